Background: an optimization exercise with open tools, aiming at small area. Do not read the settings as production practice. RTL that was checked went through simulation tests only; none was proved equivalent to the original. Runs are listed by start time; runs that overlapped did not see each other's results, and the first one shown may already differ from the original design. The series may have gaps, and a smaller design here may also do less where the tests do not look. No functional check of the RTL was part of run 3. No activity file was given, so power comes from the tool's default toggle rates.

--- run.sh ---
#!/bin/bash
# synth_recipe.tcl (not shown) runs the flow's synth.tcl, then flattens the netlist and writes it again
# the make line also repeats each setting of config.mk as NAME=value (left out here)
make -C /OpenROAD-flow-scripts/flow DESIGN_CONFIG=/design/flow/config.mk WORK_HOME=/design/flow/orfs CLKGATE_MAP_FILE= SYNTH_SCRIPT=/design/flow/synth_recipe.tcl finish
--- config.mk ---
export PLATFORM = sky130hd
export DESIGN_NAME = uxn_host_chip
export DESIGN_NICKNAME = uxn_host_chip
export VERILOG_FILES = /design/flow/design.v
export SDC_FILE = /design/flow/constraint.sdc
export NUM_CORES = 4
export LEC_CHECK = 0
export ABC_AREA = 1
export CAP_MARGIN = 20
export CORE_MARGIN = 2
export CORE_UTILIZATION = 40
export SLEW_MARGIN = 20
--- constraint.sdc ---
create_clock -name core_clock -period 10.0 [get_ports {ifclk}]
set_input_delay 2.0000 -clock core_clock [delete_from_list [all_inputs] [get_ports {ifclk}]]
set_output_delay 2.0000 -clock core_clock [all_outputs]
set_load 0.01 [all_outputs]
--- design.v ---
`default_nettype none
package host_pkg;
   typedef logic [15:0] term_addr_t;
   typedef logic [31:0] reg_addr_t;
   typedef logic [31:0] reg_data_t;
   typedef logic [15:0] xfer_status_t;
   typedef struct packed {
      term_addr_t term_addr;
      reg_addr_t  reg_addr;
      reg_data_t  reg_datai;
      logic       read_mode;
      logic       read;
      logic       write_mode;
      logic       write;
   } host_req_t;
   typedef struct packed {
      reg_data_t    reg_datao;
      logic         read_rdy;
      logic         write_rdy;
      xfer_status_t transfer_status;
   } host_rsp_t;
   localparam int HOST_REQ_W = 84;
   localparam int HOST_RSP_W = 50;
   localparam term_addr_t TERM_DRAM_BASE  = 16'h0010;
   localparam term_addr_t TERM_DRAM_CTRL  = 16'h0020;
   localparam term_addr_t TERM_DUMMY_FPGA = 16'h0030;
   localparam reg_data_t DUMMY_WORD = 32'hBBAA9988;
   localparam reg_addr_t CTRL_REG_CALIB  = 32'd0;
   localparam reg_addr_t CTRL_REG_ERRORS = 32'd1;
endpackage
`default_nettype wire
`default_nettype none
package mcb_pkg;
   localparam int NUM_PORTS = 4;
   typedef logic [29:0] byte_addr_t;
   typedef logic [5:0]  burst_len_t;
   typedef logic [31:0] mcb_data_t;
   typedef logic [NUM_PORTS-1:0] port_flags_t;
   typedef enum logic [2:0] {
      MCB_WRITE = 3'b000,
      MCB_READ  = 3'b001
   } mcb_instr_t;
   typedef struct packed {
      logic       cmd_en;
      mcb_instr_t cmd_instr;
      burst_len_t cmd_bl;
      byte_addr_t cmd_byte_addr;
      logic       wr_en;
      mcb_data_t  wr_data;
      logic       rd_en;
   } mcb_req_t;
   typedef struct packed {
      logic      cmd_full;
      logic      wr_full;
      logic      rd_empty;
      mcb_data_t rd_data;
      logic      wr_underrun;
      logic      rd_overflow;
   } mcb_rsp_t;
   localparam int MCB_REQ_W = 74;
   localparam int MCB_RSP_W = 37;
endpackage
`default_nettype wire
`default_nettype none
module uxn_host_chip (
   input  wire          ifclk,
   input  wire          rst,
   input  wire [15:0]   term_addr,
   input  wire [31:0]   reg_addr,
   input  wire [31:0]   reg_datai,
   input  wire          read_mode,
   input  wire          read,
   input  wire          write_mode,
   input  wire          write,
   output wire [31:0]   reg_datao,
   output wire          read_rdy,
   output wire          write_rdy,
   output wire [15:0]   transfer_status,
   input  wire          calib_done,
   output wire [3:0]    cmd_en,
   output wire [11:0]   cmd_instr,
   output wire [23:0]   cmd_bl,
   output wire [119:0]  cmd_byte_addr,
   output wire [3:0]    wr_en,
   output wire [127:0]  wr_data,
   output wire [3:0]    rd_en,
   input  wire [3:0]    cmd_full,
   input  wire [3:0]    wr_full,
   input  wire [3:0]    rd_empty,
   input  wire [127:0]  rd_data,
   input  wire [3:0]    wr_underrun,
   input  wire [3:0]    rd_overflow
);
   localparam logic [2:0] S_IDLE  = 3'b000;
   localparam logic [2:0] S_WDATA = 3'b001;
   localparam logic [2:0] S_WCMD  = 3'b011;
   localparam logic [2:0] S_RWAIT = 3'b100;
   localparam logic [2:0] S_RDISC = 3'b110;
   localparam logic [2:0] S_HOLD  = 3'b101;
   wire       is_dram  = (term_addr[15:2] == 14'h0004);
   wire       is_ctrl  = (term_addr == 16'h0020);
   wire       is_dummy = (term_addr == 16'h0030);
   wire [1:0] tp       = term_addr[1:0];
   wire       active   = is_dram & (read_mode | write_mode);
   logic        cnt_v;
   logic [1:0]  cnt_port;
   logic [15:0] word_idx;
   logic [15:0] xfer_cnt;
   wire        same       = is_dram & cnt_v & (cnt_port == tp);
   wire [15:0] word_idx_e = same ? word_idx : 16'd0;
   wire [15:0] xfer_cnt_e = same ? xfer_cnt : 16'd0;
   wire [27:0] cur_addr = reg_addr[27:0] + {12'd0, word_idx_e};
   logic [3:0] wrdy_p;
   logic [3:0] hold_p;
   logic [3:0] acc_p;
   logic [3:0] ird_p;
   logic [3:0] tk_p;
   for (genvar p = 0; p < 4; p++) begin : g_port
      logic [2:0]  st;
      logic [2:0]  st_n;
      logic [27:0] wr_addr;
      logic [31:0] wr_word;
      wire sel  = is_dram & (tp == p);
      wire rm   = sel & read_mode;
      wire wm   = sel & write_mode;
      wire idle  = (st == S_IDLE);
      wire wdata = (st == S_WDATA);
      wire wcmd  = (st == S_WCMD);
      wire rwait = (st == S_RWAIT);
      wire rdisc = (st == S_RDISC);
      wire hold  = (st == S_HOLD);
      wire wrdy  = idle & ~cmd_full[p] & ~wr_full[p];
      wire acc   = sel & write & wrdy;
      wire ird   = idle & rm & ~wm & ~cmd_full[p];
      wire iwr   = wcmd & ~cmd_full[p];
      wire drain = (rwait | rdisc) & ~rd_empty[p];
      always_comb begin
         case (st)
            S_IDLE:  st_n = acc ? S_WDATA : (ird ? S_RWAIT : S_IDLE);
            S_WDATA: st_n = wr_full[p] ? S_WDATA : S_WCMD;
            S_WCMD:  st_n = cmd_full[p] ? S_WCMD : S_IDLE;
            S_RWAIT: st_n = drain ? (rm ? S_HOLD : S_IDLE) : (rm ? S_RWAIT : S_RDISC);
            S_RDISC: st_n = drain ? S_IDLE : S_RDISC;
            S_HOLD:  st_n = (read | ~rm) ? S_IDLE : S_HOLD;
            default: st_n = S_IDLE;
         endcase
      end
      always_ff @(posedge ifclk) begin
         if (rst) st <= S_IDLE;
         else     st <= st_n;
      end
      always_ff @(posedge ifclk) begin
         if (idle) begin
            wr_addr <= cur_addr;
            wr_word <= reg_datai;
         end
      end
      assign wrdy_p[p] = wrdy;
      assign hold_p[p] = hold;
      assign acc_p[p]  = acc;
      assign ird_p[p]  = ird;
      assign tk_p[p]   = hold & sel & read;
      assign cmd_en[p]                 = iwr | ird;
      assign cmd_instr[p*3 +: 3]       = {2'b00, ~wcmd};
      assign cmd_bl[p*6 +: 6]          = 6'd0;
      assign cmd_byte_addr[p*30 +: 30] = {(wcmd ? wr_addr : cur_addr), 2'b00};
      assign wr_en[p]                  = wdata & ~wr_full[p];
      assign wr_data[p*32 +: 32]       = wr_word;
      assign rd_en[p]                  = drain;
   end
   wire sel_hold = is_dram & hold_p[tp];
   wire sel_wrdy = wrdy_p[tp];
   always_ff @(posedge ifclk) begin
      cnt_port <= tp;
      word_idx <= word_idx_e + {15'd0, (|acc_p) | (|ird_p)};
      xfer_cnt <= xfer_cnt_e + {15'd0, (|acc_p) | (|tk_p)};
      if (rst) cnt_v <= 1'b0;
      else     cnt_v <= active;
   end
   logic [31:0] rd_word;
   always_ff @(posedge ifclk) begin
      if (!sel_hold) rd_word <= rd_data[tp*32 +: 32];
   end
   logic       calib_q;
   logic [3:0] underrun_q;
   logic [3:0] overflow_q;
   always_ff @(posedge ifclk) begin
      if (rst) begin
         calib_q    <= 1'b0;
         underrun_q <= 4'd0;
         overflow_q <= 4'd0;
      end else begin
         calib_q    <= calib_done;
         underrun_q <= underrun_q | wr_underrun;
         overflow_q <= overflow_q | rd_overflow;
      end
   end
   logic [31:0] ctrl_data;
   always_comb begin
      case (reg_addr)
         32'd0:   ctrl_data = {31'd0, calib_q};
         32'd1:   ctrl_data = {24'd0, overflow_q, underrun_q};
         default: ctrl_data = 32'd0;
      endcase
   end
   assign reg_datao       = is_dram  ? rd_word :
                            is_dummy ? 32'hBBAA9988 :
                            is_ctrl  ? ctrl_data : 32'd0;
   assign read_rdy        = ~is_dram | sel_hold;
   assign write_rdy       = ~is_dram | sel_wrdy;
   assign transfer_status = xfer_cnt_e;
endmodule
`default_nettype wire
==> summary.md, run 1 <==
| Metric | Value |
|---|---|
| Nets | 2477 |
| Status | timing/DRC/antenna clean |
| Sw Share | 22.50% |
| Die Outline Area | 40830 sq um |
| Relative area change from synthesis to final layout | 44.85% |
| Number of flops mapped to enable cells by yosys | 272 |
| Pin count of the biggest net entering global routing | 61 |
| Std-Cell Core Area | 38650 sq um |
| Longest Clk Path Bufs | 3 |
| Setup ws final | 1.525 ns |
| Total track usage | 27.81% |
| Total placed instance area | 21500 sq um |
| Warnings, synthesis | 1 |
| Dpl cells | 2706 |
| Count of cells along the worst register-to-register path | 18 |
| Via count of the first global-routing pass | 13680 |
| Residual DRC count | 0 |
| Critical Path RT | 8.00 ns |
| Post-Route Utilization | 58.82% |
| Worst-margin pin slew | 1.105 ns |
| Gates resized, CTS repair | 0 |
| Drt via density | 4.907 |
| Cell depth of the worst min-delay path | 2 |
| Parity-gate share of the synthesized area counting xor and xnor cells | 1.523% |
| CTS Hold Bufs | 0 |
| Portion of the post-synthesis area used by sequential elements | 59.19% |
| Count of H-tree levels built during CTS | 2 |
| Final sum of negative setup slack | 0 ns |
| Compound-cell area share of the yosys netlist | 5.700% |
| Critical path class | input port to output pin |
| IO buf count | 540 |
| Number of ports placed on the die boundary | 581 |
| Library cells used by synthesis | 52 |
| Worst Hold Class | flop to flop |
| RSZ-0062 raised after global routing | false |
| Clock latency on the worst-skew pair | 0.55 ns |
| Initial core utilization | 40.61% |
| Crit path max fanout | 32 |
| Total via count in the routed design | 13650 |
| Psw | 737.2 uW |
| Number of cells in the finished layout apart from fillers | 2782 |
| Clock root buffer | sky130_fd_sc_hd__clkbuf_16 |
| Number of clock buffers inserted by TritonCTS | 39 |
| Shortest period the worst path allows | 8.475 ns |
| Share of the synthesized area in the top cell type | 52.04% |
| Post-CTS clock slew at the launch and capture registers of the worst setup and hold paths | 0.05 ns |
| Share of power burned in registers | 47.8% |
| Combinational family with the most area after synthesis | simple AND/OR/NAND/NOR gates |
| Final worst path period share | 84.75% |
| Routed Antenna Nets | 0 |
| Final RePlAce weighted congestion | 0.9074 |
| Async SR Flop Fraction | 0% |
| Total power | 3.277 mW |
| Core Rows | 72 |
| Post-synthesis share of cell area spent on full adders, half adders and majority gates | 1.084% |
| Ranking of synthesized cells by instance count | sky130_fd_sc_hd__nand2_1, sky130_fd_sc_hd__edfxtp_1, sky130_fd_sc_hd__inv_1, sky130_fd_sc_hd__nor2_1, sky130_fd_sc_hd__nand3_1 |
| Critical Path Start Type | input port |
| Worst setup EP type | output pin |
| Max Cap Violations | 0 |
| Place WS | 1.514 ns |
| Post-route cell area | 22730 sq um |
| Arrival time at the worst endpoint | 6.48 ns |
| Gate Count Post-Synth | 1684 |
| Largest area contributor in the synthesized netlist | sky130_fd_sc_hd__edfxtp_1 |
| Iteration-0 DRC Markers | 738 |
| Simple-gate area share of the yosys netlist | 23.97% |
| Worst voltage drop across the vdd grid | 0.1347 mV |
| Hold violation total from the final report | 0 |
| Worst hold slack | 0.4768 ns |
| Placed wire-length estimate after detailed placement | 42750 microns |
| Multi-input gate area in the final layout | 5239 sq um |
| Combinational power share | 11.0% |
| Reported leakage power | 9.746 nW |
| Clock power share | 41.2% |
| Peak Freq | 0.1180 GHz |
| Total setup violations reported at the end of the flow | 0 |
| Routed WL per cell | 20.57 microns |
| Combined area of all synthesized cells | 15690 sq um |
| Sequential cell area | 9289 sq um |
| Total wire length | 57240 microns |
| # Post-CTS Setup Buffers | 0 |
| Max-slew violation count | 0 |
| Vertical extent of the die | 202.1 microns |
| Top flip-flop cell by instance count after synthesis | sky130_fd_sc_hd__edfxtp_1 |
| Relative slew slack | 26.31% |
| Synthesis-stage register bit count | 328 |
| Post-synthesis mux area share | 0% |
| Leading post-synthesis cells by cell area | sky130_fd_sc_hd__edfxtp_1, sky130_fd_sc_hd__nand2_1, sky130_fd_sc_hd__dfxtp_1 |
| Global-route wire length before repair | 85130 microns |
| Detailed-routing iteration count for the pre-antenna-repair pass | 5 |
| Clock tree from TritonCTS | built |
| Total global routing overflow | 0 |
| Chip width | 202.1 microns |
| Power density normalized to cell area | 144.2 nW/um^2 |
| Synthesized area per cell | 9.319 sq um |
| Clock net sink count | 328 |
| P_int | 2.540 mW |
| Cell with the most instances after synthesis | sky130_fd_sc_hd__nand2_1 |
| Initial antenna violation count | 4 |
| Proportion of layout cells with a drive suffix above 1 | 6.062% |
| Fill cell total of the finished layout | 3402 |
| Largest clock skew in the final design | 0.01946 ns |
==> critical path, stage by stage <==
cell and delay (ns):
sky130_fd_sc_hd__clkdlybuf4s50_1 0.61, sky130_fd_sc_hd__inv_2 0.07, sky130_fd_sc_hd__nand2_1 0.08, sky130_fd_sc_hd__nand3_1 0.11
sky130_fd_sc_hd__nor2_4 0.38, sky130_fd_sc_hd__nand2_4 0.33, sky130_fd_sc_hd__nor2_1 0.25, sky130_fd_sc_hd__ha_1 0.20
sky130_fd_sc_hd__inv_1 0.06, sky130_fd_sc_hd__fa_1 0.39, sky130_fd_sc_hd__o21ai_0 0.19, sky130_fd_sc_hd__nand2_1 0.08
sky130_fd_sc_hd__nand2_1 0.12, sky130_fd_sc_hd__nand2_1 0.07, sky130_fd_sc_hd__nand2_1 0.18, sky130_fd_sc_hd__nand3_1 0.12
sky130_fd_sc_hd__nand2_2 0.15, sky130_fd_sc_hd__nand2_1 0.09, sky130_fd_sc_hd__nand4_1 0.16, sky130_fd_sc_hd__nand3_1 0.10
sky130_fd_sc_hd__nand2_1 0.08, sky130_fd_sc_hd__clkdlybuf4s50_1 0.63
==> worst paths after layout <==
kind | from | to | slack, ns
worst min register to register | underrun_q[3] | underrun_q[3] | 0.48
worst max-delay path | term_addr[0] | cmd_byte_addr[80] | 1.52
worst max register to register | cnt_port[0] | g_port[1].wr_addr[12] | 6.01
worst min-delay path | underrun_q[3] | underrun_q[3] | 0.48
==> layer usage <==
metal | global-route usage [%] | routed length, microns | vias to the layer above
li1 | - | - | 6606
met1 | 32.87 | 22280 | 6471
met2 | 49.62 | 29130 | 489
met3 | 6.708 | 4189 | 84
met4 | 9.034 | 1625 | 2
met5 | 0 | 13 | -
==> flip-flops by register name, indices dropped and copies added (netlist names) <==
register,count
underrun_q,4
cnt_v,1
rd_word,32
g_port.st,12
word_idx,16
overflow_q,4
g_port.wr_addr,112
g_port.wr_word,128
xfer_cnt,16
calib_q,1
cnt_port,2
==> cells in the final DEF (no fill, tap or decap), types with 13 or more instances in the layout <==
cell type,n
sky130_fd_sc_hd__edfxtp_1,272
sky130_fd_sc_hd__nor2_2,17
sky130_fd_sc_hd__dfxtp_1,56
sky130_fd_sc_hd__clkbuf_16,41
sky130_fd_sc_hd__a22oi_1,54
sky130_fd_sc_hd__nand4_1,25
sky130_fd_sc_hd__conb_1,40
sky130_fd_sc_hd__nand2_1,505
sky130_fd_sc_hd__nor3_1,29
sky130_fd_sc_hd__nand3_1,105
sky130_fd_sc_hd__inv_1,196
sky130_fd_sc_hd__clkdlybuf4s50_1,540
sky130_fd_sc_hd__o21ai_0,50
sky130_fd_sc_hd__inv_2,16
sky130_fd_sc_hd__buf_4,13
sky130_fd_sc_hd__clkbuf_1,14
sky130_fd_sc_hd__nor2_1,146
==> area by class of cell <==
class | count | share of cell area, %
antenna | 4 | 0.04403
inverter | 214 | 3.556
multi-input combinational | 1092 | 23.05
timing repair buffer | 554 | 24.27
sequential | 328 | 40.86
clock buffer | 57 | 4.866
clock inverter | 15 | 0.5009
tap | 518 | 2.851
==> logic make-up after synthesis <==
kind of cell             Yosys count
AO/OA/AOI/OAI                    139
XOR/XNOR                          23
adder cells (fa/ha/maj)           13
buffers and inverters            303
flip-flops                       328
other                              1
AND/OR/NAND/NOR                  877
==> power groups by stage <==
stage | Combinational (mW) | Sequential [mW] | Clock, mW
after CTS | 0.364 | 1.57 | 1.37
after floorplan | 0.109 | 1.61 | 0
after global placement | 0.360 | 1.59 | 0
after global routing | 0.386 | 1.57 | 1.43
final | 0.361 | 1.57 | 1.35
after detailed placement | 0.362 | 1.59 | 0
==> run 2, diff against run 1 <==
--- a/design.v
+++ b/design.v
@@ -109,7 +109,44 @@
    wire        same       = is_dram & cnt_v & (cnt_port == tp);
    wire [15:0] word_idx_e = same ? word_idx : 16'd0;
    wire [15:0] xfer_cnt_e = same ? xfer_cnt : 16'd0;
-   wire [27:0] cur_addr = reg_addr[27:0] + {12'd0, word_idx_e};
+   logic [27:0]  cur_addr;
+   logic [27:16] all1;
+   logic [7:0]   s_h0;
+   logic [7:0]   s_h1;
+   wire          c8;
+   wire          c_h0;
+   wire          c_h1;
+   wire          c16;
+   uxn_add8 add_lo (
+      .a  (reg_addr[7:0]),
+      .b  (word_idx_e[7:0]),
+      .ci (1'b0),
+      .s  (cur_addr[7:0]),
+      .co (c8)
+   );
+   uxn_add8 add_h0 (
+      .a  (reg_addr[15:8]),
+      .b  (word_idx_e[15:8]),
+      .ci (1'b0),
+      .s  (s_h0),
+      .co (c_h0)
+   );
+   uxn_add8 add_h1 (
+      .a  (reg_addr[15:8]),
+      .b  (word_idx_e[15:8]),
+      .ci (1'b1),
+      .s  (s_h1),
+      .co (c_h1)
+   );
+   assign cur_addr[15:8] = c8 ? s_h1 : s_h0;
+   assign c16            = c8 ? c_h1 : c_h0;
+   assign all1[16] = 1'b1;
+   for (genvar i = 17; i < 28; i++) begin : g_all1
+      assign all1[i] = all1[i-1] & reg_addr[i-1];
+   end
+   for (genvar i = 16; i < 28; i++) begin : g_ainc
+      assign cur_addr[i] = reg_addr[i] ^ (c16 & all1[i]);
+   end
    logic [3:0] wrdy_p;
    logic [3:0] hold_p;
    logic [3:0] acc_p;
@@ -118,7 +155,7 @@
    for (genvar p = 0; p < 4; p++) begin : g_port
       logic [2:0]  st;
       logic [2:0]  st_n;
-      logic [27:0] wr_addr;
+      logic [27:0] wr_addr_n;    
       logic [31:0] wr_word;
       wire sel  = is_dram & (tp == p);
       wire rm   = sel & read_mode;
@@ -151,7 +188,7 @@
       end
       always_ff @(posedge ifclk) begin
          if (idle) begin
-            wr_addr <= cur_addr;
+            wr_addr_n <= ~cur_addr;
             wr_word <= reg_datai;
          end
       end
@@ -163,17 +200,29 @@
       assign cmd_en[p]                 = iwr | ird;
       assign cmd_instr[p*3 +: 3]       = {2'b00, ~wcmd};
       assign cmd_bl[p*6 +: 6]          = 6'd0;
-      assign cmd_byte_addr[p*30 +: 30] = {(wcmd ? wr_addr : cur_addr), 2'b00};
+      assign cmd_byte_addr[p*30 +: 30] = {(wcmd ? ~wr_addr_n : cur_addr), 2'b00};
       assign wr_en[p]                  = wdata & ~wr_full[p];
       assign wr_data[p*32 +: 32]       = wr_word;
       assign rd_en[p]                  = drain;
    end
    wire sel_hold = is_dram & hold_p[tp];
    wire sel_wrdy = wrdy_p[tp];
+   wire [16:0] wi_c;
+   wire [16:0] xc_c;
+   wire [15:0] word_idx_n;
+   wire [15:0] xfer_cnt_n;
+   assign wi_c[0] = (|acc_p) | (|ird_p);
+   assign xc_c[0] = (|acc_p) | (|tk_p);
+   for (genvar i = 0; i < 16; i++) begin : g_inc
+      assign word_idx_n[i] = word_idx_e[i] ^ wi_c[i];
+      assign wi_c[i+1]     = word_idx_e[i] & wi_c[i];
+      assign xfer_cnt_n[i] = xfer_cnt_e[i] ^ xc_c[i];
+      assign xc_c[i+1]     = xfer_cnt_e[i] & xc_c[i];
+   end
    always_ff @(posedge ifclk) begin
       cnt_port <= tp;
-      word_idx <= word_idx_e + {15'd0, (|acc_p) | (|ird_p)};
-      xfer_cnt <= xfer_cnt_e + {15'd0, (|acc_p) | (|tk_p)};
+      word_idx <= word_idx_n;
+      xfer_cnt <= xfer_cnt_n;
       if (rst) cnt_v <= 1'b0;
       else     cnt_v <= active;
    end
@@ -210,4 +259,19 @@
    assign write_rdy       = ~is_dram | sel_wrdy;
    assign transfer_status = xfer_cnt_e;
 endmodule
+module uxn_add8 (
+   input  wire [7:0] a,
+   input  wire [7:0] b,
+   input  wire       ci,
+   output wire [7:0] s,
+   output wire       co
+);
+   wire [8:0] c;
+   assign c[0] = ci;
+   for (genvar i = 0; i < 8; i++) begin : g_bit
+      assign s[i]   = a[i] ^ b[i] ^ c[i];
+      assign c[i+1] = (a[i] & b[i]) | (c[i] & (a[i] ^ b[i]));
+   end
+   assign co = c[8];
+endmodule
 `default_nettype wire
==> flow/run.sh (new file) <==
#!/bin/bash
# Standard ORFS layout, with the smallest buffer on the ports.
set -euo pipefail
export BUFFER_PORTS_ARGS="-buffer_cell sky130_fd_sc_hd__buf_1"
bash standard.sh synth > synth.log 2>&1
bash standard.sh > layout.log 2>&1
==> standard.sh (new file) <==
#!/bin/bash
# synth_recipe.tcl (not shown) runs the flow's synth.tcl, then flattens the netlist and writes it again
# the make line also repeats each setting of config.mk as NAME=value (left out here)
make -C /OpenROAD-flow-scripts/flow DESIGN_CONFIG=/design/flow/config.mk WORK_HOME=/design/flow/orfs CLKGATE_MAP_FILE= SYNTH_SCRIPT=/design/flow/synth_recipe.tcl "${@:-finish}"
--- a/config.mk
+++ b/config.mk
@@ -5,8 +5,13 @@
 export SDC_FILE = /design/flow/constraint.sdc
 export NUM_CORES = 4
 export LEC_CHECK = 0
-export ABC_AREA = 1
+export ABC_AREA = 0
 export CAP_MARGIN = 20
 export CORE_MARGIN = 2
 export CORE_UTILIZATION = 40
+export CTS_BUF_LIST = sky130_fd_sc_hd__clkbuf_16
+export CTS_CLUSTER_DIAMETER = 100
+export CTS_CLUSTER_SIZE = 30
 export SLEW_MARGIN = 20
+export SYNTH_HIERARCHICAL = 1
+export SYNTH_MINIMUM_KEEP_SIZE = 0
removed: run.sh
==> run 2 against run 1 <==
Against the previous run: synthesized area down 6.3%; hold slack better by 0.0038 ns; cell count down 24%; core utilization fell by 10 points; die area shrank 6.1%; sequential share of layout area grew 12 points; largest power group unchanged.
==> summary.md, run 2 <==
| Metric | Value |
|---|---|
| CTS Hold Bufs | 0 (unchanged) |
| Worst voltage drop across the vdd grid | 0.1908 mV (was 0.1347 mV) |
| Critical Path Start Type | input port (unchanged) |
| Worst Hold Class | flop to flop (unchanged) |
| Sequential cell area | 9289 sq um (unchanged) |
| Cell with the largest stage delay on the worst path | sky130_fd_sc_hd__xor2_1 (was sky130_fd_sc_hd__clkdlybuf4s50_1) |
| Chip width | 195.8 microns (was 202.1 microns) |
| Die Outline Area | 38330 sq um (was 40830 sq um) |
| Grt met1 use | 30.94% (was 32.87%) |
| Total via count in the routed design | 10930 (was 13650) |
| Critical Path Max Stage Delay | 0.50 ns (was 0.63 ns) |
| Placed wire-length estimate after detailed placement | 36920 microns (was 42750 microns) |
| Multi-input gate area in the final layout | 4807 sq um (was 5239 sq um) |
| Initial core utilization | 40.38% (was 40.61%) |
| Hold violation total from the final report | 0 (unchanged) |
| Count of H-tree levels built during CTS | 1 (was 2) |
| Global-route wire length before repair | 68250 microns (was 85130 microns) |
| Max-slew violation count | 0 (unchanged) |
| Total global routing overflow | 0 (unchanged) |
| Setup ws final | 0.4948 ns (was 1.525 ns) |
| Max Cap Violations | 0 (unchanged) |
| Clock tree from TritonCTS | built (unchanged) |
| Reported leakage power | 6.856 nW (was 9.746 nW) |
| Total track usage | 24.27% (was 27.81%) |
| RSZ-0062 raised after global routing | false (unchanged) |
| Fill cell total of the finished layout | 3361 (was 3402) |
| Vertical extent of the die | 195.8 microns (was 202.1 microns) |
| Post-synthesis mux area share | 6.821% (was 0%) |
| Final worst path period share | 95.05% (was 84.75%) |
| Met3 layer usage reported by global route | 7.134% (was 6.708%) |
| Final RePlAce weighted congestion | 0.8551 (was 0.9074) |
| Relative area change from synthesis to final layout | 19.94% (was 44.85%) |
| Peak Freq | 0.1052 GHz (was 0.1180 GHz) |
| Critical-path cell list | buf_1 -> nor2b_1 -> nand4_1 -> nor2_2 -> and2_1 -> fa_1 -> fa_1 -> fa_1 -> fa_1 -> fa_1 -> inv_1 -> fa_1 -> inv_1 -> fa_1 -> inv_1 -> fa_1 -> inv_1 -> mux2i_4 -> nor4_4 -> nand2_1 -> xor2_1 -> mux2i_1 -> buf_1 (was clkdlybuf4s50_1 -> inv_2 -> nand2_1 -> nand3_1 -> nor2_4 -> nand2_4 -> nor2_1 -> ha_1 -> inv_1 -> fa_1 -> o21ai_0 -> nand2_1 -> nand2_1 -> nand2_1 -> nand2_1 -> nand3_1 -> nand2_2 -> nand2_1 -> nand4_1 -> nand3_1 -> nand2_1 -> clkdlybuf4s50_1) |
| Arrival time at the worst endpoint | 7.51 ns (was 6.48 ns) |
| Combinational family with the most area after synthesis | simple AND/OR/NAND/NOR gates (unchanged) |
| Std-Cell Core Area | 36430 sq um (was 38650 sq um) |
| Power density normalized to cell area | 148.3 nW/um^2 (was 144.2 nW/um^2) |
| Post-CTS clock slew at the launch and capture registers of the worst setup and hold paths | 0.11 ns (was 0.05 ns) |
| Leading post-synthesis cells by cell area | sky130_fd_sc_hd__edfxtp_1, sky130_fd_sc_hd__dfxtp_1, sky130_fd_sc_hd__mux4_2 (was sky130_fd_sc_hd__edfxtp_1, sky130_fd_sc_hd__nand2_1, sky130_fd_sc_hd__dfxtp_1) |
| Share of the synthesized area in the top cell type | 55.52% (was 52.04%) |
| Gate Count Post-Synth | 1120 (was 1684) |
| Critical Path RT | 8.00 ns (about the same) |
| Combined area of all synthesized cells | 14710 sq um (was 15690 sq um) |
| Library cells used by synthesis | 62 (was 52) |
| Total setup violations reported at the end of the flow | 0 (unchanged) |
| Drt via density | 5.139 (was 4.907) |
| IO buf count | 540 (unchanged) |
| Cell with the most instances after synthesis | sky130_fd_sc_hd__edfxtp_1 (was sky130_fd_sc_hd__nand2_1) |
| Place WS | 0.2163 ns (was 1.514 ns) |
| Pin count of the biggest net entering global routing | 64 (was 61) |
| Warnings, synthesis | 7 (was 1) |
| Total wire length | 48500 microns (was 57240 microns) |
| Initial antenna violation count | 4 (unchanged) |
| Routed WL per cell | 22.81 microns (was 20.57 microns) |
| Worst path most repeated cell | sky130_fd_sc_hd__fa_1 (was sky130_fd_sc_hd__nand2_1) |
| Longest Clk Path Bufs | 3 (unchanged) |
| Residual DRC count | 0 (unchanged) |
| Number of cells in the finished layout apart from fillers | 2126 (was 2782) |
| Most flops, register | g_port.wr_word (unchanged) |
| Async SR Flop Fraction | 0% (unchanged) |
| Clock latency on the worst-skew pair | 0.54 ns (was 0.55 ns) |
| Proportion of layout cells with a drive suffix above 1 | 6.767% (was 6.062%) |
| Parity-gate share of the synthesized area counting xor and xnor cells | 0.9440% (was 1.523%) |
| Nets | 1935 (was 2477) |
| Clock root buffer | sky130_fd_sc_hd__clkbuf_16 (unchanged) |
| Worst path top cell family by delay | adder cells (was simple AND/OR/NAND/NOR gates) |
| Largest registers | g_port.wr_word x128, g_port.wr_addr_n x112, rd_word x32 (was g_port.wr_word x128, g_port.wr_addr x112, rd_word x32) |
| Number of ports placed on the die boundary | 581 (unchanged) |
| Clock net sink count | 328 (unchanged) |
| Peak-usage layer in the global routing report | met2 (unchanged) |
| Dpl cells | 2095 (was 2706) |
| Routed Antenna Nets | 0 (unchanged) |
| Crit path max fanout | 9 (was 32) |
| Largest area contributor in the synthesized netlist | sky130_fd_sc_hd__edfxtp_1 (unchanged) |
| Simple-gate area share of the yosys netlist | 11.66% (was 23.97%) |
| Top flip-flop cell by instance count after synthesis | sky130_fd_sc_hd__edfxtp_1 (unchanged) |
| Number of clock buffers inserted by TritonCTS | 16 (was 39) |
| Number of buffers and inverters on the critical path | 6 (was 4) |
| Number of flops mapped to enable cells by yosys | 272 (unchanged) |
| Highest-count cells in the layout ignoring fill and taps | sky130_fd_sc_hd__buf_1, sky130_fd_sc_hd__edfxtp_1, sky130_fd_sc_hd__nor2_1, sky130_fd_sc_hd__nand2_1, sky130_fd_sc_hd__a21oi_1 (was sky130_fd_sc_hd__clkdlybuf4s50_1, sky130_fd_sc_hd__nand2_1, sky130_fd_sc_hd__edfxtp_1, sky130_fd_sc_hd__inv_1, sky130_fd_sc_hd__nor2_1) |
| Synthesis-stage register bit count | 328 (unchanged) |
| Iteration-0 DRC Markers | 869 (was 738) |
| Detailed-routing iteration count for the pre-antenna-repair pass | 5 (unchanged) |
| Max reg flops | 128 (unchanged) |
| Core Rows | 70 (was 72) |
| Met2 GRT Util | 39.21% (was 49.62%) |
| Commonest non-fill, non-tap cell in the layout | sky130_fd_sc_hd__buf_1 (was sky130_fd_sc_hd__clkdlybuf4s50_1) |
| Portion of the post-synthesis area used by sequential elements | 63.14% (was 59.19%) |
| Worst setup EP type | output pin (unchanged) |
| Shortest period the worst path allows | 9.505 ns (was 8.475 ns) |
| Via count of the first global-routing pass | 10400 (was 13680) |
| Relative slew slack | 30.43% (was 26.31%) |
| Post-synthesis share of cell area spent on full adders, half adders and majority gates | 5.902% (was 1.084%) |
| Status | timing/DRC/antenna clean (unchanged) |
| Synthesized area per cell | 13.14 sq um (was 9.319 sq um) |
| Worst-margin pin slew | 1.044 ns (was 1.105 ns) |
| Critical path class | input port to output pin (unchanged) |
| Final sum of negative setup slack | 0 ns (unchanged) |
| Largest clock skew in the final design | 0.04247 ns (was 0.01946 ns) |
| Compound-cell area share of the yosys netlist | 5.979% (was 5.700%) |
| Ranking of synthesized cells by instance count | sky130_fd_sc_hd__edfxtp_1, sky130_fd_sc_hd__nor2_1, sky130_fd_sc_hd__nand2_1, sky130_fd_sc_hd__a21oi_1, sky130_fd_sc_hd__inv_1 (was sky130_fd_sc_hd__nand2_1, sky130_fd_sc_hd__edfxtp_1, sky130_fd_sc_hd__inv_1, sky130_fd_sc_hd__nor2_1, sky130_fd_sc_hd__nand3_1) |
[run 2: area by class of cell]
| class | count | share of cell area (%) |
|---|---|---|
| repair buffers | 560 | 12.39 |
| diodes | 3 | 0.04254 |
| clock buffers | 16 | 2.269 |
| well taps | 468 | 3.318 |
| flip-flops and latches | 328 | 52.64 |
| multi-input cells | 670 | 27.24 |
| clock inverters | 12 | 0.6169 |
| inverters | 69 | 1.475 |
[run 2: final timing paths]
| check | from | end | slack [ns] | cells after the start |
|---|---|---|---|---|
| max | term_addr[4] | cmd_byte_addr[89] | 0.49 | 23 |
| min | underrun_q[3] | underrun_q[3] | 0.48 | 2 |
| max reg2reg | cnt_port[0] | g_port[1].wr_addr_n[27] | 4.39 | 20 |
| min reg2reg | underrun_q[3] | underrun_q[3] | 0.48 | 2 |
[run 2: modules after synthesis, one instance, submodules excluded]
module / copies in the design / cells inside
uxn_add8: 3 / 18
uxn_host_chip: 1 / 1066
[run 2: what timing repair did]
item / CTS / global route
hold endpoints to repair: 0 / 0
setup endpoints to repair: 0 / 5
gates resized for setup: 0 / 2
setup buffers: 0 / 0
[run 2: metal layers]
layer	wire length [microns]	vias up
met5	24	-
met2	22960	520
met1	18860	5352
met4	2068	4
met3	4579	75
li1	-	4974
[run 2: metrics by stage]
stage                     area [sq um]  power [mW]  utilization [%]  hold slack (ns)
after detailed placement         17110       1.874            46.97           0.4627
after global placement           17100       1.869            46.93           0.4523
after floorplan                  14870       1.742                -           0.4377
final                            17650       2.618            48.43           0.4806
after global routing             17640       2.706            48.42           0.5085
after CTS                        17620       2.642            48.37           0.4895
[run 2: where the power goes]
group / internal, mW / switching (mW)
logic: 0.0925 / 0.176
clock network: 0.316 / 0.459
registers: 1.55 / 0.0217
total: 1.96 / 0.657
[run 2: kinds of logic after synthesis]
logic type | Yosys count
adder cells (fa/ha/maj) | 55
multiplexers | 58
AO/OA/AOI/OAI | 158
other | 2
flip-flops | 328
AND/OR/NAND/NOR | 341
XOR/XNOR | 15
buffers and inverters | 163
[run 2: worst reg2reg max path, stage by stage (launching register included)]
cell and delay, ns:
sky130_fd_sc_hd__dfxtp_1 0.33, sky130_fd_sc_hd__xnor2_1 0.11, sky130_fd_sc_hd__nand3_1 0.20, sky130_fd_sc_hd__nor2_2 0.08, sky130_fd_sc_hd__and2_1 0.20, sky130_fd_sc_hd__fa_1 0.41
sky130_fd_sc_hd__fa_1 0.39, sky130_fd_sc_hd__fa_1 0.40, sky130_fd_sc_hd__fa_1 0.42, sky130_fd_sc_hd__fa_1 0.37, sky130_fd_sc_hd__inv_1 0.08, sky130_fd_sc_hd__fa_1 0.17
sky130_fd_sc_hd__inv_1 0.05, sky130_fd_sc_hd__fa_1 0.36, sky130_fd_sc_hd__inv_1 0.08, sky130_fd_sc_hd__fa_1 0.16, sky130_fd_sc_hd__inv_1 0.20, sky130_fd_sc_hd__mux2i_4 0.35
sky130_fd_sc_hd__nor4_4 0.38, sky130_fd_sc_hd__nand2_1 0.11, sky130_fd_sc_hd__xor2_1 0.50
==> run 3, diff against run 2 <==
--- a/design.v
+++ b/design.v
@@ -92,11 +92,11 @@
    input  wire [3:0]    rd_overflow
 );
    localparam logic [2:0] S_IDLE  = 3'b000;
-   localparam logic [2:0] S_WDATA = 3'b001;
+   localparam logic [2:0] S_WDATA = 3'b111;
    localparam logic [2:0] S_WCMD  = 3'b011;
-   localparam logic [2:0] S_RWAIT = 3'b100;
-   localparam logic [2:0] S_RDISC = 3'b110;
-   localparam logic [2:0] S_HOLD  = 3'b101;
+   localparam logic [2:0] S_RWAIT = 3'b101;
+   localparam logic [2:0] S_RDISC = 3'b100;
+   localparam logic [2:0] S_HOLD  = 3'b001;
    wire       is_dram  = (term_addr[15:2] == 14'h0004);
    wire       is_ctrl  = (term_addr == 16'h0020);
    wire       is_dummy = (term_addr == 16'h0030);
@@ -140,10 +140,10 @@
    );
    assign cur_addr[15:8] = c8 ? s_h1 : s_h0;
    assign c16            = c8 ? c_h1 : c_h0;
-   assign all1[16] = 1'b1;
-   for (genvar i = 17; i < 28; i++) begin : g_all1
-      assign all1[i] = all1[i-1] & reg_addr[i-1];
-   end
+   uxn_ones12 ones_hi (
+      .a   (reg_addr[26:16]),
+      .all (all1)
+   );
    for (genvar i = 16; i < 28; i++) begin : g_ainc
       assign cur_addr[i] = reg_addr[i] ^ (c16 & all1[i]);
    end
@@ -259,6 +259,15 @@
    assign write_rdy       = ~is_dram | sel_wrdy;
    assign transfer_status = xfer_cnt_e;
 endmodule
+module uxn_ones12 (
+   input  wire [26:16] a,
+   output wire [27:16] all
+);
+   assign all[16] = 1'b1;
+   for (genvar i = 17; i < 28; i++) begin : g_all
+      assign all[i] = all[i-1] & a[i-1];
+   end
+endmodule
 module uxn_add8 (
    input  wire [7:0] a,
    input  wire [7:0] b,
==> flow/run.sh (replaced) <==
#!/bin/bash
# ORFS layout as standard.sh runs it, with two changes:
#  - the ports get the smallest buffer (buf_1) instead of the default choice;
#  - ABC's area script is replaced by flow/abc_area.script (a choice-based
#    area mapper). Registers are mapped before ABC runs, so they stay exactly
#    those of the standard synthesis.
set -euo pipefail
here=$(pwd)
rm -rf "$here/scripts_x"
cp -r "$FLOW_HOME/scripts" "$here/scripts_x"
cp "$here/flow/abc_area.script" "$here/scripts_x/abc_area.script"
export SCRIPTS_DIR="$here/scripts_x"
export BUFFER_PORTS_ARGS="-buffer_cell sky130_fd_sc_hd__buf_1"
bash standard.sh synth > synth.log 2>&1
bash standard.sh > layout.log 2>&1
==> flow/abc_area.script (new file) <==
strash
balance
rewrite
refactor
balance
rewrite -z
rewrite -z
balance
refactor -z
rewrite -z
balance
dch -f
amap
topo
--- a/config.mk
+++ b/config.mk
@@ -5,7 +5,7 @@
 export SDC_FILE = /design/flow/constraint.sdc
 export NUM_CORES = 4
 export LEC_CHECK = 0
-export ABC_AREA = 0
+export ABC_AREA = 1
 export CAP_MARGIN = 20
 export CORE_MARGIN = 2
 export CORE_UTILIZATION = 40
==> run 3 against run 2 <==
Against the previous run: still clean on timing, DRC and antenna; final area down 5.4%; maximum frequency rose by 0.66%; clock power shrank 9.6%; setup slack better by 0.062 ns; critical path type unchanged; largest power group unchanged.
==> summary.md, run 3 <==
| Metric | Value |
|---|---|
| Status | timing/DRC/antenna clean (unchanged) |
| Power density normalized to cell area | 150.3 nW/um^2 (was 148.3 nW/um^2) |
| Highest-count cells in the layout ignoring fill and taps | sky130_fd_sc_hd__buf_1, sky130_fd_sc_hd__edfxtp_1, sky130_fd_sc_hd__o22ai_1, sky130_fd_sc_hd__nor2_1, sky130_fd_sc_hd__clkinv_1 (was sky130_fd_sc_hd__buf_1, sky130_fd_sc_hd__edfxtp_1, sky130_fd_sc_hd__nor2_1, sky130_fd_sc_hd__nand2_1, sky130_fd_sc_hd__a21oi_1) |
| Relative slew slack | 31.96% (was 30.43%) |
| Post-CTS clock slew at the launch and capture registers of the worst setup and hold paths | 0.09 ns (was 0.11 ns) |
| Die Outline Area | 35470 sq um (was 38330 sq um) |
| Synthesized area per cell | 13.70 sq um (was 13.14 sq um) |
| Via count of the first global-routing pass | 10240 (was 10400) |
| Longest Clk Path Bufs | 3 (unchanged) |
| Routed WL per cell | 21.55 microns (was 22.81 microns) |
| Max reg flops | 128 (unchanged) |
| Worst-margin pin slew | 1.021 ns (was 1.044 ns) |
| Largest clock skew in the final design | 0.02499 ns (was 0.04247 ns) |
| Async SR Flop Fraction | 0% (unchanged) |
| Global-route wire length before repair | 63250 microns (was 68250 microns) |
| Nets | 1857 (was 1935) |
| Chip width | 188.3 microns (was 195.8 microns) |
| Detailed-routing iteration count for the pre-antenna-repair pass | 4 (was 5) |
| Dpl cells | 1999 (was 2095) |
| Total setup violations reported at the end of the flow | 0 (unchanged) |
| Total global routing overflow | 0 (unchanged) |
| Placed wire-length estimate after detailed placement | 31710 microns (was 36920 microns) |
| Synthesis-stage register bit count | 328 (unchanged) |
| Final worst path period share | 94.43% (was 95.05%) |
| Met2 GRT Util | 44.89% (was 39.21%) |
| Final sum of negative setup slack | 0 ns (unchanged) |
| Residual DRC count | 0 (unchanged) |
| Met3 layer usage reported by global route | 4.004% (was 7.134%) |
| Ranking of synthesized cells by instance count | sky130_fd_sc_hd__edfxtp_1, sky130_fd_sc_hd__o22ai_1, sky130_fd_sc_hd__nor2_1, sky130_fd_sc_hd__clkinv_1, sky130_fd_sc_hd__dfxtp_1 (was sky130_fd_sc_hd__edfxtp_1, sky130_fd_sc_hd__nor2_1, sky130_fd_sc_hd__nand2_1, sky130_fd_sc_hd__a21oi_1, sky130_fd_sc_hd__inv_1) |
| Max-slew violation count | 0 (unchanged) |
| Worst Hold Class | flop to flop (unchanged) |
| Combined area of all synthesized cells | 13590 sq um (was 14710 sq um) |
| Number of clock buffers inserted by TritonCTS | 15 (was 16) |
| Post-Route Utilization | 49.80% (was 48.43%) |
| Initial core utilization | 40.53% (was 40.38%) |
| Simple-gate area share of the yosys netlist | 8.948% (was 11.66%) |
| Cell with the most instances after synthesis | sky130_fd_sc_hd__edfxtp_1 (unchanged) |
| Reported leakage power | 5.937 nW (was 6.856 nW) |
| Post-synthesis mux area share | 0% (was 6.821%) |
| Core Rows | 67 (was 70) |
| Parity-gate share of the synthesized area counting xor and xnor cells | 0% (was 0.9440%) |
| Post-synthesis share of cell area spent on full adders, half adders and majority gates | 6.297% (was 5.902%) |
| Number of ports placed on the die boundary | 581 (unchanged) |
| Worst setup EP type | output pin (unchanged) |
| Worst voltage drop across the vdd grid | 0.1072 mV (was 0.1908 mV) |
| Pin count of the biggest net entering global routing | 62 (was 64) |
| Warnings, synthesis | 7 (unchanged) |
| Clock net sink count | 328 (unchanged) |
| Share of the synthesized area in the top cell type | 60.09% (was 55.52%) |
| Total track usage | 23.69% (was 24.27%) |
| Proportion of layout cells with a drive suffix above 1 | 3.617% (was 6.767%) |
| Shortest period the worst path allows | 9.443 ns (was 9.505 ns) |
| Critical Path RT | 8.00 ns (about the same) |
| Commonest non-fill, non-tap cell in the layout | sky130_fd_sc_hd__buf_1 (unchanged) |
| Combinational family with the most area after synthesis | compound AO/OA/AOI/OAI gates (was simple AND/OR/NAND/NOR gates) |
| Compound-cell area share of the yosys netlist | 12.05% (was 5.979%) |
| Vertical extent of the die | 188.3 microns (was 195.8 microns) |
| Most flops, register | g_port.wr_word (unchanged) |
| Arrival time at the worst endpoint | 7.44 ns (was 7.51 ns) |
| Worst hold slack | 0.4827 ns (was 0.4806 ns) |
| Clock tree from TritonCTS | built (unchanged) |
| Gate Count Post-Synth | 992 (was 1120) |
| # Post-CTS Setup Buffers | 0 (unchanged) |
| Library cells used by synthesis | 35 (was 62) |
| Peak-usage layer in the global routing report | met2 (unchanged) |
| Initial antenna violation count | 3 (was 4) |
| Total power | 2.510 mW (was 2.618 mW) |
| Clock root buffer | sky130_fd_sc_hd__clkbuf_16 (unchanged) |
| Count of H-tree levels built during CTS | 1 (unchanged) |
| Total via count in the routed design | 10500 (was 10930) |
| Relative area change from synthesis to final layout | 22.87% (was 19.94%) |
| Fill cell total of the finished layout | 3117 (was 3361) |
| Reg-to-reg slack, setup | 4.64 ns (was 4.39 ns) |
| Routed Antenna Nets | 0 (unchanged) |
| RSZ-0062 raised after global routing | false (unchanged) |
| Leading post-synthesis cells by cell area | sky130_fd_sc_hd__edfxtp_1, sky130_fd_sc_hd__o22ai_1, sky130_fd_sc_hd__dfxtp_1 (was sky130_fd_sc_hd__edfxtp_1, sky130_fd_sc_hd__dfxtp_1, sky130_fd_sc_hd__mux4_2) |
| Hold violation total from the final report | 0 (unchanged) |
| Crit path max fanout | 12 (was 9) |
| Drt via density | 5.178 (was 5.139) |
| IO buf count | 540 (unchanged) |
| Largest registers | g_port.wr_word x128, g_port.wr_addr_n x112, rd_word x32 (unchanged) |
| Peak Freq | 0.1059 GHz (was 0.1052 GHz) |
| Total wire length | 43680 microns (was 48500 microns) |
| Critical path class | input port to output pin (unchanged) |
| Largest area contributor in the synthesized netlist | sky130_fd_sc_hd__edfxtp_1 (unchanged) |
| Final RePlAce weighted congestion | 0.8763 (was 0.8551) |
| Top flip-flop cell by instance count after synthesis | sky130_fd_sc_hd__edfxtp_1 (unchanged) |
| Max Cap Violations | 0 (unchanged) |
| Std-Cell Core Area | 33530 sq um (was 36430 sq um) |
| Iteration-0 DRC Markers | 514 (was 869) |
| Number of cells in the finished layout apart from fillers | 2027 (was 2126) |
| Number of flops mapped to enable cells by yosys | 272 (unchanged) |
| Clock latency on the worst-skew pair | 0.51 ns (was 0.54 ns) |
| Grt met1 use | 26.94% (was 30.94%) |
| Portion of the post-synthesis area used by sequential elements | 68.34% (was 63.14%) |
| Critical Path Start Type | input port (unchanged) |
==> run 3: routing by layer <==
metal  vias up  share of wire, %
met3        59               7.0
met1      5107                36
met4         0               3.0
met2       468                54
li1       4861                 -
met5         -                 0
==> run 3: path summary, 6_finish.rpt <==
| check | from | endpoint | cells after the start |
|---|---|---|---|
| worst max-delay path | term_addr[0] | cmd_byte_addr[110] | 26 |
| worst max register to register | cnt_port[1] | g_port[0].wr_addr_n[17] | 21 |
| worst min-delay path | overflow_q[0] | overflow_q[0] | 2 |
| worst min register to register | overflow_q[0] | overflow_q[0] | 2 |
==> run 3: timing repair <==
action / in CTS / in global routing
gates resized for setup: 0 / 13
hold buffers: 0 / 0
setup endpoints to repair: 0 / 36
==> run 3: per-stage QoR <==
step | setup WS [ns] | cell area [sq um]
2_1_floorplan | 0.09966 | 13760
3_3_place_gp | 0.3281 | 16240
3_5_place_dp | 0.1720 | 16240
4_1_cts | 0.1476 | 16670
5_1_grt | 0.003292 | 16700
6_report | 0.5570 | 16700
==> run 3: where the power goes <==
part | leakage [nW] | total, mW | switching, mW | internal [mW]
clock | 0.234 | 0.700 | 0.416 | 0.285
combinational | 2.38 | 0.233 | 0.154 | 0.0798
sequential | 3.32 | 1.58 | 0.0223 | 1.55
==> run 3: layout make-up <==
cell class | instances | area, sq um | share of cell area, %
Sequential cell | 328 | 9289 | 55.62
Multi-Input combinational cell | 596 | 3961 | 23.72
Timing Repair Buffer | 564 | 2207 | 13.22
Tap cell | 448 | 560.5 | 3.357
Clock buffer | 15 | 375.4 | 2.248
Inverter | 63 | 236.5 | 1.416
Clock inverter | 10 | 62.56 | 0.3746
Antenna cell | 3 | 7.507 | 0.04495
==> run 3: Yosys stat by module, one instance, submodules excluded <==
module,copies in the design,cells inside
uxn_host_chip,1,925
uxn_add8,3,18
uxn_ones12,1,13
==> run 3: critical path: stages <==
cell and delay, ns:
sky130_fd_sc_hd__buf_1 0.16, sky130_fd_sc_hd__clkinv_1 0.23, sky130_fd_sc_hd__nor2_1 0.15, sky130_fd_sc_hd__a221oi_1 0.07
sky130_fd_sc_hd__o2111ai_2 0.11, sky130_fd_sc_hd__nor2b_1 0.11, sky130_fd_sc_hd__fa_1 0.43, sky130_fd_sc_hd__fa_1 0.40
sky130_fd_sc_hd__fa_1 0.39, sky130_fd_sc_hd__fa_1 0.41, sky130_fd_sc_hd__fa_1 0.39, sky130_fd_sc_hd__clkinv_1 0.07
sky130_fd_sc_hd__fa_1 0.16, sky130_fd_sc_hd__clkinv_1 0.08, sky130_fd_sc_hd__fa_1 0.37, sky130_fd_sc_hd__clkinv_1 0.06
sky130_fd_sc_hd__fa_1 0.20, sky130_fd_sc_hd__clkinv_1 0.26, sky130_fd_sc_hd__clkinv_1 0.25, sky130_fd_sc_hd__o22ai_1 0.10
sky130_fd_sc_hd__buf_4 0.19, sky130_fd_sc_hd__nor2b_1 0.15, sky130_fd_sc_hd__nand2_1 0.06, sky130_fd_sc_hd__o21ai_1 0.28
sky130_fd_sc_hd__o22ai_1 0.19, sky130_fd_sc_hd__buf_1 0.16
==> run 3: logic make-up after synthesis <==
logic type / Yosys count
AND/OR/NAND/NOR: 241
AO/OA/AOI/OAI: 257
buffers and inverters: 109
adder cells (fa/ha/maj): 54
other: 3
flip-flops: 328
==> run 4, diff against run 3 <==
--- a/design.v
+++ b/design.v
@@ -117,24 +117,21 @@
    wire          c_h0;
    wire          c_h1;
    wire          c16;
-   uxn_add8 add_lo (
+   uxn_add8 #(.CI(1'b0)) add_lo (
       .a  (reg_addr[7:0]),
       .b  (word_idx_e[7:0]),
-      .ci (1'b0),
       .s  (cur_addr[7:0]),
       .co (c8)
    );
-   uxn_add8 add_h0 (
+   uxn_add8 #(.CI(1'b0)) add_h0 (
       .a  (reg_addr[15:8]),
       .b  (word_idx_e[15:8]),
-      .ci (1'b0),
       .s  (s_h0),
       .co (c_h0)
    );
-   uxn_add8 add_h1 (
+   uxn_add8 #(.CI(1'b1)) add_h1 (
       .a  (reg_addr[15:8]),
       .b  (word_idx_e[15:8]),
-      .ci (1'b1),
       .s  (s_h1),
       .co (c_h1)
    );
@@ -268,15 +265,16 @@
       assign all[i] = all[i-1] & a[i-1];
    end
 endmodule
-module uxn_add8 (
+module uxn_add8 #(
+   parameter logic CI = 1'b0
+) (
    input  wire [7:0] a,
    input  wire [7:0] b,
-   input  wire       ci,
    output wire [7:0] s,
    output wire       co
 );
    wire [8:0] c;
-   assign c[0] = ci;
+   assign c[0] = CI;
    for (genvar i = 0; i < 8; i++) begin : g_bit
       assign s[i]   = a[i] ^ b[i] ^ c[i];
       assign c[i+1] = (a[i] & b[i]) | (c[i] & (a[i] ^ b[i]));
==> run 4 against run 3 <==
Against the previous run: flip-flop and latch count unchanged; power fell by 0.25%; hold slack improved by 0.0047 ns; sequential share of layout area hardly changed; synthesized cell count grew 0.60%; critical path type unchanged; first-iteration DRC count grew 18%.
==> summary.md, run 4 <==
| Metric | Value |
|---|---|
| Clock root buffer | sky130_fd_sc_hd__clkbuf_16 (unchanged) |
| Worst Hold Class | flop to flop (unchanged) |
| Most flops, register | g_port.wr_word (unchanged) |
| Synthesis-stage register bit count | 328 (unchanged) |
| Max Cap Violations | 0 (unchanged) |
| Crit path max fanout | 12 (unchanged) |
| Count of H-tree levels built during CTS | 1 (unchanged) |
| Total track usage | 23.11% (was 23.69%) |
| Top flip-flop cell by instance count after synthesis | sky130_fd_sc_hd__edfxtp_1 (unchanged) |
| Nets | 1860 (was 1857) |
| Vertical extent of the die | 188.3 microns (about the same) |
| Largest registers | g_port.wr_word x128, g_port.wr_addr_n x112, rd_word x32 (unchanged) |
| IO buf count | 540 (unchanged) |
| Library cells used by synthesis | 35 (unchanged) |
| Parity-gate share of the synthesized area counting xor and xnor cells | 0% (unchanged) |
| Cell with the largest stage delay on the worst path | sky130_fd_sc_hd__o21ai_0 (was sky130_fd_sc_hd__fa_1) |
| Cell with the most instances after synthesis | sky130_fd_sc_hd__edfxtp_1 (unchanged) |
| Total global routing overflow | 0 (unchanged) |
| # Post-CTS Setup Buffers | 0 (unchanged) |
| Initial antenna violation count | 5 (was 3) |
| Longest Clk Path Bufs | 3 (unchanged) |
| Largest area contributor in the synthesized netlist | sky130_fd_sc_hd__edfxtp_1 (unchanged) |
| Simple-gate area share of the yosys netlist | 8.950% (was 8.948%) |
| Hold violation total from the final report | 0 (unchanged) |
| Power density normalized to cell area | 150.0 nW/um^2 (was 150.3 nW/um^2) |
| Number of flops mapped to enable cells by yosys | 272 (unchanged) |
| Ranking of synthesized cells by instance count | sky130_fd_sc_hd__edfxtp_1, sky130_fd_sc_hd__o22ai_1, sky130_fd_sc_hd__nor2_1, sky130_fd_sc_hd__clkinv_1, sky130_fd_sc_hd__dfxtp_1 (unchanged) |
| Pin count of the biggest net entering global routing | 61 (was 62) |
| Final RePlAce weighted congestion | 0.8544 (was 0.8763) |
| Residual DRC count | 0 (unchanged) |
| Number of buffers and inverters on the critical path | 11 (was 9) |
| Worst voltage drop across the vdd grid | 0.1174 mV (was 0.1072 mV) |
| CTS Hold Bufs | 0 (unchanged) |
| Arrival time at the worst endpoint | 7.56 ns (was 7.44 ns) |
| Combined area of all synthesized cells | 13590 sq um (about the same) |
| Post-CTS clock slew at the launch and capture registers of the worst setup and hold paths | 0.11 ns (was 0.09 ns) |
| Shortest period the worst path allows | 9.559 ns (was 9.443 ns) |
| Clock net sink count | 328 (unchanged) |
| Gate Count Post-Synth | 998 (was 992) |
| Number of clock buffers inserted by TritonCTS | 15 (unchanged) |
| Proportion of layout cells with a drive suffix above 1 | 3.483% (was 3.617%) |
| Reported leakage power | 5.915 nW (was 5.937 nW) |
| Critical Path RT | 8.00 ns (about the same) |
| Worst-margin pin slew | 1.033 ns (was 1.021 ns) |
| Max reg flops | 128 (unchanged) |
| Total power | 2.503 mW (was 2.510 mW) |
| Routed Antenna Nets | 0 (unchanged) |
| Compound-cell area share of the yosys netlist | 12.08% (was 12.05%) |
| Clock tree from TritonCTS | built (unchanged) |
| Gates resized, CTS repair | 0 (unchanged) |
| Number of ports placed on the die boundary | 581 (unchanged) |
| Max-slew violation count | 0 (unchanged) |
| Worst setup EP type | output pin (unchanged) |
| Worst path top cell family by delay | adder cells (unchanged) |
| RSZ-0062 raised after global routing | false (unchanged) |
| Total setup violations reported at the end of the flow | 0 (unchanged) |
| Detailed-routing iteration count for the pre-antenna-repair pass | 4 (unchanged) |
| Largest clock skew in the final design | 0.01476 ns (was 0.02499 ns) |
| Std-Cell Core Area | 33530 sq um (unchanged) |
| Post-synthesis share of cell area spent on full adders, half adders and majority gates | 6.133% (was 6.297%) |
| Iteration-0 DRC Markers | 609 (was 514) |
| Relative slew slack | 30.38% (was 31.96%) |
| Warnings, synthesis | 7 (unchanged) |
| Core Rows | 67 (unchanged) |
| Chip width | 188.3 microns (about the same) |
| Die Outline Area | 35460 sq um (was 35470 sq um) |
| Initial core utilization | 40.52% (was 40.53%) |
| Async SR Flop Fraction | 0% (unchanged) |
| Total wire length | 43100 microns (was 43680 microns) |
| Synthesized area per cell | 13.62 sq um (was 13.70 sq um) |
| Critical Path Start Type | input port (unchanged) |
| Share of the synthesized area in the top cell type | 60.11% (was 60.09%) |
| Post-synthesis mux area share | 0% (unchanged) |
| Final sum of negative setup slack | 0 ns (unchanged) |
| Leading post-synthesis cells by cell area | sky130_fd_sc_hd__edfxtp_1, sky130_fd_sc_hd__o22ai_1, sky130_fd_sc_hd__dfxtp_1 (unchanged) |
| Routed WL per cell | 21.21 microns (was 21.55 microns) |
| Critical path class | input port to output pin (unchanged) |
| Highest-count cells in the layout ignoring fill and taps | sky130_fd_sc_hd__buf_1, sky130_fd_sc_hd__edfxtp_1, sky130_fd_sc_hd__o22ai_1, sky130_fd_sc_hd__nor2_1, sky130_fd_sc_hd__clkinv_1 (unchanged) |
| Total via count in the routed design | 10540 (was 10500) |
| Status | timing/DRC/antenna clean (unchanged) |
| Drt via density | 5.189 (was 5.178) |
| Portion of the post-synthesis area used by sequential elements | 68.36% (was 68.34%) |
| Combinational family with the most area after synthesis | compound AO/OA/AOI/OAI gates (unchanged) |
| Final worst path period share | 95.59% (was 94.43%) |
| Clock latency on the worst-skew pair | 0.50 ns (was 0.51 ns) |
| Critical Path Max Stage Delay | 0.80 ns (was 0.43 ns) |
| Global-route wire length before repair | 61790 microns (was 63250 microns) |
| Via count of the first global-routing pass | 10070 (was 10240) |
| Peak Freq | 0.1046 GHz (was 0.1059 GHz) |
| Relative area change from synthesis to final layout | 22.85% (was 22.87%) |
| Commonest non-fill, non-tap cell in the layout | sky130_fd_sc_hd__buf_1 (unchanged) |
| Placed wire-length estimate after detailed placement | 31350 microns (was 31710 microns) |
-- run 4: worst min-delay path: cells and delay by family (launching register included) --
kind,cells,cell delay [ns]
flip-flops,1,0.35
AND/OR/NAND/NOR,2,0.12
-- run 4: path summary, 6_finish.rpt --
check	to	from	slack, ns	depth (start not counted)
worst min-delay path	overflow_q[2]	overflow_q[2]	0.49	2
worst max register to register	xfer_cnt[15]	g_port[1].st[2]	4.28	22
worst min register to register	overflow_q[2]	overflow_q[2]	0.49	2
worst max-delay path	cmd_byte_addr[85]	term_addr[0]	0.44	27
-- run 4: Yosys stat by module, one instance, submodules excluded, excerpt --
module	times used	flops+latches	cells
uxn_ones12	1	0	13
uxn_host_chip	1	328	927
-- run 4: where the power goes --
part | internal, mW | switching [mW] | total [mW]
logic | 0.0724 | 0.138 | 0.210
registers | 1.54 | 0.0192 | 1.56
clock network | 0.310 | 0.420 | 0.730
-- run 4: logic make-up after synthesis --
| group | after synthesis |
|---|---|
| AOI/OAI and AO/OA | 258 |
| adders and majority gates | 54 |
| buffers and inverters | 114 |
| DFF | 328 |
| other | 2 |
| and+or+nand+nor | 242 |
-- run 4: per-stage QoR --
stage                     instances  hold slack (ns)  worst slack, ns  instance area (sq um)  util [%]
after floorplan                1037           0.4382           0.1681                  13750         -
after global placement         2002           0.4512           0.4919                  16220     48.37
after detailed placement       2002           0.4655           0.3260                  16220     48.37
after CTS                      2027           0.4925           0.2838                  16680     49.74
after global routing           2031           0.5269          0.02397                  16690     49.77
final                          2032           0.4874           0.4409                  16690     49.78
-- run 4: per-layer routing --
metal | part of all wire (%) | GRT usage, % | vias to the layer above | wire (microns)
li1 | - | - | 4890 | -
met1 | 36 | 25.83 | 5112 | 15490
met2 | 54 | 44.02 | 483 | 23300
met3 | 6.9 | 4.153 | 59 | 2964
met4 | 3.1 | 7.843 | 0 | 1348
met5 | 0 | 0 | - | 0
-- run 4: layout make-up --
class / instances / area, sq um
antenna: 5 / 12.51
clock buffer: 15 / 375.4
clock inverter: 10 / 85.08
fill: 3090 / 16840
inverter: 68 / 255.2
multi-input combinational: 595 / 3915
sequential: 328 / 9289
tap: 448 / 560.5
timing repair buffer: 563 / 2200
==> run 5, diff against run 4 <==
--- a/flow/run.sh
+++ b/flow/run.sh
@@ -11,5 +11,6 @@
 cp "$here/flow/abc_area.script" "$here/scripts_x/abc_area.script"
 export SCRIPTS_DIR="$here/scripts_x"
 export BUFFER_PORTS_ARGS="-buffer_cell sky130_fd_sc_hd__buf_1"
+export RECOVER_POWER=100
 bash standard.sh synth > synth.log 2>&1
 bash standard.sh > layout.log 2>&1
==> flow/abc_area.script (replaced) <==
strash
&get -n
&syn2
&synch2
&put
dch -f
amap
topo
--- a/config.mk
+++ b/config.mk
@@ -6,12 +6,12 @@
 export NUM_CORES = 4
 export LEC_CHECK = 0
 export ABC_AREA = 1
-export CAP_MARGIN = 20
+export CAP_MARGIN = 0
 export CORE_MARGIN = 2
 export CORE_UTILIZATION = 40
 export CTS_BUF_LIST = sky130_fd_sc_hd__clkbuf_16
 export CTS_CLUSTER_DIAMETER = 100
 export CTS_CLUSTER_SIZE = 30
-export SLEW_MARGIN = 20
+export SLEW_MARGIN = 0
 export SYNTH_HIERARCHICAL = 1
 export SYNTH_MINIMUM_KEEP_SIZE = 0
==> run 5 against run 4 <==
Against the previous run: now fails the layout checks on max-capacitance violations, max-slew violations; global-route usage grew 1.1 points; sequential power is essentially flat; clock power shrank 4.1%; sequential share of layout area grew 0.36 points; core utilization shrank 0.32 points; first-iteration DRC count shrank 3.4%; maximum frequency grew 0.95%; synthesized area is essentially flat; critical path type unchanged; largest power group unchanged.
==> summary.md, run 5 <==
| Metric | Value |
|---|---|
| Initial core utilization | 40.55% (was 40.52%) |
| Endpoint, Worst Hold | underrun_q[1] (was overflow_q[2]) |
| Number of buffers and inverters on the critical path | 8 (was 11) |
| Fill cell total of the finished layout | 3089 (was 3090) |
| Residual DRC count | 0 (unchanged) |
| Total global routing overflow | 0 (unchanged) |
| Count of cells along the worst register-to-register path | 25 (was 22) |
| Ranking of synthesized cells by instance count | sky130_fd_sc_hd__edfxtp_1, sky130_fd_sc_hd__o22ai_1, sky130_fd_sc_hd__nor2_1, sky130_fd_sc_hd__clkinv_1, sky130_fd_sc_hd__nor2b_1 (was sky130_fd_sc_hd__edfxtp_1, sky130_fd_sc_hd__o22ai_1, sky130_fd_sc_hd__nor2_1, sky130_fd_sc_hd__clkinv_1, sky130_fd_sc_hd__dfxtp_1) |
| Setup ws final | 0.5310 ns (was 0.4409 ns) |
| Post-CTS clock slew at the launch and capture registers of the worst setup and hold paths | 0.11 ns (about the same) |
| Peak Freq | 0.1056 GHz (was 0.1046 GHz) |
| Number of ports placed on the die boundary | 581 (unchanged) |
| Async SR Flop Fraction | 0% (unchanged) |
| Largest area contributor in the synthesized netlist | sky130_fd_sc_hd__edfxtp_1 (unchanged) |
| Count of H-tree levels built during CTS | 1 (unchanged) |
| Critical-path cell list | clkbuf_1 -> clkinv_1 -> nor2_1 -> a211oi_1 -> nand3_1 -> nor2b_1 -> ha_1 -> fa_1 -> fa_1 -> fa_1 -> fa_1 -> clkinv_1 -> fa_1 -> clkinv_1 -> fa_1 -> clkinv_1 -> fa_1 -> clkinv_1 -> o22ai_1 -> buf_4 -> nor2b_1 -> o21ai_0 -> o22ai_1 -> buf_1 |
| Cell with the most instances after synthesis | sky130_fd_sc_hd__edfxtp_1 (unchanged) |
| Clock latency on the worst-skew pair | 0.51 ns (was 0.50 ns) |
| Total wire length | 44400 microns (was 43100 microns) |
| Shortest period the worst path allows | 9.469 ns (was 9.559 ns) |
| Die Outline Area | 35480 sq um (was 35460 sq um) |
| Largest clock skew in the final design | 0.02366 ns (was 0.01476 ns) |
| Worst-margin pin slew | 4.117 ns (was 1.033 ns) |
| Placed wire-length estimate after detailed placement | 32890 microns (was 31350 microns) |
| Gate Count Post-Synth | 1007 (was 998) |
| Cell depth of the worst min-delay path | 2 (unchanged) |
| Max-slew violation count | 381 (was 0) |
| Cell with the largest stage delay on the worst path | sky130_fd_sc_hd__o21ai_0 (unchanged) |
| Largest registers | g_port.wr_word x128, g_port.wr_addr_n x112, rd_word x32 (unchanged) |
| Gates resized, CTS repair | 0 (unchanged) |
| Reported leakage power | 5.829 nW (was 5.915 nW) |
| Relative slew slack | -174.4% (was 30.38%) |
| Chip width | 188.4 microns (was 188.3 microns) |
| Nets | 1871 (was 1860) |
| Final sum of negative setup slack | 0 ns (unchanged) |
| Share of the synthesized area in the top cell type | 60.07% (was 60.11%) |
| Vertical extent of the die | 188.4 microns (was 188.3 microns) |
| IO buf count | 540 (unchanged) |
| Clock root buffer | sky130_fd_sc_hd__clkbuf_16 (unchanged) |
| Portion of the post-synthesis area used by sequential elements | 68.32% (was 68.36%) |
| Worst setup EP type | output pin (unchanged) |
| Clock net sink count | 328 (unchanged) |
| Combined area of all synthesized cells | 13600 sq um (was 13590 sq um) |
| Iteration-0 DRC Markers | 588 (was 609) |
| RSZ-0062 raised after global routing | false (unchanged) |
| Core Rows | 67 (unchanged) |
| Warnings, synthesis | 7 (unchanged) |
| Pin count of the biggest net entering global routing | 61 (unchanged) |
| Layout Check Failures | max-capacitance violations, max-slew violations |
| Total setup violations reported at the end of the flow | 0 (unchanged) |
| Worst Hold Class | flop to flop (unchanged) |
| Total track usage | 24.18% (was 23.11%) |
| Number of clock buffers inserted by TritonCTS | 15 (unchanged) |
| Final worst path period share | 94.69% (was 95.59%) |
| # Post-CTS Setup Buffers | 0 (unchanged) |
| Critical Path Start Type | input port (unchanged) |
| Place WS | 0.3071 ns (was 0.3260 ns) |
| Critical path class | input port to output pin (unchanged) |
| Relative area change from synthesis to final layout | 21.98% (was 22.85%) |
| Leading post-synthesis cells by cell area | sky130_fd_sc_hd__edfxtp_1, sky130_fd_sc_hd__o22ai_1, sky130_fd_sc_hd__dfxtp_1 (unchanged) |
| Reg-to-reg slack, setup | 3.83 ns (was 4.28 ns) |
| Number of flops mapped to enable cells by yosys | 272 (unchanged) |
| Drt via density | 5.214 (was 5.189) |
| Synthesized area per cell | 13.50 sq um (was 13.62 sq um) |
| Proportion of layout cells with a drive suffix above 1 | 2.014% (was 3.483%) |
| Critical Path RT | 8.00 ns (about the same) |
| Library cells used by synthesis | 33 (was 35) |
| Longest Clk Path Bufs | 3 (unchanged) |
| Highest-count cells in the layout ignoring fill and taps | sky130_fd_sc_hd__buf_1, sky130_fd_sc_hd__edfxtp_1, sky130_fd_sc_hd__o22ai_1, sky130_fd_sc_hd__nor2_1, sky130_fd_sc_hd__clkinv_1 (unchanged) |
| Top flip-flop cell by instance count after synthesis | sky130_fd_sc_hd__edfxtp_1 (unchanged) |
| Worst voltage drop across the vdd grid | 0.1014 mV (was 0.1174 mV) |
| Crit path max fanout | 12 (unchanged) |
| Routed Antenna Nets | 0 (unchanged) |
| Critical hold path startpoint | underrun_q[1] (was overflow_q[2]) |
| Total via count in the routed design | 10640 (was 10540) |
| Worst path most repeated cell | sky130_fd_sc_hd__fa_1 |
| Arrival time at the worst endpoint | 7.47 ns (was 7.56 ns) |
| Synthesis-stage register bit count | 328 (unchanged) |
| Detailed-routing iteration count for the pre-antenna-repair pass | 5 (was 4) |
| Commonest non-fill, non-tap cell in the layout | sky130_fd_sc_hd__buf_1 (unchanged) |
| Destination of the worst register-to-register timing path | xfer_cnt[15] (unchanged) |
| Crit Reg-Reg Startpoint | g_port[0].st[2] (was g_port[1].st[2]) |
| Worst path top cell family by delay | adder cells (unchanged) |
| Via count of the first global-routing pass | 10250 (was 10070) |
| Status | finished with violations (was timing/DRC/antenna clean) |
| Routed WL per cell | 21.75 microns (was 21.21 microns) |
| Final RePlAce weighted congestion | 0.9464 (was 0.8544) |
| Std-Cell Core Area | 33530 sq um (unchanged) |
| Critical Path Max Stage Delay | 0.61 ns (was 0.80 ns) |
| Clock tree from TritonCTS | built (unchanged) |
| Initial antenna violation count | 5 (unchanged) |
| Hold violation total from the final report | 0 (unchanged) |
| Max Cap Violations | 9 (was 0) |
| Most flops, register | g_port.wr_word (unchanged) |
| Global-route wire length before repair | 64340 microns (was 61790 microns) |
| CTS Hold Bufs | 0 (unchanged) |
| Power density normalized to cell area | 149.4 nW/um^2 (was 150.0 nW/um^2) |
| Max reg flops | 128 (unchanged) |
run 5: metal layers:
layer / wire, microns / vias to the layer above / track usage, % / share of wire (%)
li1: - / 4909 / - / -
met2: 23500 / 503 / 45.06 / 53
met3: 3321 / 72 / 4.973 / 7.5
met1: 16000 / 5155 / 27.24 / 36
met4: 1566 / 2 / 8.804 / 3.5
met5: 13 / - / 0 / 0.029
run 5: Yosys stat by module (local to each module, per instance), excerpt:
module	cell area (sq um)	flops+latches	cells inside
uxn_host_chip	12910	328	929
uxn_ones12	97.59	0	20
run 5: worst max-delay path by stage:
stage,start,end,slack [ns],cells after the start
floorplan,term_addr[11],cmd_byte_addr[109],0.008,22
global placement,term_addr[0],cmd_byte_addr[83],0.48,24
detailed placement,term_addr[0],cmd_byte_addr[83],0.31,24
CTS,term_addr[0],cmd_byte_addr[83],0.29,24
global route,term_addr[0],cmd_byte_addr[52],0.005,24
finish,term_addr[0],cmd_byte_addr[57],0.53,24
run 5: power breakdown:
group / switching, mW / internal, mW / leakage [nW] / total [mW]
clock network: 0.417 / 0.284 / 0.228 / 0.700
registers: 0.0185 / 1.54 / 3.32 / 1.56
logic: 0.142 / 0.0732 / 2.28 / 0.215
run 5: cells by family after synthesis:
group,share of synthesized area (%)
flip-flops,68.32
AO/OA/AOI/OAI,12.19
AND/OR/NAND/NOR,8.586
buffers and inverters,4.721
adder cells (fa/ha/maj),6.129
other,0.05523
run 5: worst min-delay path, stage by stage, from the launching register on:
cell	delay (ns)
sky130_fd_sc_hd__dfxtp_1	0.34
sky130_fd_sc_hd__nor2_1	0.05
sky130_fd_sc_hd__nor2_1	0.06
run 5: final cells by class:
type	instances	area (sq um)	share of cell area (%)
Inverter	79	296.5	1.788
Tap cell	448	560.5	3.380
Clock buffer	15	375.4	2.263
Multi-Input combinational cell	593	3839	23.14
Timing Repair Buffer	565	2158	13.01
Antenna cell	4	10.01	0.06035
Clock inverter	9	57.56	0.3470
Sequential cell	328	9289	56.00
run 5: per-stage QoR:
step           instances  cell area (sq um)  hold slack [ns]  utilization, %  total power [mW]
6_report            2041              16590           0.4799           49.46             2.478
5_1_grt             2040              16580           0.5119           49.46             2.575
3_3_place_gp        2013              16220           0.4426           48.36             1.809
4_1_cts             2037              16650           0.4807           49.65             2.503
3_5_place_dp        2013              16220           0.4539           48.36             1.812
2_1_floorplan       1046              13750           0.4304               -             1.702
==> run 6, diff against run 5 <==
--- a/design.v
+++ b/design.v
@@ -249,9 +249,9 @@
          default: ctrl_data = 32'd0;
       endcase
    end
-   assign reg_datao       = is_dram  ? rd_word :
-                            is_dummy ? 32'hBBAA9988 :
-                            is_ctrl  ? ctrl_data : 32'd0;
+   assign reg_datao       = ({32{is_dram}}  & rd_word)       |
+                            ({32{is_dummy}} & 32'hBBAA9988) |
+                            ({32{is_ctrl}}  & ctrl_data);
    assign read_rdy        = ~is_dram | sel_hold;
    assign write_rdy       = ~is_dram | sel_wrdy;
    assign transfer_status = xfer_cnt_e;
--- a/flow/run.sh
+++ b/flow/run.sh
@@ -11,6 +11,5 @@
 cp "$here/flow/abc_area.script" "$here/scripts_x/abc_area.script"
 export SCRIPTS_DIR="$here/scripts_x"
 export BUFFER_PORTS_ARGS="-buffer_cell sky130_fd_sc_hd__buf_1"
-export RECOVER_POWER=100
 bash standard.sh synth > synth.log 2>&1
 bash standard.sh > layout.log 2>&1
--- a/config.mk
+++ b/config.mk
@@ -6,12 +6,12 @@
 export NUM_CORES = 4
 export LEC_CHECK = 0
 export ABC_AREA = 1
-export CAP_MARGIN = 0
+export CAP_MARGIN = 20
 export CORE_MARGIN = 2
 export CORE_UTILIZATION = 40
 export CTS_BUF_LIST = sky130_fd_sc_hd__clkbuf_16
 export CTS_CLUSTER_DIAMETER = 100
 export CTS_CLUSTER_SIZE = 30
-export SLEW_MARGIN = 0
+export SLEW_MARGIN = 20
 export SYNTH_HIERARCHICAL = 1
 export SYNTH_MINIMUM_KEEP_SIZE = 0
==> run 6 against run 5 <==
Against the previous run: via count up 0.86%; clock-buffer cell count unchanged; clock skew down 0.0021 ns; die area down 0.48%; power up 0.61%; critical path type unchanged; wire length up 2.8%; highest routed layer unchanged; largest power group unchanged; synthesized area down 0.49%; sequential power about the same; now clean on timing, DRC and antenna.
==> summary.md, run 6 <==
| Metric | Value |
|---|---|
| Status | timing/DRC/antenna clean (was finished with violations) |
| # Post-CTS Setup Buffers | 0 (unchanged) |
| Vertical extent of the die | 187.9 microns (was 188.4 microns) |
| Chip width | 187.9 microns (was 188.4 microns) |
| Placed wire-length estimate after detailed placement | 33450 microns (was 32890 microns) |
| Worst-margin pin slew | 1.024 ns (was 4.117 ns) |
| Via count of the first global-routing pass | 10230 (was 10250) |
| Cell with the most instances after synthesis | sky130_fd_sc_hd__edfxtp_1 (unchanged) |
| Most flops, register | g_port.wr_word (unchanged) |
| Commonest non-fill, non-tap cell in the layout | sky130_fd_sc_hd__buf_1 (unchanged) |
| Max-slew violation count | 0 (was 381) |
| Clock net sink count | 328 (unchanged) |
| Combined area of all synthesized cells | 13530 sq um (was 13600 sq um) |
| Top flip-flop cell by instance count after synthesis | sky130_fd_sc_hd__edfxtp_1 (unchanged) |
| Residual DRC count | 0 (unchanged) |
| Total via count in the routed design | 10730 (was 10640) |
| CTS Hold Bufs | 0 (unchanged) |
| Shortest period the worst path allows | 9.457 ns (was 9.469 ns) |
| Total wire length | 45630 microns (was 44400 microns) |
| Max reg flops | 128 (unchanged) |
| Proportion of layout cells with a drive suffix above 1 | 3.232% (was 2.014%) |
| Pin count of the biggest net entering global routing | 63 (was 61) |
| Total track usage | 25.07% (was 24.18%) |
| P_int | 1.906 mW (was 1.901 mW) |
| Cell depth of the worst min-delay path | 2 (unchanged) |
| Std-Cell Core Area | 33450 sq um (was 33530 sq um) |
| Largest area contributor in the synthesized netlist | sky130_fd_sc_hd__edfxtp_1 (unchanged) |
| Number of clock buffers inserted by TritonCTS | 15 (unchanged) |
| Cell with the largest stage delay on the worst path | sky130_fd_sc_hd__o21ai_0 (unchanged) |
| Post-CTS clock slew at the launch and capture registers of the worst setup and hold paths | 0.11 ns (about the same) |
| IO buf count | 540 (unchanged) |
| Worst setup EP type | output pin (unchanged) |
| Relative area change from synthesis to final layout | 22.72% (was 21.98%) |
| Number of cells in the finished layout apart from fillers | 2029 (was 2041) |
| WP depth | 25 (was 24) |
| Synthesized area per cell | 13.58 sq um (was 13.50 sq um) |
| Critical Path Max Stage Delay | 0.77 ns (was 0.61 ns) |
| Gates resized, CTS repair | 0 (unchanged) |
| Total power | 2.493 mW (was 2.478 mW) |
| Worst path top cell family by delay | adder cells (unchanged) |
| Number of flops mapped to enable cells by yosys | 272 (unchanged) |
| Gate Count Post-Synth | 996 (was 1007) |
| Share of the synthesized area in the top cell type | 60.37% (was 60.07%) |
| Final RePlAce weighted congestion | 0.8753 (was 0.9464) |
| Iteration-0 DRC Markers | 684 (was 588) |
| Reported leakage power | 5.867 nW (was 5.829 nW) |
| Clock root buffer | sky130_fd_sc_hd__clkbuf_16 (unchanged) |
| Library cells used by synthesis | 33 (unchanged) |
| Core Rows | 67 (unchanged) |
| Initial antenna violation count | 4 (was 5) |
| Number of buffers and inverters on the critical path | 9 (was 8) |
| Leading post-synthesis cells by cell area | sky130_fd_sc_hd__edfxtp_1, sky130_fd_sc_hd__o22ai_1, sky130_fd_sc_hd__dfxtp_1 (unchanged) |
| Total setup violations reported at the end of the flow | 0 (unchanged) |
| Nets | 1858 (was 1871) |
| Critical path class | input port to output pin (unchanged) |
| Routed WL per cell | 22.49 microns (was 21.75 microns) |
| Worst Hold Class | flop to flop (unchanged) |
| Peak Freq | 0.1057 GHz (was 0.1056 GHz) |
| RSZ-0062 raised after global routing | false (unchanged) |
| Async SR Flop Fraction | 0% (unchanged) |
| Fill cell total of the finished layout | 3051 (was 3089) |
| Detailed-routing iteration count for the pre-antenna-repair pass | 5 (unchanged) |
| Max Cap Violations | 0 (was 9) |
| Largest registers | g_port.wr_word x128, g_port.wr_addr_n x112, rd_word x32 (unchanged) |
| Total global routing overflow | 0 (unchanged) |
| Longest Clk Path Bufs | 3 (unchanged) |
| Die Outline Area | 35310 sq um (was 35480 sq um) |
| Portion of the post-synthesis area used by sequential elements | 68.65% (was 68.32%) |
| Largest clock skew in the final design | 0.02160 ns (was 0.02366 ns) |
| Warnings, synthesis | 7 (unchanged) |
| Count of H-tree levels built during CTS | 1 (unchanged) |
| Initial core utilization | 40.45% (was 40.55%) |
| Crit path max fanout | 29 (was 12) |
| Ranking of synthesized cells by instance count | sky130_fd_sc_hd__edfxtp_1, sky130_fd_sc_hd__o22ai_1, sky130_fd_sc_hd__nor2_1, sky130_fd_sc_hd__clkinv_1, sky130_fd_sc_hd__nor2b_1 (unchanged) |
| Number of ports placed on the die boundary | 581 (unchanged) |
| Relative slew slack | 31.71% (was -174.4%) |
| Highest-count cells in the layout ignoring fill and taps | sky130_fd_sc_hd__buf_1, sky130_fd_sc_hd__edfxtp_1, sky130_fd_sc_hd__o22ai_1, sky130_fd_sc_hd__nor2_1, sky130_fd_sc_hd__clkinv_1 (unchanged) |
| Psw | 587.8 uW (was 577.4 uW) |
| Worst hold slack | 0.4835 ns (was 0.4799 ns) |
| Clock latency on the worst-skew pair | 0.52 ns (was 0.51 ns) |
| Share of power burned in registers | 62.7% (was 63.1%) |
| Final sum of negative setup slack | 0 ns (unchanged) |
| Drt via density | 5.290 (was 5.214) |
| Routed Antenna Nets | 0 (unchanged) |
| Critical Path RT | 8.00 ns (about the same) |
| Worst voltage drop across the vdd grid | 0.09978 mV (was 0.1014 mV) |
| Clock power share | 28.5% (was 28.3%) |
| Hold violation total from the final report | 0 (unchanged) |
| Final worst path period share | 94.57% (was 94.69%) |
| Clock tree from TritonCTS | built (unchanged) |
| Critical Path Start Type | input port (unchanged) |
| Combinational power share | 8.8% (was 8.7%) |
| Arrival time at the worst endpoint | 7.46 ns (was 7.47 ns) |
| Power density normalized to cell area | 150.2 nW/um^2 (was 149.4 nW/um^2) |
| Sw Share | 23.58% (was 23.30%) |
| Global-route wire length before repair | 66120 microns (was 64340 microns) |
| Dpl cells | 2000 (was 2013) |
| Count of cells along the worst register-to-register path | 22 (was 25) |
| Worst path most repeated cell | sky130_fd_sc_hd__fa_1 (unchanged) |
| Synthesis-stage register bit count | 328 (unchanged) |
## run 6: cell count changes after synthesis, sizes merged, moves of 3 or more
| cell | previous run | this run |
|---|---|---|
| nand3 | 6 | 9 |
| or4 | 7 | 3 |
| o22a | 5 | 0 |
| a22o | 0 | 5 |
| o21a | 5 | 0 |
| a31oi | 4 | 7 |
| or2 | 7 | 3 |
| nor4 | 6 | 12 |
| clkinv | 79 | 75 |
| or3 | 3 | 0 |
| nor2 | 87 | 84 |
## run 6: cells by family after synthesis
family                   count (synthesis)  synth area share [%]
AO/OA/AOI/OAI                          259                 12.14
adder cells (fa/ha/maj)                 54                 6.159
buffers and inverters                  121                 4.633
flip-flops                             328                 68.65
other                                    2               0.05550
AND/OR/NAND/NOR                        232                 8.359
## run 6: path summary, 6_finish.rpt
| path | from | end | slack, ns |
|---|---|---|---|
| worst max-delay path | term_addr[0] | cmd_byte_addr[58] | 0.54 |
| worst min-delay path | underrun_q[2] | underrun_q[2] | 0.48 |
| worst max register to register | cnt_port[1] | g_port[0].wr_addr_n[26] | 4.42 |
| worst min register to register | underrun_q[2] | underrun_q[2] | 0.48 |
## run 6: final cells by class
cell class | count | area, sq um | area share [%]
diodes | 3 | 7.507 | 0.04521
clock buffers | 15 | 375.4 | 2.261
clock inverters | 11 | 78.83 | 0.4747
inverters | 75 | 281.5 | 1.695
multi-input cells | 586 | 3812 | 22.96
flip-flops and latches | 328 | 9289 | 55.94
well taps | 448 | 560.5 | 3.376
repair buffers | 563 | 2200 | 13.25
## run 6: power by group through the flow
stage,combinational [mW],clock (mW),sequential [mW]
final,0.218,0.711,1.56
after detailed placement,0.218,0,1.60
after global placement,0.215,0,1.59
after global routing,0.239,0.781,1.57
after floorplan,0.0956,0,1.61
after CTS,0.218,0.733,1.56
## run 6: layer usage
layer | vias to the layer above | global-route usage (%) | wire (microns)
li1 | 4873 | - | -
met1 | 5227 | 31.33 | 17470
met2 | 559 | 43.55 | 23100
met3 | 72 | 5.353 | 3763
met4 | 2 | 7.935 | 1278
met5 | - | 0 | 16
## run 6: modules after synthesis, one instance, submodules excluded, a selection
module	area, sq um	copies in the design	cells inside
uxn_ones12	97.59	1	20
uxn_host_chip	12850	1	918
## run 6: stage by stage
step | util, % | cell area, sq um | setup slack (ns)
2_1_floorplan | - | 13690 | 0.2694
3_3_place_gp | 48.26 | 16140 | 0.5823
3_5_place_dp | 48.26 | 16140 | 0.3363
4_1_cts | 49.62 | 16600 | 0.3316
5_1_grt | 49.64 | 16600 | 0.02596
6_report | 49.64 | 16600 | 0.5429
## run 6: tightest hold or removal path, cell delays in order, from the launching register on
cell	delay [ns]
sky130_fd_sc_hd__dfxtp_1	0.33
sky130_fd_sc_hd__nor2_1	0.08
sky130_fd_sc_hd__nor2_1	0.04
==> run 7, diff against run 6 <==
==> flow/run.sh (replaced) <==
#!/bin/bash
# ORFS layout as standard.sh runs it, with three changes:
#  - the ports get the smallest buffer (buf_1) instead of the default choice;
#  - ABC's area script is replaced by flow/abc_area.script (a choice-based
#    area mapper). Registers are mapped before ABC runs, so they stay exactly
#    those of the standard synthesis;
#  - the constant outputs share the one tie cell synthesis gives them
#    instead of one tie cell each.
set -euo pipefail
here=$(pwd)
rm -rf "$here/scripts_x"
cp -r "$FLOW_HOME/scripts" "$here/scripts_x"
cp "$here/flow/abc_area.script" "$here/scripts_x/abc_area.script"
export SCRIPTS_DIR="$here/scripts_x"
export BUFFER_PORTS_ARGS="-buffer_cell sky130_fd_sc_hd__buf_1"
export SKIP_REPAIR_TIE_FANOUT=1
bash standard.sh synth > synth.log 2>&1
bash standard.sh > layout.log 2>&1
==> run 7 against run 6 <==
Against the previous run: setup slack lost 0.20 ns; final area shrank 1.1%; critical path depth unchanged; clock power down 6.5%; critical endpoint is now cmd_byte_addr[53]; highest routed layer unchanged; flip-flop and latch count is the same; clock skew increased by 0.0079 ns; wire length shrank 3.9%; synthesized cell count unchanged; sequential share of layout area is 0.60 points higher.
==> summary.md, run 7 <==
| Metric | Value |
|---|---|
| Total wire length | 43870 microns (was 45630 microns) |
| Critical Path RT | 8.00 ns (about the same) |
| Total setup violations reported at the end of the flow | 0 (unchanged) |
| Post-synthesis mux area share | 0% (unchanged) |
| Parity-gate share of the synthesized area counting xor and xnor cells | 0% (unchanged) |
| Max Cap Violations | 0 (unchanged) |
| Iteration-0 DRC Markers | 653 (was 684) |
| Cell with the most instances after synthesis | sky130_fd_sc_hd__edfxtp_1 (unchanged) |
| Critical hold path startpoint | underrun_q[0] (was underrun_q[2]) |
| Final worst path period share | 96.58% (was 94.57%) |
| Simple-gate area share of the yosys netlist | 8.360% (unchanged) |
| Relative area change from synthesis to final layout | 21.43% (was 22.72%) |
| Number of flops mapped to enable cells by yosys | 272 (unchanged) |
| Worst setup EP type | output pin (unchanged) |
| Crit path max fanout | 12 (was 29) |
| Placed wire-length estimate after detailed placement | 31910 microns (was 33450 microns) |
| Largest registers | g_port.wr_word x128, g_port.wr_addr_n x112, rd_word x32 (unchanged) |
| Compound-cell area share of the yosys netlist | 12.14% (unchanged) |
| Post-synthesis share of cell area spent on full adders, half adders and majority gates | 6.159% (unchanged) |
| Multi-input gate area in the final layout | 3666 sq um (was 3812 sq um) |
| Via count of the first global-routing pass | 9888 (was 10230) |
| Pin count of the biggest net entering global routing | 62 (was 63) |
| M1 WL | 16590 microns (was 17470 microns) |
| Post-Route Utilization | 49.12% (was 49.64%) |
| Clock net sink count | 328 (unchanged) |
| Library cells used by synthesis | 33 (unchanged) |
| Highest-count cells in the layout ignoring fill and taps | sky130_fd_sc_hd__buf_1, sky130_fd_sc_hd__edfxtp_1, sky130_fd_sc_hd__o22ai_1, sky130_fd_sc_hd__nor2_1, sky130_fd_sc_hd__clkinv_1 (unchanged) |
| Worst Hold Class | flop to flop (unchanged) |
| Hold violation total from the final report | 0 (unchanged) |
| Detailed-routing iteration count for the pre-antenna-repair pass | 5 (unchanged) |
| Crit Reg-Reg Startpoint | cnt_port[1] (unchanged) |
| Std-Cell Core Area | 33450 sq um (unchanged) |
| Power density normalized to cell area | 148.9 nW/um^2 (was 150.2 nW/um^2) |
| Routed WL per cell | 22.09 microns (was 22.49 microns) |
| Combined area of all synthesized cells | 13530 sq um (unchanged) |
| Vertical extent of the die | 187.9 microns (unchanged) |
| Highest Signal Layer | met5 (unchanged) |
| Peak Freq | 0.1035 GHz (was 0.1057 GHz) |
| Total global routing overflow | 0 (unchanged) |
| Portion of the post-synthesis area used by sequential elements | 68.65% (unchanged) |
| Number of ports placed on the die boundary | 581 (unchanged) |
| Leading post-synthesis cells by cell area | sky130_fd_sc_hd__edfxtp_1, sky130_fd_sc_hd__o22ai_1, sky130_fd_sc_hd__dfxtp_1 (unchanged) |
| Clock latency on the worst-skew pair | 0.52 ns (about the same) |
| Status | timing/DRC/antenna clean (unchanged) |
| Initial core utilization | 40.45% (unchanged) |
| Initial antenna violation count | 3 (was 4) |
| Synthesized area per cell | 13.58 sq um (unchanged) |
| Worst-margin pin slew | 1.018 ns (was 1.024 ns) |
| Total via count in the routed design | 10510 (was 10730) |
| Endpoint, Worst Hold | underrun_q[0] (was underrun_q[2]) |
| Top flip-flop cell by instance count after synthesis | sky130_fd_sc_hd__edfxtp_1 (unchanged) |
| IO buf count | 540 (unchanged) |
| Drt via density | 5.291 (was 5.290) |
| CTS Hold Bufs | 0 (unchanged) |
| Synthesis-stage register bit count | 328 (unchanged) |
| Chip width | 187.9 microns (unchanged) |
| Largest clock skew in the final design | 0.02950 ns (was 0.02160 ns) |
| Combinational family with the most area after synthesis | compound AO/OA/AOI/OAI gates (unchanged) |
| Nets | 1817 (was 1858) |
| Final sum of negative setup slack | 0 ns (unchanged) |
| Gate Count Post-Synth | 996 (unchanged) |
| Destination of the worst register-to-register timing path | g_port[1].wr_addr_n[21] (was g_port[0].wr_addr_n[26]) |
| Max-slew violation count | 0 (unchanged) |
| Commonest non-fill, non-tap cell in the layout | sky130_fd_sc_hd__buf_1 (unchanged) |
| Met2 wire len | 22040 microns (was 23100 microns) |
| Clock root buffer | sky130_fd_sc_hd__clkbuf_16 (unchanged) |
| Final RePlAce weighted congestion | 0.9340 (was 0.8753) |
| Sequential cell area | 9289 sq um (unchanged) |
| Die Outline Area | 35310 sq um (unchanged) |
| Longest Clk Path Bufs | 3 (unchanged) |
| Proportion of layout cells with a drive suffix above 1 | 2.930% (was 3.232%) |
| Cell depth of the worst min-delay path | 2 (unchanged) |
| Post-CTS clock slew at the launch and capture registers of the worst setup and hold paths | 0.11 ns (about the same) |
| Reg-to-reg slack, setup | 4.49 ns (was 4.42 ns) |
| Count of H-tree levels built during CTS | 1 (unchanged) |
| Ranking of synthesized cells by instance count | sky130_fd_sc_hd__edfxtp_1, sky130_fd_sc_hd__o22ai_1, sky130_fd_sc_hd__nor2_1, sky130_fd_sc_hd__clkinv_1, sky130_fd_sc_hd__nor2b_1 (unchanged) |
| Arrival time at the worst endpoint | 7.66 ns (was 7.46 ns) |
| Critical path origin | term_addr[10] (was term_addr[0]) |
| Critical Path Start Type | input port (unchanged) |
| Reported leakage power | 5.729 nW (was 5.867 nW) |
| Met3 wirelength from detailed routing | 3533 microns (was 3763 microns) |
| Async SR Flop Fraction | 0% (unchanged) |
| Residual DRC count | 0 (unchanged) |
| Most flops, register | g_port.wr_word (unchanged) |
| Share of the synthesized area in the top cell type | 60.37% (unchanged) |
| Core Rows | 67 (unchanged) |
| Global-route wire length before repair | 62690 microns (was 66120 microns) |
| Worst voltage drop across the vdd grid | 0.09680 mV (was 0.09978 mV) |
| Clock tree from TritonCTS | built (unchanged) |
| Routed Antenna Nets | 0 (unchanged) |
| Count of cells along the worst register-to-register path | 21 (was 22) |
| Relative slew slack | 32.13% (was 31.71%) |
| Total track usage | 23.71% (was 25.07%) |
| Number of clock buffers inserted by TritonCTS | 14 (was 15) |
| Total power | 2.447 mW (was 2.493 mW) |
| Shortest period the worst path allows | 9.658 ns (was 9.457 ns) |
| RSZ-0062 raised after global routing | false (unchanged) |
| Warnings, synthesis | 7 (unchanged) |
| Critical path class | input port to output pin (unchanged) |
| Largest area contributor in the synthesized netlist | sky130_fd_sc_hd__edfxtp_1 (unchanged) |
| Fill cell total of the finished layout | 3081 (was 3051) |
| Max reg flops | 128 (unchanged) |
## run 7: cell counts after synthesis
Identical to the previous run, type by type.
## run 7: metal layers
| metal | global-route usage, % | up-vias |
|---|---|---|
| met5 | 0 | - |
| met3 | 4.978 | 82 |
| met1 | 29.09 | 5061 |
| met4 | 8.752 | 2 |
| li1 | - | 4825 |
| met2 | 41.27 | 538 |
## run 7: cells by family after synthesis
logic type | after synthesis
AND/OR/NAND/NOR | 232
adder cells (fa/ha/maj) | 54
other | 2
flip-flops | 328
AO/OA/AOI/OAI | 259
buffers and inverters | 121
## run 7: layout make-up
type,count,share of cell area (%)
Antenna cell,2,0.03046
Inverter,75,1.714
Tap cell,448,3.412
Sequential cell,328,56.54
Clock inverter,10,0.3046
Clock buffer,14,2.132
Timing Repair Buffer,562,13.56
Multi-Input combinational cell,547,22.31
## run 7: modules after synthesis (local to each module, per instance), excerpt
module	cell area [sq um]	cells inside	times used	flip-flops and latches
uxn_host_chip	12850	918	1	328
uxn_ones12	97.59	20	1	0
## run 7: through the flow
step | worst slack [ns] | instance area [sq um] | hold slack (ns) | cells
after floorplan | 0.2694 | 13550 | 0.4343 | 996
after global placement | 0.3240 | 15970 | 0.4476 | 1958
after detailed placement | 0.2369 | 15970 | 0.4585 | 1958
after CTS | 0.2637 | 16370 | 0.4832 | 1982
after global routing | 0.03709 | 16430 | 0.5148 | 1986
final | 0.3423 | 16430 | 0.4799 | 1986
## run 7: worst max path at each step
| stage | to | slack (ns) | cells after the start |
|---|---|---|---|
| 2_1_floorplan | cmd_byte_addr[108] | 0.27 | 21 |
| 3_3_place_gp | cmd_byte_addr[78] | 0.32 | 25 |
| 3_5_place_dp | cmd_byte_addr[50] | 0.24 | 25 |
| 4_1_cts | cmd_byte_addr[50] | 0.26 | 25 |
| 5_1_grt | cmd_byte_addr[53] | 0.04 | 25 |
| 6_report | cmd_byte_addr[53] | 0.34 | 25 |
## run 7: report_power, final
part	leakage (nW)	internal, mW	switching [mW]
Combinational	2.18	0.0742	0.145
Sequential	3.32	1.54	0.0187
Clock	0.224	0.263	0.402
## run 7: critical path, stage by stage
cell and delay [ns]:
sky130_fd_sc_hd__buf_1 0.07, sky130_fd_sc_hd__nor4_1 0.68, sky130_fd_sc_hd__nand2_1 0.22, sky130_fd_sc_hd__nor3_4 0.20
sky130_fd_sc_hd__nand3_2 0.19, sky130_fd_sc_hd__nor2b_1 0.24, sky130_fd_sc_hd__ha_1 0.19, sky130_fd_sc_hd__fa_1 0.19
sky130_fd_sc_hd__fa_1 0.19, sky130_fd_sc_hd__fa_1 0.20, sky130_fd_sc_hd__fa_1 0.17, sky130_fd_sc_hd__clkinv_1 0.07
sky130_fd_sc_hd__fa_1 0.36, sky130_fd_sc_hd__clkinv_1 0.06, sky130_fd_sc_hd__fa_1 0.16, sky130_fd_sc_hd__clkinv_1 0.07
sky130_fd_sc_hd__fa_1 0.36, sky130_fd_sc_hd__clkinv_1 0.07, sky130_fd_sc_hd__clkinv_1 0.19, sky130_fd_sc_hd__o22ai_1 0.29
sky130_fd_sc_hd__buf_4 0.26, sky130_fd_sc_hd__nor2b_1 0.07, sky130_fd_sc_hd__o21ai_0 0.73, sky130_fd_sc_hd__o22ai_1 0.21
sky130_fd_sc_hd__buf_1 0.20
## run 7: repair_timing
item,4_1_cts,5_1_grt
setup endpoints to repair,0,1
hold endpoints to repair,0,0
gates resized for setup,0,1
setup buffers,0,0
==> run 8, diff against run 7 <==
==> flow/run.sh (replaced) <==
#!/bin/bash
set -euo pipefail
here=$(pwd)
rm -rf "$here/scripts_x"
cp -r "$FLOW_HOME/scripts" "$here/scripts_x"
cp "$here/flow/abc_area.script" "$here/scripts_x/abc_area.script"
export SCRIPTS_DIR="$here/scripts_x"
export BUFFER_PORTS_ARGS="-buffer_cell sky130_fd_sc_hd__buf_1"
export SKIP_REPAIR_TIE_FANOUT=1
export CTS_ARGS="-sink_clustering_enable -repair_clock_nets -sink_clustering_size 30 -sink_clustering_max_diameter 100 -buf_list sky130_fd_sc_hd__clkbuf_16 -dont_use_dummy_load"
bash standard.sh synth > synth.log 2>&1
bash standard.sh > layout.log 2>&1
==> run 8 against run 7 <==
Against the previous run: non-clock buffer count unchanged; maximum frequency about the same; sequential power about the same; power shrank 0.91%; synthesized area is the same; clock power decreased by 3.3%; final area is 0.29% lower; clock skew rose by 0.025 ns; via count fell by 0.55%.
==> summary.md, run 8 <==
| Metric | Value |
|---|---|
| Status | timing/DRC/antenna clean (unchanged) |
| Library cells used by synthesis | 33 (unchanged) |
| RSZ-0062 raised after global routing | false (unchanged) |
| Number of flops mapped to enable cells by yosys | 272 (unchanged) |
| Max Cap Violations | 0 (unchanged) |
| Highest-count cells in the layout ignoring fill and taps | sky130_fd_sc_hd__buf_1, sky130_fd_sc_hd__edfxtp_1, sky130_fd_sc_hd__o22ai_1, sky130_fd_sc_hd__nor2_1, sky130_fd_sc_hd__clkinv_1 (unchanged) |
| Total setup violations reported at the end of the flow | 0 (unchanged) |
| Drt via density | 5.286 (was 5.291) |
| Async SR Flop Fraction | 0% (unchanged) |
| Power density normalized to cell area | 148.0 nW/um^2 (was 148.9 nW/um^2) |
| Routed Antenna Nets | 0 (unchanged) |
| Relative area change from synthesis to final layout | 21.07% (was 21.43%) |
| Worst voltage drop across the vdd grid | 0.09593 mV (was 0.09680 mV) |
| Via count of the first global-routing pass | 9874 (was 9888) |
| Leading post-synthesis cells by cell area | sky130_fd_sc_hd__edfxtp_1, sky130_fd_sc_hd__o22ai_1, sky130_fd_sc_hd__dfxtp_1 (unchanged) |
| Worst-margin pin slew | 1.012 ns (was 1.018 ns) |
| Number of ports placed on the die boundary | 581 (unchanged) |
| Total power | 2.425 mW (was 2.447 mW) |
| Largest registers | g_port.wr_word x128, g_port.wr_addr_n x112, rd_word x32 (unchanged) |
| Total wire length | 43830 microns (was 43870 microns) |
| Die Outline Area | 35310 sq um (unchanged) |
| Longest Clk Path Bufs | 3 (unchanged) |
| Total via count in the routed design | 10450 (was 10510) |
| Iteration-0 DRC Markers | 653 (unchanged) |
| Nets | 1817 (unchanged) |
| Global-route wire length before repair | 62710 microns (was 62690 microns) |
| Total track usage | 23.74% (was 23.71%) |
| Clock tree from TritonCTS | built (unchanged) |
| Largest clock skew in the final design | 0.05442 ns (was 0.02950 ns) |
| Vertical extent of the die | 187.9 microns (unchanged) |
| Worst setup EP type | output pin (unchanged) |
| Arrival time at the worst endpoint | 7.66 ns (about the same) |
| Share of the synthesized area in the top cell type | 60.37% (unchanged) |
| Crit path max fanout | 12 (unchanged) |
| Final RePlAce weighted congestion | 0.9340 (unchanged) |
| Hold violation total from the final report | 0 (unchanged) |
| Most flops, register | g_port.wr_word (unchanged) |
| Initial core utilization | 40.45% (unchanged) |
| Proportion of layout cells with a drive suffix above 1 | 2.883% (was 2.930%) |
| Final worst path period share | 96.57% (was 96.58%) |
| Critical Path RT | 8.00 ns (about the same) |
| Warnings, synthesis | 7 (unchanged) |
| Residual DRC count | 0 (unchanged) |
| Combined area of all synthesized cells | 13530 sq um (unchanged) |
| Max-slew violation count | 0 (unchanged) |
| Top flip-flop cell by instance count after synthesis | sky130_fd_sc_hd__edfxtp_1 (unchanged) |
| Worst hold slack | 0.4794 ns (was 0.4799 ns) |
| Worst Hold Class | flop to flop (unchanged) |
| Chip width | 187.9 microns (unchanged) |
| Placed wire-length estimate after detailed placement | 31910 microns (unchanged) |
| Critical path class | input port to output pin (unchanged) |
| Relative slew slack | 32.52% (was 32.13%) |
| IO buf count | 540 (unchanged) |
| Synthesized area per cell | 13.58 sq um (unchanged) |
| Largest area contributor in the synthesized netlist | sky130_fd_sc_hd__edfxtp_1 (unchanged) |
| Max reg flops | 128 (unchanged) |
| Clock root buffer | sky130_fd_sc_hd__clkbuf_16 (unchanged) |
| Ranking of synthesized cells by instance count | sky130_fd_sc_hd__edfxtp_1, sky130_fd_sc_hd__o22ai_1, sky130_fd_sc_hd__nor2_1, sky130_fd_sc_hd__clkinv_1, sky130_fd_sc_hd__nor2b_1 (unchanged) |
| Portion of the post-synthesis area used by sequential elements | 68.65% (unchanged) |
| Pin count of the biggest net entering global routing | 62 (unchanged) |
| Count of H-tree levels built during CTS | 1 (unchanged) |
| Synthesis-stage register bit count | 328 (unchanged) |
| Shortest period the worst path allows | 9.657 ns (was 9.658 ns) |
| Cell with the most instances after synthesis | sky130_fd_sc_hd__edfxtp_1 (unchanged) |
| Routed WL per cell | 22.17 microns (was 22.09 microns) |
| Core Rows | 67 (unchanged) |
| Clock latency on the worst-skew pair | 0.52 ns (about the same) |
| Detailed-routing iteration count for the pre-antenna-repair pass | 5 (unchanged) |
| Reported leakage power | 5.678 nW (was 5.729 nW) |
| Number of clock buffers inserted by TritonCTS | 14 (unchanged) |
| # Post-CTS Setup Buffers | 0 (unchanged) |
| Total global routing overflow | 0 (unchanged) |
| Peak Freq | 0.1036 GHz (was 0.1035 GHz) |
| Final sum of negative setup slack | 0 ns (unchanged) |
| Commonest non-fill, non-tap cell in the layout | sky130_fd_sc_hd__buf_1 (unchanged) |
| Critical Path Start Type | input port (unchanged) |
| Initial antenna violation count | 3 (unchanged) |
| Gate Count Post-Synth | 996 (unchanged) |
| Clock net sink count | 328 (unchanged) |
| Post-CTS clock slew at the launch and capture registers of the worst setup and hold paths | 0.11 ns (about the same) |
| Std-Cell Core Area | 33450 sq um (unchanged) |
-- run 8: cell counts after synthesis --
No cell type changed its count.
-- run 8: final cells by class --
| cell class | count | area [sq um] |
|---|---|---|
| well taps | 448 | 560.5 |
| inverters | 75 | 281.5 |
| fillers | 3085 | 17070 |
| flip-flops and latches | 328 | 9289 |
| repair buffers | 562 | 2227 |
| clock buffers | 14 | 350.3 |
| diodes | 3 | 7.507 |
| multi-input cells | 547 | 3666 |
-- run 8: where the power goes --
| group | switching [mW] | total, mW | internal, mW |
|---|---|---|---|
| sequential | 0.0188 | 1.56 | 1.54 |
| clock | 0.388 | 0.643 | 0.255 |
| combinational | 0.145 | 0.219 | 0.0742 |
| total | 0.551 | 2.42 | 1.87 |
-- run 8: cell families after synthesis --
logic type / after synthesis / synth area share (%)
fa+ha+maj: 54 / 6.159
compound gates: 259 / 12.14
flops: 328 / 68.65
simple gates: 232 / 8.359
buf+inv: 121 / 4.633
other cells: 2 / 0.05550
-- run 8: worst max-delay path: stages --
cell	delay, ns
sky130_fd_sc_hd__buf_1	0.07
sky130_fd_sc_hd__nor4_1	0.68
sky130_fd_sc_hd__nand2_1	0.22
sky130_fd_sc_hd__nor3_4	0.19
sky130_fd_sc_hd__nand3_2	0.19
sky130_fd_sc_hd__nor2b_1	0.24
sky130_fd_sc_hd__ha_1	0.19
sky130_fd_sc_hd__fa_1	0.19
sky130_fd_sc_hd__fa_1	0.19
sky130_fd_sc_hd__fa_1	0.19
sky130_fd_sc_hd__fa_1	0.17
sky130_fd_sc_hd__clkinv_1	0.07
sky130_fd_sc_hd__fa_1	0.36
sky130_fd_sc_hd__clkinv_1	0.06
sky130_fd_sc_hd__fa_1	0.16
sky130_fd_sc_hd__clkinv_1	0.07
sky130_fd_sc_hd__fa_1	0.36
sky130_fd_sc_hd__clkinv_1	0.07
sky130_fd_sc_hd__clkinv_1	0.19
sky130_fd_sc_hd__o22ai_1	0.30
sky130_fd_sc_hd__buf_4	0.26
sky130_fd_sc_hd__nor2b_1	0.07
sky130_fd_sc_hd__o21ai_0	0.73
sky130_fd_sc_hd__o22ai_1	0.21
sky130_fd_sc_hd__buf_1	0.20
-- run 8: routing by layer --
layer | vias to the layer above | GRT usage, % | part of all wire (%)
met5 | - | 0 | 0
met4 | 0 | 8.813 | 3.8
met3 | 85 | 4.941 | 8.7
met2 | 539 | 41.30 | 50
met1 | 5010 | 29.15 | 37
li1 | 4816 | - | -
-- run 8: modules after synthesis (local to each module, per instance), excerpt --
module	area, sq um	cells	times used
uxn_host_chip	12850	918	1
uxn_ones12	97.59	20	1
-- run 8: repair_timing --
| item | 4_1_cts | 5_1_grt |
|---|---|---|
| gates resized for setup | 0 | 1 |
| endpoints found under the setup margin | 0 | 1 |
| hold buffers | 0 | 0 |
-- run 8: final timing paths --
path	startpoint	to	slack (ns)	cells after the start
max	term_addr[10]	cmd_byte_addr[53]	0.34	25
min reg2reg	underrun_q[0]	underrun_q[0]	0.48	2
min	underrun_q[0]	underrun_q[0]	0.48	2
max reg2reg	cnt_port[1]	g_port[3].wr_addr_n[21]	4.49	21
-- run 8: through the flow --
stage / cells / cell area (sq um) / utilization, % / setup WS, ns
after floorplan: 996 / 13550 / - / 0.2694
after global placement: 1958 / 15970 / 47.76 / 0.3240
after detailed placement: 1958 / 15970 / 47.76 / 0.2369
after CTS: 1972 / 16320 / 48.80 / 0.2637
after global routing: 1976 / 16380 / 48.97 / 0.03709
final: 1977 / 16380 / 48.98 / 0.3431
==> run 9, diff against run 8 <==
==> flow/run.sh (replaced) <==
#!/bin/bash
set -euo pipefail
here=$(pwd)
rm -rf "$here/scripts_x"
cp -r "$FLOW_HOME/scripts" "$here/scripts_x"
cp "$here/flow/abc_area.script" "$here/scripts_x/abc_area.script"
export SCRIPTS_DIR="$here/scripts_x"
export BUFFER_PORTS_ARGS="-buffer_cell sky130_fd_sc_hd__buf_1"
export SKIP_REPAIR_TIE_FANOUT=1
export CTS_ARGS="-sink_clustering_enable -repair_clock_nets -sink_clustering_size 30 -sink_clustering_max_diameter 100 -buf_list sky130_fd_sc_hd__clkbuf_16 -dont_use_dummy_load -root_buf sky130_fd_sc_hd__clkbuf_4"
bash standard.sh synth > synth.log 2>&1
bash standard.sh > layout.log 2>&1
==> run 9 against run 8 <==
Against the previous run: still clean on timing, DRC and antenna; cell count is the same; final area shrank 0.32%; setup slack lost 0.014 ns; sequential power is essentially flat; clock-buffer cell count is the same; maximum frequency shrank 0.14%; wire length grew 0.15%; critical path depth is the same; hold slack is essentially flat; critical path type unchanged; highest routed layer is now met5.
==> summary.md, run 9 <==
| Metric | Value |
|---|---|
| Final worst path period share | 96.71% (was 96.57%) |
| Detailed-routing iteration count for the pre-antenna-repair pass | 5 (unchanged) |
| Shortest period the worst path allows | 9.671 ns (was 9.657 ns) |
| Warnings, synthesis | 7 (unchanged) |
| Synthesis-stage register bit count | 328 (unchanged) |
| Power density normalized to cell area | 145.7 nW/um^2 (was 148.0 nW/um^2) |
| Critical Path RT | 8.00 ns (about the same) |
| Gate Count Post-Synth | 996 (unchanged) |
| Relative slew slack | 32.25% (was 32.52%) |
| Leading post-synthesis cells by cell area | sky130_fd_sc_hd__edfxtp_1, sky130_fd_sc_hd__o22ai_1, sky130_fd_sc_hd__dfxtp_1 (unchanged) |
| Async SR Flop Fraction | 0% (unchanged) |
| Total track usage | 23.76% (was 23.74%) |
| Library cells used by synthesis | 33 (unchanged) |
| Count of H-tree levels built during CTS | 1 (unchanged) |
| Ranking of synthesized cells by instance count | sky130_fd_sc_hd__edfxtp_1, sky130_fd_sc_hd__o22ai_1, sky130_fd_sc_hd__nor2_1, sky130_fd_sc_hd__clkinv_1, sky130_fd_sc_hd__nor2b_1 (unchanged) |
| Proportion of layout cells with a drive suffix above 1 | 2.883% (unchanged) |
| Critical path class | input port to output pin (unchanged) |
| Cell with the largest stage delay on the worst path | sky130_fd_sc_hd__o21ai_0 (unchanged) |
| Critical Path Start Type | input port (unchanged) |
| Largest area contributor in the synthesized netlist | sky130_fd_sc_hd__edfxtp_1 (unchanged) |
| Reported leakage power | 5.655 nW (was 5.678 nW) |
| Worst hold slack | 0.4794 ns (about the same) |
| Core Rows | 67 (unchanged) |
| Worst-margin pin slew | 1.016 ns (was 1.012 ns) |
| Max Cap Violations | 0 (unchanged) |
| Synthesized area per cell | 13.58 sq um (unchanged) |
| Std-Cell Core Area | 33450 sq um (unchanged) |
| Drt via density | 5.318 (was 5.286) |
| Global-route wire length before repair | 62690 microns (was 62710 microns) |
| Critical path origin | term_addr[10] (unchanged) |
| Arrival time at the worst endpoint | 7.67 ns (was 7.66 ns) |
| Crit path max fanout | 12 (unchanged) |
| Routed Antenna Nets | 0 (unchanged) |
| Post-Route Utilization | 48.82% (was 48.98%) |
| Number of buffers and inverters on the critical path | 8 (unchanged) |
| Pin count of the biggest net entering global routing | 62 (unchanged) |
| Critical Path Max Stage Delay | 0.73 ns (about the same) |
| Worst path top cell family by delay | adder cells (unchanged) |
| Highest-count cells in the layout ignoring fill and taps | sky130_fd_sc_hd__buf_1, sky130_fd_sc_hd__edfxtp_1, sky130_fd_sc_hd__o22ai_1, sky130_fd_sc_hd__nor2_1, sky130_fd_sc_hd__clkinv_1 (unchanged) |
| Total via count in the routed design | 10510 (was 10450) |
| Number of flops mapped to enable cells by yosys | 272 (unchanged) |
| Combined area of all synthesized cells | 13530 sq um (unchanged) |
| Number of clock buffers inserted by TritonCTS | 14 (unchanged) |
| Largest registers | g_port.wr_word x128, g_port.wr_addr_n x112, rd_word x32 (unchanged) |
| IO buf count | 540 (unchanged) |
| Number of ports placed on the die boundary | 581 (unchanged) |
| Status | timing/DRC/antenna clean (unchanged) |
| Worst voltage drop across the vdd grid | 0.09590 mV (was 0.09593 mV) |
| Die Outline Area | 35310 sq um (unchanged) |
| Initial core utilization | 40.45% (unchanged) |
| Final sum of negative setup slack | 0 ns (unchanged) |
| Initial antenna violation count | 4 (was 3) |
| Post-CTS clock slew at the launch and capture registers of the worst setup and hold paths | 0.11 ns (about the same) |
| Iteration-0 DRC Markers | 653 (unchanged) |
| Clock net sink count | 328 (unchanged) |
| Total setup violations reported at the end of the flow | 0 (unchanged) |
| Clock tree from TritonCTS | built (unchanged) |
| Commonest non-fill, non-tap cell in the layout | sky130_fd_sc_hd__buf_1 (unchanged) |
| Hold violation total from the final report | 0 (unchanged) |
| Peak Freq | 0.1034 GHz (was 0.1036 GHz) |
| Worst Hold Class | flop to flop (unchanged) |
| Fill cell total of the finished layout | 3092 (was 3085) |
| Top flip-flop cell by instance count after synthesis | sky130_fd_sc_hd__edfxtp_1 (unchanged) |
| Cell with the most instances after synthesis | sky130_fd_sc_hd__edfxtp_1 (unchanged) |
| Clock root buffer | sky130_fd_sc_hd__clkbuf_4 (was sky130_fd_sc_hd__clkbuf_16) |
| Most flops, register | g_port.wr_word (unchanged) |
| Nets | 1817 (unchanged) |
| Worst setup EP type | output pin (unchanged) |
| Vertical extent of the die | 187.9 microns (unchanged) |
| Chip width | 187.9 microns (unchanged) |
| Largest clock skew in the final design | 0.1323 ns (was 0.05442 ns) |
| Max-slew violation count | 0 (unchanged) |
| Via count of the first global-routing pass | 9869 (was 9874) |
| Final RePlAce weighted congestion | 0.9340 (unchanged) |
| Worst path most repeated cell | sky130_fd_sc_hd__fa_1 (unchanged) |
| Residual DRC count | 0 (unchanged) |
| Crit Reg-Reg Startpoint | cnt_port[1] (unchanged) |
| Total power | 2.379 mW (was 2.425 mW) |
| Portion of the post-synthesis area used by sequential elements | 68.65% (unchanged) |
| Total wire length | 43900 microns (was 43830 microns) |
| Share of the synthesized area in the top cell type | 60.37% (unchanged) |
| Routed WL per cell | 22.21 microns (was 22.17 microns) |
| Number of cells in the finished layout apart from fillers | 1977 (unchanged) |
| Clock latency on the worst-skew pair | 0.75 ns (was 0.52 ns) |
| RSZ-0062 raised after global routing | false (unchanged) |
| Longest Clk Path Bufs | 3 (unchanged) |
| Max reg flops | 128 (unchanged) |
| Critical hold path startpoint | underrun_q[0] (unchanged) |
| Relative area change from synthesis to final layout | 20.69% (was 21.07%) |
| Placed wire-length estimate after detailed placement | 31910 microns (unchanged) |
| Dpl cells | 1958 (unchanged) |
| Total global routing overflow | 0 (unchanged) |
## run 9: cell count changes in the layout (fill, tap and decap cells not counted)
| cell | change |
|---|---|
| sky130_fd_sc_hd__clkbuf_4 | +3 |
| sky130_fd_sc_hd__clkbuf_16 | -3 |
## run 9: cells by family after synthesis
family / after synthesis / synth area share, %
other: 2 / 0.05550
adders and majority gates: 54 / 6.159
AOI/OAI and AO/OA: 259 / 12.14
and+or+nand+nor: 232 / 8.359
DFF: 328 / 68.65
buffers and inverters: 121 / 4.633
## run 9: cell type report
type / count / area (sq um) / share of cell area (%)
timing repair buffer: 562 / 2227 / 13.64
tap: 448 / 560.5 / 3.433
inverter: 75 / 281.5 / 1.724
antenna: 3 / 7.507 / 0.04597
sequential: 328 / 9289 / 56.88
clock buffer: 14 / 297.8 / 1.824
multi-input combinational: 547 / 3666 / 22.45
## run 9: where the power goes
part	total, mW	internal, mW	switching (mW)
Sequential	1.56	1.54	0.0186
Clock	0.598	0.211	0.387
Combinational	0.219	0.0741	0.145
## run 9: worst min-delay path: cells and delay by family, from the launching register on
kind | cells | cell delay, ns
simple gates | 2 | 0.12
flops | 1 | 0.33
## run 9: repair_timing
action,CTS,global route
endpoints found under the setup margin,0,1
resized for setup,0,1
hold buffers,0,0
setup buffers,0,0
hold endpoints to repair,0,0
## run 9: stage by stage
| step | instance area (sq um) | worst slack [ns] |
|---|---|---|
| floorplan | 13550 | 0.2694 |
| global placement | 15970 | 0.3240 |
| detailed placement | 15970 | 0.2369 |
| CTS | 16270 | 0.2637 |
| global route | 16330 | 0.03709 |
| finish | 16330 | 0.3293 |
## run 9: path summary, 6_finish.rpt
| path | to | slack [ns] | depth (start not counted) |
|---|---|---|---|
| max reg2reg | g_port[1].wr_addr_n[21] | 4.46 | 21 |
| max | cmd_byte_addr[53] | 0.33 | 25 |
| min | underrun_q[0] | 0.48 | 2 |
| min reg2reg | underrun_q[0] | 0.48 | 2 |
## run 9: Yosys stat by module (local to each module, per instance), excerpt
module,area (sq um),times used
uxn_ones12,97.59,1
uxn_host_chip,12850,1
## run 9: layer usage
layer | vias to the layer above | global-route usage (%) | share of wire (%)
li1 | 4813 | - | -
met1 | 5077 | 29.13 | 38
met2 | 529 | 41.28 | 50
met3 | 92 | 4.997 | 8.1
met4 | 2 | 8.964 | 4.1
met5 | - | 0 | 0.025
==> run 10, diff against run 9 <==
==> flow/abc_area.script (replaced) <==
strash
&get -n
&syn2
&synch2
&put
dch -f
amap -F 4 -A 10
topo
--- a/config.mk
+++ b/config.mk
@@ -8,7 +8,7 @@
 export ABC_AREA = 1
 export CAP_MARGIN = 20
 export CORE_MARGIN = 2
-export CORE_UTILIZATION = 40
+export CORE_UTILIZATION = 48
 export CTS_BUF_LIST = sky130_fd_sc_hd__clkbuf_16
 export CTS_CLUSTER_DIAMETER = 100
 export CTS_CLUSTER_SIZE = 30
==> run 10 against run 9 <==
Against the previous run: combinational power about the same; synthesized cell count down 0.10%; synthesized area down 0.26%; power up 0.66%; first-iteration DRC count up 30%; via count down 1.2%; core utilization up 9.7 points; hold slack about the same; clock power up 3%.
==> summary.md, run 10 <==
| Metric | Value |
|---|---|
| Async SR Flop Fraction | 0% (unchanged) |
| Final worst path period share | 94.26% (was 96.71%) |
| Synthesized area per cell | 13.56 sq um (was 13.58 sq um) |
| Largest area contributor in the synthesized netlist | sky130_fd_sc_hd__edfxtp_1 (unchanged) |
| Warnings, synthesis | 7 (unchanged) |
| Number of clock buffers inserted by TritonCTS | 15 (was 14) |
| Largest registers | g_port.wr_word x128, g_port.wr_addr_n x112, rd_word x32 (unchanged) |
| Total setup violations reported at the end of the flow | 0 (unchanged) |
| Post-synthesis mux area share | 0% (unchanged) |
| Worst-margin pin slew | 1.010 ns (was 1.016 ns) |
| Initial core utilization | 48.71% (was 40.45%) |
| Total via count in the routed design | 10390 (was 10510) |
| Clock net sink count | 328 (unchanged) |
| Detailed-routing iteration count for the pre-antenna-repair pass | 5 (unchanged) |
| Placed wire-length estimate after detailed placement | 31880 microns (was 31910 microns) |
| Portion of the post-synthesis area used by sequential elements | 68.83% (was 68.65%) |
| Max reg flops | 128 (unchanged) |
| Hold violation total from the final report | 0 (unchanged) |
| IO buf count | 540 (unchanged) |
| Residual DRC count | 0 (unchanged) |
| Worst setup EP type | output pin (unchanged) |
| Critical path class | input port to output pin (unchanged) |
| Top flip-flop cell by instance count after synthesis | sky130_fd_sc_hd__edfxtp_1 (unchanged) |
| Pin count of the biggest net entering global routing | 63 (was 62) |
| Routed WL per cell | 22.70 microns (was 22.21 microns) |
| Via count of the first global-routing pass | 9514 (was 9869) |
| Peak-usage layer in the global routing report | met2 (unchanged) |
| Shortest period the worst path allows | 9.426 ns (was 9.671 ns) |
| Initial antenna violation count | 4 (unchanged) |
| Number of flops mapped to enable cells by yosys | 272 (unchanged) |
| Critical Path RT | 8.00 ns (about the same) |
| Compound-cell area share of the yosys netlist | 12.15% (was 12.14%) |
| Synthesis-stage register bit count | 328 (unchanged) |
| Worst Hold Class | flop to flop (unchanged) |
| Core Rows | 61 (was 67) |
| Status | timing/DRC/antenna clean (unchanged) |
| Share of the synthesized area in the top cell type | 60.52% (was 60.37%) |
| Vertical extent of the die | 171.7 microns (was 187.9 microns) |
| Count of H-tree levels built during CTS | 1 (unchanged) |
| Clock root buffer | sky130_fd_sc_hd__clkbuf_4 (unchanged) |
| Clock latency on the worst-skew pair | 0.69 ns (was 0.75 ns) |
| Peak Freq | 0.1061 GHz (was 0.1034 GHz) |
| Simple-gate area share of the yosys netlist | 8.112% (was 8.360%) |
| Met3 layer usage reported by global route | 4.878% (was 4.997%) |
| Total global routing overflow | 0 (unchanged) |
| RSZ-0062 raised after global routing | false (unchanged) |
| Total track usage | 27.87% (was 23.76%) |
| Final RePlAce weighted congestion | 0.8807 (was 0.9340) |
| Relative slew slack | 32.48% (was 32.25%) |
| Relative area change from synthesis to final layout | 20.10% (was 20.69%) |
| Arrival time at the worst endpoint | 7.43 ns (was 7.67 ns) |
| Post-CTS clock slew at the launch and capture registers of the worst setup and hold paths | 0.08 ns (was 0.11 ns) |
| Power density normalized to cell area | 147.8 nW/um^2 (was 145.7 nW/um^2) |
| Gates resized, CTS repair | 0 (unchanged) |
| Max-slew violation count | 0 (unchanged) |
| Die Outline Area | 29470 sq um (was 35310 sq um) |
| Cell with the most instances after synthesis | sky130_fd_sc_hd__edfxtp_1 (unchanged) |
| CTS Hold Bufs | 0 (unchanged) |
| Leading post-synthesis cells by cell area | sky130_fd_sc_hd__edfxtp_1, sky130_fd_sc_hd__o22ai_1, sky130_fd_sc_hd__dfxtp_1 (unchanged) |
| Largest clock skew in the final design | 0.03482 ns (was 0.1323 ns) |
| Commonest non-fill, non-tap cell in the layout | sky130_fd_sc_hd__buf_1 (unchanged) |
| Highest-count cells in the layout ignoring fill and taps | sky130_fd_sc_hd__buf_1, sky130_fd_sc_hd__edfxtp_1, sky130_fd_sc_hd__o22ai_1, sky130_fd_sc_hd__nor2_1, sky130_fd_sc_hd__clkinv_1 (unchanged) |
| Most flops, register | g_port.wr_word (unchanged) |
| Dpl cells | 1883 (was 1958) |
| Longest Clk Path Bufs | 3 (unchanged) |
| Crit path max fanout | 30 (was 12) |
| Library cells used by synthesis | 35 (was 33) |
| # Post-CTS Setup Buffers | 0 (unchanged) |
| Nets | 1813 (was 1817) |
| Clock tree from TritonCTS | built (unchanged) |
| Ranking of synthesized cells by instance count | sky130_fd_sc_hd__edfxtp_1, sky130_fd_sc_hd__o22ai_1, sky130_fd_sc_hd__nor2_1, sky130_fd_sc_hd__clkinv_1, sky130_fd_sc_hd__dfxtp_1 (was sky130_fd_sc_hd__edfxtp_1, sky130_fd_sc_hd__o22ai_1, sky130_fd_sc_hd__nor2_1, sky130_fd_sc_hd__clkinv_1, sky130_fd_sc_hd__nor2b_1) |
| Routed Antenna Nets | 0 (unchanged) |
| Proportion of layout cells with a drive suffix above 1 | 2.825% (was 2.883%) |
| Met2 GRT Util | 49.07% (was 41.28%) |
| Gate Count Post-Synth | 995 (was 996) |
| Worst voltage drop across the vdd grid | 0.09174 mV (was 0.09590 mV) |
| Total wire length | 43200 microns (was 43900 microns) |
| Reported leakage power | 5.677 nW (was 5.655 nW) |
| Std-Cell Core Area | 27710 sq um (was 33450 sq um) |
| Global-route wire length before repair | 60690 microns (was 62690 microns) |
| Chip width | 171.7 microns (was 187.9 microns) |
| Max Cap Violations | 0 (unchanged) |
| Fill cell total of the finished layout | 2398 (was 3092) |
| Number of ports placed on the die boundary | 581 (unchanged) |
| Combinational family with the most area after synthesis | compound AO/OA/AOI/OAI gates (unchanged) |
| Number of cells in the finished layout apart from fillers | 1903 (was 1977) |
| Drt via density | 5.458 (was 5.318) |
| Grt met1 use | 34.39% (was 29.13%) |
| Iteration-0 DRC Markers | 848 (was 653) |
| Combined area of all synthesized cells | 13500 sq um (was 13530 sq um) |
| Critical Path Start Type | input port (unchanged) |
| Post-synthesis share of cell area spent on full adders, half adders and majority gates | 6.175% (was 6.159%) |
| Final sum of negative setup slack | 0 ns (unchanged) |
| Post-Route Utilization | 58.50% (was 48.82%) |
| Parity-gate share of the synthesized area counting xor and xnor cells | 0% (unchanged) |
run 10: cell types whose count changed after synthesis, moves of 2 or more:
cell and delta:
sky130_fd_sc_hd__o21ai_0 -11, sky130_fd_sc_hd__nor3_1 -4, sky130_fd_sc_hd__nor2_1 +15, sky130_fd_sc_hd__a21oi_1 +8, sky130_fd_sc_hd__a211oi_1 -3, sky130_fd_sc_hd__nor2b_1 -13, sky130_fd_sc_hd__a2111oi_0 +2
run 10: worst paths after layout:
check | cells after the start | slack, ns | to | start
setup / recovery | 25 | 0.57 | cmd_byte_addr[54] | term_addr[6]
hold / removal | 2 | 0.48 | underrun_q[3] | underrun_q[3]
hold reg to reg | 2 | 0.48 | underrun_q[3] | underrun_q[3]
setup reg to reg | 21 | 4.55 | g_port[1].wr_addr_n[22] | cnt_port[1]
run 10: final cells by class:
cell class | count | area [sq um] | area share (%)
inverter | 76 | 285.3 | 1.760
clock buffer | 15 | 322.8 | 1.992
multi-input combinational | 545 | 3633 | 22.42
tap | 378 | 473.0 | 2.918
antenna | 3 | 7.507 | 0.04632
sequential | 328 | 9289 | 57.31
timing repair buffer | 558 | 2197 | 13.56
run 10: where the power goes:
group,internal [mW],leakage [nW],switching (mW)
clock network,0.227,0.162,0.388
logic,0.0730,2.19,0.145
registers,1.54,3.32,0.0183
run 10: layer usage:
layer / share of wire (%) / wire (microns) / vias up
li1: - / - / 4810
met1: 37 / 16070 / 5023
met2: 51 / 22150 / 483
met3: 7.8 / 3355 / 69
met4: 3.7 / 1600 / 2
met5: 0.030 / 13 / -
run 10: cell families (layout without fill, tap and decap cells):
family / count (synthesis) / in the layout
AO/OA/AOI/OAI: 257 / 257
flip-flops: 328 / 328
adder cells (fa/ha/maj): 54 / 54
buffers and inverters: 122 / 649
other: 2 / 5
AND/OR/NAND/NOR: 232 / 232
run 10: per-module statistics from Yosys, one instance, submodules excluded, excerpt:
module	copies in the design	area (sq um)
uxn_ones12	1	100.1
uxn_host_chip	1	12810
run 10: through the flow:
stage               instance area (sq um)  worst slack (ns)  total power, mW  hold slack, ns
global placement                    15820            0.6072            1.808          0.4477
global route                        16210           0.07627            2.476          0.5034
floorplan                           13510            0.1100            1.702          0.4343
CTS                                 16170            0.4947            2.409          0.4810
finish                              16210            0.5744            2.395          0.4789
detailed placement                  15850            0.5065            1.810          0.4653
run 10: critical path: stages:
cell                       delay [ns]
sky130_fd_sc_hd__buf_1           0.06
sky130_fd_sc_hd__or4_1           0.59
sky130_fd_sc_hd__nor4_4          0.26
sky130_fd_sc_hd__nand3_1         0.18
sky130_fd_sc_hd__buf_4           0.28
sky130_fd_sc_hd__nor2b_1         0.24
sky130_fd_sc_hd__clkinv_1        0.10
sky130_fd_sc_hd__ha_1            0.19
sky130_fd_sc_hd__clkinv_1        0.05
sky130_fd_sc_hd__fa_1            0.16
sky130_fd_sc_hd__fa_1            0.18
sky130_fd_sc_hd__fa_1            0.18
sky130_fd_sc_hd__fa_1            0.18
sky130_fd_sc_hd__clkinv_1        0.08
sky130_fd_sc_hd__fa_1            0.36
sky130_fd_sc_hd__clkinv_1        0.06
sky130_fd_sc_hd__fa_1            0.16
sky130_fd_sc_hd__clkinv_1        0.09
sky130_fd_sc_hd__fa_1            0.38
sky130_fd_sc_hd__clkinv_1        0.05
sky130_fd_sc_hd__o22a_1          0.46
sky130_fd_sc_hd__nand2_1         0.14
sky130_fd_sc_hd__a21oi_1         0.59
sky130_fd_sc_hd__o22ai_1         0.18
sky130_fd_sc_hd__buf_1           0.19

-- separate check: timing with driven ports --
In the flow no input, the clock included, has a driving cell. The finished layouts below were timed again as built, in two steps. Step 1 (the two cells are an assumption about what drives the block):
set clk [get_ports {ifclk}]
set_driving_cell -lib_cell sky130_fd_sc_hd__clkbuf_16 $clk
set_driving_cell -lib_cell sky130_fd_sc_hd__buf_2 [delete_from_list [all_inputs] $clk]
Step 2, shift: input delay + t, output delay - t, t = (earliest + latest rising clock arrival at the registers) / 2. This alone moves slack from input paths to output paths. a / b / c = ideal / step 1 / step 2; a / b = the first two.
| run | shift t [ns] | setup slack, ns | worst register clock-pin slew, ns |
|---|---|---|---|
| run 1 | 0.589 | 1.525 / 1.422 / 1.422 | 0.06 / 0.06 |
| run 2 | 0.579 | 0.495 / 0.470 / 0.470 | 0.12 / 0.12 |
| run 3 | 0.550 | 0.557 / 0.506 / 0.506 | 0.12 / 0.12 |
| run 4 | 0.551 | 0.441 / 0.375 / 0.375 | 0.12 / 0.12 |
| run 5 | 0.554 | 0.531 / 0.493 / 0.493 | 0.11 / 0.11 |
| run 6 | 0.562 | 0.543 / 0.514 / 0.514 | 0.12 / 0.12 |
| run 7 | 0.558 | 0.342 / 0.319 / 0.319 | 0.12 / 0.12 |
| run 8 | 0.547 | 0.343 / 0.320 / 0.320 | 0.12 / 0.12 |
| run 9 | 0.724 | 0.329 / 0.306 / 0.306 | 0.12 / 0.12 |
| run 10 | 0.718 | 0.574 / 0.530 / 0.530 | 0.11 / 0.11 |
The setup slack of run 1, which loses most, moves by -0.103 ns with the drivers and by -0.103 ns with both steps.
